Background: an optimization exercise with open tools, aiming at small area. Do not read the settings as production practice.
Where RTL was checked, it was by simulation tests only, not by an equivalence proof against the original.
The runs stand in the order in which they began. Some may have run side by side, so a run need not build on the results above it, and the first need not be the original design.
Not every run is shown, and edits may drop behaviour that the tests do not exercise.
Function not checked in runs 3, 6 and 7: the RTL went through the layout flow alone.
Power and IR drop assume default switching activity.

<file path="flow/design.v">
module digital_resonator_bank #(
  parameter int unsigned DATA_W    = 16,
  parameter int unsigned COEF_W    = 18,
  parameter int unsigned COEF_FRAC = 16,
  parameter int unsigned NUM_CH    = 4,
  localparam int unsigned CH_W     = (NUM_CH > 1) ? $clog2(NUM_CH) : 1
) (
  input  logic                     clk,
  input  logic                     reset_n,
  input  logic                     enable,
  input  logic                     clr,
  input  logic [NUM_CH*DATA_W-1:0] d,
  input  logic                     coef_we,
  input  logic [CH_W-1:0]          coef_ch,
  input  logic [1:0]               coef_sel,
  input  logic [COEF_W-1:0]        coef_data,
  output logic [NUM_CH*DATA_W-1:0] q,
  output logic                     q_valid,
  output logic                     busy,
  output logic                     sat_flag,
  output logic                     overrun
);
  localparam int unsigned PROD_W = DATA_W + COEF_W;
  localparam int unsigned ACC_W  = PROD_W + 2;
  localparam logic signed [COEF_W-1:0] G_ONE = COEF_W'(64'(1) << COEF_FRAC);
  typedef enum logic [2:0] {
    S_IDLE, S_MAC_G, S_MAC_A1, S_MAC_A2, S_STORE, S_DONE
  } state_t;
  state_t state, state_next;
  logic signed [COEF_W-1:0] g_sh   [NUM_CH];
  logic signed [COEF_W-1:0] a1_sh  [NUM_CH];
  logic signed [COEF_W-1:0] a2_sh  [NUM_CH];
  logic signed [COEF_W-1:0] g_act  [NUM_CH];
  logic signed [COEF_W-1:0] a1_act [NUM_CH];
  logic signed [COEF_W-1:0] a2_act [NUM_CH];
  logic signed [DATA_W-1:0] x_lat  [NUM_CH];
  logic signed [DATA_W-1:0] y1     [NUM_CH];
  logic signed [DATA_W-1:0] y2     [NUM_CH];
  logic signed [DATA_W-1:0] stage  [NUM_CH];
  logic [CH_W-1:0]          ch;
  logic                     last_ch;
  logic                     accept;
  logic signed [DATA_W-1:0] mul_x;
  logic signed [COEF_W-1:0] mul_c;
  logic signed [PROD_W-1:0] prod;
  logic signed [ACC_W-1:0]  acc;
  logic signed [DATA_W-1:0] res;
  logic                     clip;
  logic                     sat_acc;
  assign last_ch = (ch == CH_W'(NUM_CH - 1));
  assign accept  = (state == S_IDLE) && enable && !clr;
  always_ff @(posedge clk or negedge reset_n) begin
    if (!reset_n) state <= S_IDLE;
    else          state <= state_next;
  end
  always_comb begin
    state_next = state;
    if (clr) begin
      state_next = S_IDLE;
    end else begin
      case (state)
        S_IDLE:   if (enable) state_next = S_MAC_G;
        S_MAC_G:  state_next = S_MAC_A1;
        S_MAC_A1: state_next = S_MAC_A2;
        S_MAC_A2: state_next = S_STORE;
        S_STORE:  state_next = last_ch ? S_DONE : S_MAC_G;
        S_DONE:   state_next = S_IDLE;
        default:  state_next = S_IDLE;
      endcase
    end
  end
  always_comb begin
    mul_x = x_lat[ch];
    mul_c = g_act[ch];
    case (state)
      S_MAC_A1: begin mul_x = y1[ch]; mul_c = a1_act[ch]; end
      S_MAC_A2: begin mul_x = y2[ch]; mul_c = a2_act[ch]; end
      default:  ;
    endcase
  end
  assign prod = PROD_W'(mul_x) * PROD_W'(mul_c);
  logic signed [ACC_W-1:0] shifted;
  always_comb begin
    shifted = acc >>> COEF_FRAC;
    res     = shifted[DATA_W-1:0];
    clip    = 1'b0;
    if (!(&shifted[ACC_W-1:DATA_W-1] || ~|shifted[ACC_W-1:DATA_W-1])) begin
      clip = 1'b1;
      res  = shifted[ACC_W-1] ? {1'b1, {(DATA_W-1){1'b0}}}
                              : {1'b0, {(DATA_W-1){1'b1}}};
    end
  end
  always_ff @(posedge clk or negedge reset_n) begin
    if (!reset_n) begin
      for (int unsigned k = 0; k < NUM_CH; k++) begin
        g_sh[k]  <= G_ONE;
        a1_sh[k] <= '0;
        a2_sh[k] <= '0;
      end
    end else if (coef_we) begin
      for (int unsigned k = 0; k < NUM_CH; k++) begin
        if (coef_ch == CH_W'(k)) begin
          case (coef_sel)
            2'd0:    g_sh[k]  <= coef_data;
            2'd1:    a1_sh[k] <= coef_data;
            2'd2:    a2_sh[k] <= coef_data;
            default: ;
          endcase
        end
      end
    end
  end
  always_ff @(posedge clk or negedge reset_n) begin
    if (!reset_n) begin
      for (int unsigned k = 0; k < NUM_CH; k++) begin
        g_act[k]  <= G_ONE;
        a1_act[k] <= '0;
        a2_act[k] <= '0;
      end
    end else if (accept) begin
      for (int unsigned k = 0; k < NUM_CH; k++) begin
        g_act[k]  <= g_sh[k];
        a1_act[k] <= a1_sh[k];
        a2_act[k] <= a2_sh[k];
      end
    end
  end
  always_ff @(posedge clk or negedge reset_n) begin
    if (!reset_n) begin
      for (int unsigned k = 0; k < NUM_CH; k++) begin
        x_lat[k] <= '0;
        y1[k]    <= '0;
        y2[k]    <= '0;
        stage[k] <= '0;
      end
      ch       <= '0;
      acc      <= '0;
      sat_acc  <= 1'b0;
      q        <= '0;
      q_valid  <= 1'b0;
      busy     <= 1'b0;
      sat_flag <= 1'b0;
      overrun  <= 1'b0;
    end else begin
      q_valid <= 1'b0;
      busy    <= (state_next != S_IDLE);
      if (clr) begin
        for (int unsigned k = 0; k < NUM_CH; k++) begin
          y1[k] <= '0;
          y2[k] <= '0;
        end
        ch      <= '0;
        overrun <= 1'b0;
      end else begin
        if (enable && (state != S_IDLE)) overrun <= 1'b1;
        case (state)
          S_IDLE: begin
            if (enable) begin
              for (int unsigned k = 0; k < NUM_CH; k++)
                x_lat[k] <= d[k*DATA_W +: DATA_W];
              ch      <= '0;
              sat_acc <= 1'b0;
            end
          end
          S_MAC_G:  acc <= ACC_W'(prod);
          S_MAC_A1: acc <= acc + ACC_W'(prod);
          S_MAC_A2: acc <= acc - ACC_W'(prod);
          S_STORE: begin
            y2[ch]    <= y1[ch];
            y1[ch]    <= res;
            stage[ch] <= res;
            sat_acc   <= sat_acc | clip;
            if (!last_ch) ch <= ch + CH_W'(1);
          end
          S_DONE: begin
            for (int unsigned k = 0; k < NUM_CH; k++)
              q[k*DATA_W +: DATA_W] <= stage[k];
            q_valid  <= 1'b1;
            sat_flag <= sat_acc;
          end
          default: ;
        endcase
      end
    end
  end
endmodule
</file>
<file path="flow/run.sh">
#!/bin/bash
# synth_recipe.tcl (not shown) runs the flow's synth.tcl, then flattens the netlist and writes it again
# the make line also repeats each setting of config.mk as NAME=value (left out here)
make -C /OpenROAD-flow-scripts/flow DESIGN_CONFIG=/design/flow/config.mk WORK_HOME=/design/flow/orfs CLKGATE_MAP_FILE= SYNTH_SCRIPT=/design/flow/synth_recipe.tcl finish
</file>
<file path="flow/config.mk">
export PLATFORM = sky130hd
export DESIGN_NAME = digital_resonator_bank
export DESIGN_NICKNAME = digital_resonator_bank
export VERILOG_FILES = /design/flow/design.v
export SDC_FILE = /design/flow/constraint.sdc
export NUM_CORES = 4
export LEC_CHECK = 0
export CAP_MARGIN = 20
export CORE_MARGIN = 2
export CORE_UTILIZATION = 40
export SLEW_MARGIN = 20
</file>
<file path="flow/constraint.sdc">
create_clock -name core_clock -period 20.0 [get_ports {clk}]
set_input_delay 4.0000 -clock core_clock [delete_from_list [all_inputs] [get_ports {clk}]]
set_output_delay 4.0000 -clock core_clock [all_outputs]
set_load 0.01 [all_outputs]
</file>
==> results.txt, run 1 <==
Simple-Gate Fraction of Synth Area 6.80%; clk_skew 0.0287 ns; Netlist cell types 75; Clk Latency, worst-skew pair 0.66 ns; Core Region 114000 sq um; Critical Path Most Common Cell fa_1; Finished Cell Area 52100 sq um; Final HPWL DP 85800 um; TNS Setup 0 ns; gpl congestion 0.945; mean number of vias per cell 5.53; slowest stage cell, crit path ha_4; hold crit path type register to register; DRT Wirelength 124000 um; Startpoint Class register; Die H 343 um; Tightest Pin Transition 1.19 ns; commonest non-fill, non-tap cell in the layout dfrtp_1; Wirelength per Cell 21.8 um; first-pass GRT wire length 196000 um; Vias 31479; largest stage delay on the critical path 0.74 ns; cell total after placement 5535; RSZ-0062 raised after global routing false; setup violators final 0; Main synth FF type dfrtp_1; Adder-Cell Fraction of Synth Area 16.1%; post-synthesis mux area share 15.7%; Syn. warnings 11; syn avg cell area 11.4 sq um; CTS Hold Buffers Added 0; clk buf depth 3; die width 343 um; Crit path required time 20.48 ns; Final Non-Filler Cells 5689; largest family of logic cells by synthesized area adder cells; fraction of layout cells with a size suffix above 1 19.8%; Synth Net Count 4539; Iter 0 DRT Violations 2703; number of buffers added on ports 158; outcome timing/DRC/antenna clean; Post-synth ARST share 100%; drt first pass iters 8; register area share after synthesis 43.4%; area fraction in compound gates after synthesis 11.1%; Mapped Cells 4031; largest net degree at the start of global routing 177; Synth Cell Area 46000 sq um; via count of the first global-routing pass 32460; final setup margin 7.10 ns; xor/xnor share of the synthesized area 1.79%; initial antenna violation count 3; FF+latch count, synth 798; starting density of the core 40.3%; Max FO, Critical Path 57; CP Class register to register; Area Overhead vs Synth 13.3%; most frequent cells in the layout dfrtp_1, mux2_2, inv_1; # IOs 159; filler cell count in the final layout 10671; gr ovfl total 0; WP buf/inv 6; nets 4617; Tcrit/Tclk final 64.5%; CTS root buf clkbuf_16; post-place setup slack 7.27 ns; fin crit period 12.90 ns; Setup Buffers After CTS 0; Tot GR Track Use 21.4%; clk slew on worst S/H paths 0.06 ns; Crit path max-delay family compound AO/OA/AOI/OAI gates; final hold violations 0; f_max 0.0775 GHz; clock tree sinks 798; Routed Antenna Nets 0; PostCTS Resize Cnt 0; EDFF count, synth 0; CTS H-tree depth 3; relative slew slack 20.6%; number of max-cap violations 0; cts bufs inserted 83; Placed Area 49300 sq um; CTS tree built; Row Count 124; # DRC 0; fin. max-slew vios 0; Die ar. 118000 sq um; CP arrival 13.38 ns; diode count 0; CP endpoint kind register
==> kinds of logic (layout without fill, tap and decap cells) <==
group,Yosys count,after routing
AOI/OAI and AO/OA,717,717
xor gates and xnor gates,94,94
adders and majority gates,417,417
buffers and inverters,627,773
DFF,798,798
muxes,648,648
and+or+nand+nor,730,730
==> Yosys cell counts (6+ instances only) <==
cell type,number,area (sq um)
dfrtp_1,790,19800
mux2_2,563,6340
inv_1,397,1490
nor2_1,328,1230
fa_1,292,5850
nand2_1,253,950
clkbuf_1,200,751
a21o_1,152,1140
a21oi_1,138,691
ha_1,125,1560
o21ai_0,116,581
a222oi_1,100,1000
mux2i_1,84,841
xnor2_1,61,534
a22o_1,50,438
xor2_1,33,289
buf_1,29,109
o211ai_1,25,188
nand2b_1,24,150
o21a_1,23,173
nor3_1,19,95.1
o21ai_1,19,95.1
nand3_1,18,90.1
and2_1,17,106
a31oi_1,15,93.8
a211oi_1,14,105
or2_2,13,81.3
and3_1,9,56.3
dfstp_2,8,210
or3_1,8,50.1
nor2b_1,7,43.8
o31ai_1,7,52.6
a22oi_1,6,45.0
==> sequential cells by signal, indices dropped and copies added, names as in the netlist, 3 cells and up <==
name    cells
a2_act     72
x_lat      64
a1_act     72
a1_sh      72
y2         64
acc        36
a2_sh      72
g_act      72
q          64
y1         64
stage      64
g_sh       72
state       3
==> area by class of cell <==
type | instances | area [sq um] | area share, %
Timing Repair Buffer | 222 | 2110 | 4.05
Tap cell | 1512 | 1890 | 3.63
Multi-Input combinational cell | 2606 | 23800 | 45.7
Clock inverter | 34 | 449 | 0.862
Clock buffer | 119 | 2360 | 4.53
Inverter | 398 | 1490 | 2.87
Sequential cell | 798 | 20000 | 38.3
==> routing by layer <==
layer	share of wire (%)	vias up	routed length [um]	global-route usage [%]
li1	-	13981	-	-
met1	45	16289	56300	31.0
met2	46	1036	56700	33.5
met3	6.6	171	8130	3.46
met4	2.2	2	2720	5.15
met5	0.0089	-	11	0
==> worst paths after layout <==
path | startpoint | to | slack [ns] | cells after the start
max | ch[0] | acc[35] | 7.10 | 41
min | stage[0][11] | stage[0][11] | 0.47 | 1
max reg2reg | ch[0] | acc[35] | 7.10 | 41
min reg2reg | stage[0][11] | stage[0][11] | 0.47 | 1
max in group asynchronous | reset_n | stage[2][10] | 13.59 | 4
min in group asynchronous | reset_n | a1_act[1][9] | 3.36 | 1
==> metrics by stage <==
stage	hold slack (ns)	util (%)
after global routing	0.486	45.6
final	0.475	45.6
after global placement	0.455	43.1
after floorplan	0.444	-
after CTS	0.478	45.6
after detailed placement	0.465	43.2
==> worst register-to-register path, delay by kind of cell (launching register included) <==
family	cells	cell delay [ns]
xor+xnor	2	0.25
simple gates	7	1.93
buf+inv	6	1.09
compound gates	16	4.46
flops	1	0.48
fa+ha+maj	9	4.28
mux	1	0.25
Power of run 1 is not shown: default switching activity piles up to over one toggle a cycle in this logic, so the estimate is an artifact.
==> run 2, diff against run 1 <==
==> flow/design.v (replaced) <==
module digital_resonator_bank #(
  parameter int unsigned DATA_W    = 16,
  parameter int unsigned COEF_W    = 18,
  parameter int unsigned COEF_FRAC = 16,
  parameter int unsigned NUM_CH    = 4,
  localparam int unsigned CH_W     = (NUM_CH > 1) ? $clog2(NUM_CH) : 1
) (
  input  logic                     clk,
  input  logic                     reset_n,
  input  logic                     enable,
  input  logic                     clr,
  input  logic [NUM_CH*DATA_W-1:0] d,
  input  logic                     coef_we,
  input  logic [CH_W-1:0]          coef_ch,
  input  logic [1:0]               coef_sel,
  input  logic [COEF_W-1:0]        coef_data,
  output logic [NUM_CH*DATA_W-1:0] q,
  output logic                     q_valid,
  output logic                     busy,
  output logic                     sat_flag,
  output logic                     overrun
);
  localparam int unsigned NB    = NUM_CH * DATA_W;        
  localparam int unsigned CNT_W = $clog2(NB);
  localparam int unsigned J_W   = $clog2(DATA_W);
  localparam int unsigned SW    = 3 * COEF_W;             
  localparam int unsigned AW    = COEF_W + 2;             
  localparam logic [COEF_W-1:0] G_ONE = COEF_W'(64'(1) << COEF_FRAC);
  logic [COEF_W-1:0]    sh   [NUM_CH][3];   
  logic [2:0]           shw  [NUM_CH];      
  logic [SW+2:0]        act  [NUM_CH];      
  logic signed [AW-1:0] accr [NUM_CH];      
  logic [NB-1:0]        xr;                 
  logic [NB-1:0]        y2r;                
  logic [CNT_W-1:0]     cnt;
  logic                 run;
  logic                 z1, z2;
  logic                 sat_acc;
  logic                 accept, done;
  logic [CH_W-1:0]      k;
  logic [J_W-1:0]       j;
  logic                 first, last;
  logic                 xb, y1b, y2b;
  logic [NB-1:0]        dperm;
  assign k      = cnt[CH_W-1:0];
  assign j      = cnt[CNT_W-1:CH_W];
  assign first  = (j == '0);
  assign last   = (j == J_W'(DATA_W - 1));
  assign accept = !run && enable && !clr;
  assign done   = run && (cnt == CNT_W'(NB - 1));
  assign busy     = run;
  assign sat_flag = sat_acc;
  always_comb begin
    for (int unsigned kk = 0; kk < NUM_CH; kk++)
      for (int unsigned jj = 0; jj < DATA_W; jj++)
        dperm[jj*NUM_CH + kk] = d[kk*DATA_W + jj];
  end
  assign xb  = xr[0];
  assign y1b = q[k*DATA_W + j] & !z1;
  assign y2b = y2r[0] & !z2;
  logic signed [COEF_W-1:0] cg, ca1, ca2;
  logic signed [AW:0]       t, ain, sum;
  logic signed [AW-1:0]     anew, ring_in;
  logic [DATA_W-1:0]        res;
  logic                     clip;
  assign cg  = act[0][SW]   ? act[0][COEF_W-1:0]          : G_ONE;
  assign ca1 = act[0][SW+1] ? act[0][2*COEF_W-1:COEF_W]   : '0;
  assign ca2 = act[0][SW+2] ? act[0][3*COEF_W-1:2*COEF_W] : '0;
  always_comb begin
    t    = (xb ? (AW+1)'(cg) : '0) + (y1b ? (AW+1)'(ca1) : '0)
         - (y2b ? (AW+1)'(ca2) : '0);
    ain  = first ? '0 : (AW+1)'(accr[0]);
    sum  = last ? (ain - t) : (ain + t);
    anew = sum[AW:1];
    res  = anew[DATA_W-1:0];
    clip = 1'b0;
    if (!(&anew[AW-1:DATA_W-1] || ~|anew[AW-1:DATA_W-1])) begin
      clip = 1'b1;
      res  = anew[AW-1] ? {1'b1, {(DATA_W-1){1'b0}}}
                        : {1'b0, {(DATA_W-1){1'b1}}};
    end
    ring_in = anew;
    if (last) ring_in[DATA_W-1:0] = res;
  end
  always_ff @(posedge clk or negedge reset_n) begin
    if (!reset_n) begin
      for (int unsigned c = 0; c < NUM_CH; c++) shw[c] <= '0;
    end else if (coef_we) begin
      for (int unsigned c = 0; c < NUM_CH; c++)
        for (int unsigned s = 0; s < 3; s++)
          if (coef_ch == CH_W'(c) && coef_sel == 2'(s)) shw[c][s] <= 1'b1;
    end
  end
  always_ff @(posedge clk) begin
    if (coef_we) begin
      for (int unsigned c = 0; c < NUM_CH; c++)
        for (int unsigned s = 0; s < 3; s++)
          if (coef_ch == CH_W'(c) && coef_sel == 2'(s)) sh[c][s] <= coef_data;
    end
  end
  always_ff @(posedge clk) begin
    for (int unsigned c = 0; c < NUM_CH; c++) begin
      if (accept) act[c] <= {shw[c], sh[c][2], sh[c][1], sh[c][0]};
      else        act[c] <= act[(c + 1) % NUM_CH];
      accr[c] <= (c == NUM_CH - 1) ? ring_in : accr[c + 1];
    end
    xr <= accept ? dperm : {dperm[NB-1], xr[NB-1:1]};
    if (run) y2r <= {y1b, y2r[NB-1:1]};
    cnt <= accept ? '0 : cnt + CNT_W'(1);
  end
  always_ff @(posedge clk or negedge reset_n) begin
    if (!reset_n) begin
      run     <= 1'b0;
      z1      <= 1'b1;
      z2      <= 1'b1;
      sat_acc <= 1'b0;
      q       <= '0;
      q_valid <= 1'b0;
      overrun <= 1'b0;
    end else begin
      q_valid <= 1'b0;
      if (clr) begin
        run     <= 1'b0;
        z1      <= 1'b1;
        z2      <= 1'b1;
        overrun <= 1'b0;
      end else begin
        if (enable && run) overrun <= 1'b1;
        if (accept) begin
          run     <= 1'b1;
          sat_acc <= 1'b0;
        end
        if (run && last) sat_acc <= sat_acc | clip;
        if (done) begin
          run     <= 1'b0;
          q_valid <= 1'b1;
          z1      <= 1'b0;
          z2      <= 1'b0;
          for (int unsigned c = 0; c < NUM_CH; c++)
            q[c*DATA_W +: DATA_W] <= (c == NUM_CH - 1) ? ring_in[DATA_W-1:0]
                                                       : accr[c + 1][DATA_W-1:0];
        end
      end
    end
  end
endmodule
==> results.txt, run 2 <==
largest net degree at the start of global routing 190 (+7.3%); CTS root buf clkbuf_16; CP Class register to register; fin crit period 9.37 ns (-3.53 ns); Synth Cell Area 26700 sq um (-42%); CTS H-tree depth 3 (unchanged); cts bufs inserted 73 (-12%); # DRC 0 (unchanged); Largest regs act (228), sh (216), accr (80); Tightest Pin Transition 1.10 ns (-0.0909 ns); diode count 0 (unchanged); Startpoint Class register; clock tree sinks 739 (-7.4%); relative slew slack 26.6% (+6.1 points); Die H 262 um (-24%); setup violators final 0 (unchanged); CTS tree built; mean number of vias per cell 4.91 (-11%); TNS Setup 0 ns (unchanged); Die ar. 68800 sq um (-42%); Core Region 65900 sq um (-42%); most frequent cells in the layout dfxtp_1, mux2_2, edfxtp_1; Max VDD drop 0.135 mV; Synth top area share 31.5% (-11 points); drt first pass iters 7 (-1); register area share after synthesis 67.4% (+24 points); first-pass GRT wire length 86400 um (-56%); DRT Wirelength 54700 um (-56%); via count of the first global-routing pass 15047 (-54%); Final HPWL DP 35500 um (-59%); filler cell count in the final layout 5652 (-47%); syn avg cell area 14.2 sq um (+24%); Main synth FF type dfxtp_1; Netlist cell types 75 (unchanged); Final Non-Filler Cells 2988 (-47%); Synth top cells by count dfxtp_1, mux2_2, edfxtp_1; fraction of layout cells with a size suffix above 1 23.0% (+3.2 points); Synth Net Count 2037 (-55%); Area Overhead vs Synth 19.0%; Post-synth ARST share 11.0% (-89 points); number of max-cap violations 0 (unchanged); Max FO, Critical Path 32 (-44%); CP arrival 9.88 ns (-3.50 ns); Finished Cell Area 31800 sq um (-39%); total power draw 4.82 mW; Tot GR Track Use 16.0% (-5.4 points); Hold WS 0.323 ns (-0.152 ns); PostCTS Resize Cnt 0 (unchanged); clk buf depth 3 (unchanged); largest cells by area after synthesis edfxtp_1, dfxtp_1, mux2_2; Iter 0 DRT Violations 950 (-65%); clk slew on worst S/H paths 0.06 ns (about the same); register area 18000 sq um (-9.9%); nets 2215 (-52%); Mapped Cells 1886 (-53%); max reg flops 228; final hold violations 0 (unchanged); FF+latch count, synth 739 (-7.4%); die width 262 um (-24%); clk_skew 0.0172 ns (-0.0115 ns); most common cell in the synthesized netlist dfxtp_1; starting density of the core 40.5% (+0.25 points); RSZ-0062 raised after global routing false; Routed Antenna Nets 0 (unchanged); gpl congestion 0.830 (-12%); CP endpoint kind register; Leakage Power 12.2 nW; outcome timing/DRC/antenna clean; EDFF count, synth 280 (+280); hold crit path type register to register; Setup Buffers After CTS 0 (unchanged); area leader, netlist edfxtp_1; f_max 0.107 GHz (+38%); initial antenna violation count 2 (-1); Crit path required time 20.51 ns (+0.03 ns); Row Count 94 (-24%); Syn. warnings 5 (-6); Vias 14675 (-53%); multi-input combinational cell area 8250 sq um (-65%); fin. max-slew vios 0 (unchanged); number of buffers added on ports 158 (unchanged); commonest non-fill, non-tap cell in the layout dfxtp_1; CTS Hold Buffers Added 0 (unchanged); Placed Area 29200 sq um (-41%); Largest Register act; P per Cell Area 152 nW/um^2; Wirelength per Cell 18.3 um (-16%); # IOs 159 (unchanged); gr ovfl total 0 (unchanged); Tcrit/Tclk final 46.8% (-18 points); Clk Latency, worst-skew pair 0.61 ns (-0.05 ns); cell total after placement 2853 (-48%)
-- run 2: where the power goes --
part           total (mW)  switching, mW  internal, mW
registers            1.91          0.113          1.80
logic                1.52          0.900         0.617
clock network        1.39          0.553         0.836
-- run 2: cell families after synthesis --
logic type	synth area share [%]
XOR/XNOR	1.84
AND/OR/NAND/NOR	7.16
AO/OA/AOI/OAI	4.15
buffers and inverters	1.92
flip-flops	67.4
multiplexers	14.1
adder cells (fa/ha/maj)	3.35
-- run 2: worst max-delay path: stages (launching register included) --
cell and delay, ns:
dfxtp_1 0.91, mux4_2 0.41, mux4_2 0.50, mux4_2 0.53
nor2b_1 0.17, and2_1 0.41, nand2_1 0.22, fa_1 0.40
inv_1 0.06, ha_1 0.28, a21o_1 0.23, a31oi_2 0.25
a31oi_1 0.22, o41a_1 0.45, xor2_1 0.19, or4_1 0.54
nor4_1 0.34, nor2_1 0.10, xnor2_1 0.16, ha_1 0.41
a21oi_1 0.26, and2_1 0.16, o311ai_0 0.16, a21o_1 0.22
a21o_1 0.25, xnor2_4 0.63, o21ai_1 0.49, o21ai_0 0.31
-- run 2: routing by layer --
layer / up-vias / GRT usage [%] / wire length (um)
li1: 7011 / - / -
met1: 7253 / 22.2 / 25900
met2: 316 / 25.4 / 25100
met3: 93 / 3.20 / 2470
met4: 2 / 4.65 / 1200
met5: - / 0 / 13
-- run 2: worst paths after layout --
kind,slack [ns],to,start,cells past startpoint
worst max-delay path,10.63,q[55],cnt[3],27
worst min-delay path,0.32,accr[1][17],accr[2][17],0
worst max register to register,10.63,q[55],cnt[3],27
worst min register to register,0.32,accr[1][17],accr[2][17],0
max in group asynchronous,15.97,run,reset_n,1
min in group asynchronous,3.41,q[25],reset_n,1
-- run 2: final cells by class --
class,count,share of cell area (%)
Timing Repair Buffer,176,5.45
Clock buffer,116,7.30
Sequential cell,739,56.7
Tap cell,864,3.40
Clock inverter,19,0.552
Inverter,53,0.626
Multi-Input combinational cell,1021,26.0
-- run 2: through the flow --
stage	utilization, %	worst slack (ns)
after floorplan	-	11.99
final	48.2	10.63
after global placement	44.4	10.20
after detailed placement	44.4	9.80
after global routing	48.2	10.07
after CTS	48.2	9.75
==> run 3, diff against run 2 <==
--- a/flow/design.v
+++ b/flow/design.v
@@ -30,5 +30,5 @@
   logic [2:0]           shw  [NUM_CH];      
   logic [SW+2:0]        act  [NUM_CH];      
-  logic signed [AW-1:0] accr [NUM_CH];      
+  logic [AW-1:0]        accr [NUM_CH];      
   logic [NB-1:0]        xr;                 
   logic [NB-1:0]        y2r;                
@@ -59,26 +59,55 @@
   assign y1b = q[k*DATA_W + j] & !z1;
   assign y2b = y2r[0] & !z2;
-  logic signed [COEF_W-1:0] cg, ca1, ca2;
-  logic signed [AW:0]       t, ain, sum;
-  logic signed [AW-1:0]     anew, ring_in;
-  logic [DATA_W-1:0]        res;
-  logic                     clip;
+  logic [COEF_W-1:0] cg, ca1, ca2;
+  logic [COEF_W-1:0] p1, p2, p3;           
+  logic [AW-1:0]     rin;                  
+  logic [COEF_W-1:0] s1, c1;               
+  logic [AW-1:0]     s2, c2;               
+  logic [AW:0]       u, cy;
+  logic [AW-1:0]     v, vl, ring_in;
+  logic [DATA_W-1:0] res;
+  logic              clip;
+  logic              y2nb;
   assign cg  = act[0][SW]   ? act[0][COEF_W-1:0]          : G_ONE;
   assign ca1 = act[0][SW+1] ? act[0][2*COEF_W-1:COEF_W]   : '0;
   assign ca2 = act[0][SW+2] ? act[0][3*COEF_W-1:2*COEF_W] : '0;
+  assign y2nb = !y2b;
   always_comb begin
-    t    = (xb ? (AW+1)'(cg) : '0) + (y1b ? (AW+1)'(ca1) : '0)
-         - (y2b ? (AW+1)'(ca2) : '0);
-    ain  = first ? '0 : (AW+1)'(accr[0]);
-    sum  = last ? (ain - t) : (ain + t);
-    anew = sum[AW:1];
-    res  = anew[DATA_W-1:0];
-    clip = 1'b0;
-    if (!(&anew[AW-1:DATA_W-1] || ~|anew[AW-1:DATA_W-1])) begin
-      clip = 1'b1;
-      res  = anew[AW-1] ? {1'b1, {(DATA_W-1){1'b0}}}
-                        : {1'b0, {(DATA_W-1){1'b1}}};
+    p1 = {COEF_W{xb}}   & cg;
+    p2 = {COEF_W{y1b}}  & ca1;
+    p3 = {COEF_W{y2nb}} & ca2;
+    p1[COEF_W-1] = !p1[COEF_W-1];
+    p2[COEF_W-1] = !p2[COEF_W-1];
+    p3[COEF_W-1] = !p3[COEF_W-1];
+    if (first)     rin = {1'b1, 1'b0, !ca2[COEF_W-1], ca2[COEF_W-2:0]};
+    else if (last) rin = ~accr[0];
+    else           rin = accr[0];
+    for (int i = 0; i < COEF_W; i++) begin
+      s1[i] = p1[i] ^ p2[i] ^ p3[i];
+      c1[i] = (p1[i] & p2[i]) | (p1[i] & p3[i]) | (p2[i] & p3[i]);
     end
-    ring_in = anew;
+    s2[0] = rin[0] ^ s1[0];
+    c2[0] = rin[0] & s1[0];
+    for (int i = 1; i < COEF_W; i++) begin
+      s2[i] = rin[i] ^ s1[i] ^ c1[i-1];
+      c2[i] = (rin[i] & s1[i]) | (rin[i] & c1[i-1]) | (s1[i] & c1[i-1]);
+    end
+    s2[COEF_W]   = !(rin[COEF_W] ^ c1[COEF_W-1]);
+    c2[COEF_W]   = rin[COEF_W] | c1[COEF_W-1];
+    s2[COEF_W+1] = rin[COEF_W+1];
+    c2[COEF_W+1] = 1'b0;
+    u[0]  = s2[0];
+    cy[1] = 1'b0;
+    for (int i = 1; i <= AW-1; i++) begin
+      u[i]    = s2[i] ^ c2[i-1] ^ cy[i];
+      cy[i+1] = (s2[i] & c2[i-1]) | (s2[i] & cy[i]) | (c2[i-1] & cy[i]);
+    end
+    u[AW] = cy[AW];
+    v = u[AW:1];
+    vl = {!v[AW-1], v[AW-2:0]};
+    clip = !(&vl[AW-1:DATA_W-1] || ~|vl[AW-1:DATA_W-1]);
+    res  = clip ? (vl[AW-1] ? {1'b0, {(DATA_W-1){1'b1}}} : {1'b1, {(DATA_W-1){1'b0}}})
+                : ~vl[DATA_W-1:0];
+    ring_in = v;
     if (last) ring_in[DATA_W-1:0] = res;
   end
--- a/flow/config.mk
+++ b/flow/config.mk
@@ -8,4 +8,6 @@
 export CAP_MARGIN = 20
 export CORE_MARGIN = 2
-export CORE_UTILIZATION = 40
+export CORE_UTILIZATION = 60
+export CTS_BUF_LIST = sky130_fd_sc_hd__clkbuf_8
+export CTS_CLUSTER_SIZE = 40
 export SLEW_MARGIN = 20
==> results.txt, run 3 <==
worst hold endpoint accr[0][19]; clk buf depth 3 (unchanged); Largest regs act (228), sh (216), accr (80); register area 18000 sq um (about the same); # DRC 0 (unchanged); Max VDD drop 0.0769 mV (-43%); Synth top cells by count dfxtp_1, mux2_2, edfxtp_1; gr ovfl total 0 (unchanged); largest net degree at the start of global routing 85 (-55%); Synth Cell Area 25800 sq um (-3.4%); Reg2Reg Depth 37 (+37%); clock tree sinks 739 (unchanged); clk slew on worst S/H paths 0.06 ns (about the same); hold_sp accr[1][19]; most frequent cells in the layout dfxtp_1, mux2_2, edfxtp_1; CP Class register to register; Wirelength per Cell 20.0 um (+9.2%); Area Overhead vs Synth 17.7%; multi-input combinational cell area 7340 sq um (-11%); Startpoint Class register; Synth top area share 32.6% (+1.1 points); Final HPWL DP 30800 um (-13%); register area share after synthesis 69.8% (+2.4 points); Routed Antenna Nets 0 (unchanged); CP endpoint kind register; filler cell count in the final layout 2808 (-50%); mean number of vias per cell 5.32 (+8.3%); cts bufs inserted 112 (+53%); Reg-to-Reg Start cnt[3]; largest stage delay on the critical path 0.92 ns (about the same); CTS root buf clkbuf_8; Critical Path Source cnt[3]; syn avg cell area 16.4 sq um (+16%); Crit path required time 20.59 ns (+0.08 ns); CP arrival 13.96 ns (+4.08 ns); Clk Latency, worst-skew pair 0.71 ns (+0.10 ns); RSZ-0062 raised after global routing false; DRT Wirelength 48700 um (-11%); Leakage Power 11.9 nW (-2.3%); gpl congestion 0.796 (-4.2%); Largest Register act; outcome timing/DRC/antenna clean; # IOs 159 (unchanged); fin. max-slew vios 0 (unchanged); Core Region 42100 sq um (-36%); Critical Path Most Common Cell fa_1; P per Cell Area 130 nW/um^2 (-14%); fin crit period 13.37 ns (+4.01 ns); slowest stage cell, crit path dfxtp_1; Tightest Pin Transition 1.04 ns (-0.0567 ns); Iter 0 DRT Violations 649 (-32%); Row Count 75 (-20%); initial antenna violation count 2 (unchanged); first-pass GRT wire length 76500 um (-11%); relative slew slack 30.4% (+3.8 points); Vias 12952 (-12%); EDFF count, synth 280 (unchanged); WHS Path Cells 0 (unchanged); Die ar. 44600 sq um (-35%); clk_skew 0.0249 ns (+0.00766 ns); TNS Setup 0 ns (unchanged); max reg flops 228 (unchanged); Tcrit/Tclk final 66.9% (+20 points); Post-synth ARST share 11.0% (unchanged); Synth Net Count 1720 (-16%); via count of the first global-routing pass 13647 (-9.3%); diode count 0 (unchanged); number of max-cap violations 0 (unchanged); PostCTS Resize Cnt 0 (unchanged); CTS H-tree depth 3 (unchanged); area leader, netlist edfxtp_1; nets 1946 (-12%); CTS tree built; drt first pass iters 4 (-3); most common cell in the synthesized netlist dfxtp_1; f_max 0.0748 GHz (-30%); Mapped Cells 1573 (-17%); number of buffers added on ports 158 (unchanged); hold crit path type register to register; Tot GR Track Use 22.7% (+6.7 points); die width 211 um (-19%); setup violators final 0 (unchanged); total power draw 3.95 mW (-18%); Max FO, Critical Path 21 (-34%); R2R Setup Slk 6.63 ns (-4.01 ns); FF+latch count, synth 739 (unchanged); Syn. warnings 5 (unchanged); terminus of the critical flop-to-flop path q[61]; Main synth FF type dfxtp_1; starting density of the core 61.2% (+21 points); largest cells by area after synthesis edfxtp_1, dfxtp_1, mux2_2; Netlist cell types 56 (-25%); final hold violations 0 (unchanged); Die H 211 um (-19%); CTS Hold Buffers Added 0 (unchanged); commonest non-fill, non-tap cell in the layout dfxtp_1; fraction of layout cells with a size suffix above 1 31.1% (+8.1 points); Setup Buffers After CTS 0 (unchanged)
-- run 3: changes by cell type after synthesis, moves of 14 or more --
cell     change
nand2_1    -201
fa_1        +34
nor2_1      -24
and2_1      -38
and3_1      +15
mux2_2      +60
ha_1        -38
buf_2       +14
xnor2_1     -27
nor2b_1     +17
o21ai_1     -19
a21oi_1     -49
-- run 3: where the power goes --
| group | internal [mW] | total [mW] | leakage, nW | switching, mW |
|---|---|---|---|---|
| Combinational | 0.377 | 0.792 | 3.78 | 0.415 |
| Clock | 0.693 | 1.26 | 1.38 | 0.565 |
| Sequential | 1.79 | 1.90 | 6.77 | 0.116 |
| Total | 2.86 | 3.95 | 11.9 | 1.10 |
-- run 3: worst max-delay path by stage --
| stage | endpoint | slack, ns | depth (start not counted) |
|---|---|---|---|
| finish | q[61] | 6.63 | 37 |
| global route | q[60] | 6.03 | 37 |
| CTS | q[52] | 6.55 | 37 |
| detailed placement | q[61] | 6.54 | 37 |
| global placement | q[51] | 6.76 | 37 |
| floorplan | q[57] | 7.62 | 36 |
-- run 3: critical path, delay by kind of cell (launching register included) --
family | cells | cell delay (ns)
and+or+nand+nor | 2 | 0.45
buffers and inverters | 6 | 0.84
muxes | 4 | 1.09
adders and majority gates | 21 | 8.94
AOI/OAI and AO/OA | 4 | 0.99
DFF | 1 | 0.92
-- run 3: logic make-up after synthesis --
| kind of cell | count (synthesis) | share of synthesized area [%] |
|---|---|---|
| compound gates | 75 | 2.46 |
| fa+ha+maj | 56 | 4.26 |
| buf+inv | 121 | 1.98 |
| flops | 739 | 69.8 |
| mux | 379 | 17.0 |
| xor+xnor | 24 | 0.815 |
| simple gates | 179 | 3.63 |
-- run 3: through the flow --
stage	hold slack [ns]	worst slack (ns)	utilization, %	instance area, sq um	instances
after global routing	0.330	6.03	72.0	30300	2436
final	0.320	6.63	72.0	30300	2436
after floorplan	0.310	7.62	-	25800	1573
after detailed placement	0.312	6.54	66.4	28000	2224
after global placement	0.313	6.76	66.4	28000	2224
after CTS	0.316	6.55	72.0	30300	2436
-- run 3: routing by layer --
metal | share of wire, % | vias up | wire (um) | track usage (%)
li1 | - | 6112 | - | -
met1 | 48 | 6513 | 23600 | 33.1
met2 | 46 | 244 | 22200 | 34.3
met3 | 4.0 | 81 | 1940 | 4.85
met4 | 1.9 | 2 | 904 | 7.12
met5 | 0.027 | - | 13 | 0
-- run 3: final cells by class --
type | count | share of cell area, %
Clock buffer | 135 | 6.12
Clock inverter | 77 | 1.68
Inverter | 49 | 0.606
Multi-Input combinational cell | 713 | 24.2
Sequential cell | 739 | 59.3
Tap cell | 539 | 2.22
Timing Repair Buffer | 184 | 5.86
==> run 4, diff against run 3 <==
--- a/flow/design.v
+++ b/flow/design.v
@@ -69,7 +69,9 @@
   logic              clip;
   logic              y2nb;
-  assign cg  = act[0][SW]   ? act[0][COEF_W-1:0]          : G_ONE;
-  assign ca1 = act[0][SW+1] ? act[0][2*COEF_W-1:COEF_W]   : '0;
-  assign ca2 = act[0][SW+2] ? act[0][3*COEF_W-1:2*COEF_W] : '0;
+  logic [SW+2:0] act0;
+  assign act0 = ~act[0];
+  assign cg  = act0[SW]   ? act0[COEF_W-1:0]          : G_ONE;
+  assign ca1 = act0[SW+1] ? act0[2*COEF_W-1:COEF_W]   : '0;
+  assign ca2 = act0[SW+2] ? act0[3*COEF_W-1:2*COEF_W] : '0;
   assign y2nb = !y2b;
   always_comb begin
@@ -125,11 +127,13 @@
       for (int unsigned c = 0; c < NUM_CH; c++)
         for (int unsigned s = 0; s < 3; s++)
-          if (coef_ch == CH_W'(c) && coef_sel == 2'(s)) sh[c][s] <= coef_data;
+          if (coef_ch == CH_W'(c) && coef_sel == 2'(s))
+            sh[c][s] <= (c % 2 == 1) ? ~coef_data : coef_data;
     end
   end
   always_ff @(posedge clk) begin
     for (int unsigned c = 0; c < NUM_CH; c++) begin
-      if (accept) act[c] <= {shw[c], sh[c][2], sh[c][1], sh[c][0]};
-      else        act[c] <= act[(c + 1) % NUM_CH];
+      if (accept) act[c] <= ~{(c % 2 == 1) ? ~shw[c] : shw[c],
+                              sh[c][2], sh[c][1], sh[c][0]};
+      else        act[c] <= ~act[(c + 1) % NUM_CH];
       accr[c] <= (c == NUM_CH - 1) ? ring_in : accr[c + 1];
     end
--- a/flow/config.mk
+++ b/flow/config.mk
@@ -10,4 +10,5 @@
 export CORE_UTILIZATION = 60
 export CTS_BUF_LIST = sky130_fd_sc_hd__clkbuf_8
-export CTS_CLUSTER_SIZE = 40
+export CTS_CLUSTER_DIAMETER = 60
+export CTS_CLUSTER_SIZE = 20
 export SLEW_MARGIN = 20
==> results.txt, run 4 <==
top sig layer met4; register area share after synthesis 70.3% (+0.51 points); WHS Path Cells 0 (unchanged); Placed Area 27800 sq um (-0.72%); Max VDD drop 0.106 mV (+38%); DRT Wirelength 47200 um (-3.0%); Tcrit/Tclk final 68.2% (+1.3 points); Largest Register act; relative slew slack 25.6% (-4.8 points); Mapped Cells 1592 (+1.2%); Core Region 42000 sq um (-0.22%); RSZ-0062 raised after global routing false; Tightest Pin Transition 1.12 ns (+0.0726 ns); via count of the first global-routing pass 12722 (-6.8%); clk buf depth 3 (unchanged); syn avg cell area 16.1 sq um (-1.9%); EDFF count, synth 280 (unchanged); Final HPWL DP 29600 um (-3.7%); clock tree sinks 739 (unchanged); Post-synth ARST share 11.0% (unchanged); largest cells by area after synthesis edfxtp_1, dfxtp_1, mux2i_1; Crit path required time 20.54 ns (-0.05 ns); cts bufs inserted 46 (-59%); f_max 0.0734 GHz (-1.9%); largest stage delay on the critical path 0.68 ns (-0.24 ns); M1 WL 23700 um (+0.64%); R2R Setup Slk 6.37 ns (-0.26 ns); gr ovfl total 0 (unchanged); fin crit period 13.63 ns (+0.260 ns); Synth Cell Area 25600 sq um (-0.73%); largest net degree at the start of global routing 180 (+110%); Reg-to-Reg Start cnt[2]; met3 WL post-DR 1890 um (-2.6%); Synth Net Count 1739 (+1.1%); CP arrival 14.17 ns (+0.21 ns); # DRC 0 (unchanged); Leakage Power 10.8 nW (-9.2%); worst hold endpoint accr[2][19]; max reg flops 228 (unchanged); # IOs 159 (unchanged); Max FO, Critical Path 19 (-9.5%); outcome timing/DRC/antenna clean; hold crit path type register to register; most frequent cells in the layout dfxtp_1, edfxtp_1, mux2i_1; post-place setup slack 6.27 ns (-0.271 ns); Row Count 75 (unchanged); Wirelength per Cell 20.3 um (+1.7%); gpl congestion 0.806 (+1.2%); CP endpoint kind register; area leader, netlist edfxtp_1; Startpoint Class register; met2 WL 20900 um (-5.8%); Die H 211 um (-0.36%); P per Cell Area 115 nW/um^2 (-11%); Die ar. 44300 sq um (-0.71%); fin. max-slew vios 0 (unchanged); Largest regs act (228), sh (216), accr (80); Setup Buffers After CTS 0 (unchanged); initial antenna violation count 1 (-1); Tot GR Track Use 21.9% (-0.77 points); terminus of the critical flop-to-flop path q[49]; CTS H-tree depth 2 (-1); Finished Cell Area 28700 sq um (-5.3%); Reg2Reg Depth 38 (+2.7%); Clk Latency, worst-skew pair 0.67 ns (-0.04 ns); number of max-cap violations 0 (unchanged); Netlist cell types 48 (-14%); clk slew on worst S/H paths 0.11 ns (+0.05 ns); Main synth FF type dfxtp_1; CP Class register to register; PostCTS Resize Cnt 0 (unchanged); fraction of layout cells with a size suffix above 1 15.0% (-16 points); final setup margin 6.37 ns (-0.260 ns); multi-input combinational cell area 7100 sq um (-3.3%); register area 18000 sq um (unchanged); CTS Hold Buffers Added 0 (unchanged); Syn. warnings 5 (unchanged); TNS Setup 0 ns (unchanged); final hold violations 0 (unchanged); diode count 0 (unchanged); die width 211 um (-0.36%); Critical Path Most Common Cell fa_1; CTS tree built; nets 1895 (-2.6%); Iter 0 DRT Violations 849 (+31%); most common cell in the synthesized netlist dfxtp_1; Routed Antenna Nets 0 (unchanged); Synth top cells by count dfxtp_1, edfxtp_1, mux2i_1; mean number of vias per cell 5.41 (+1.7%); setup violators final 0 (unchanged); Area Overhead vs Synth 12.3%; clk_skew 0.0421 ns (+0.0172 ns); CTS root buf clkbuf_8; Vias 12564 (-3.0%); Critical Path Source cnt[2]; filler cell count in the final layout 2926 (+4.2%); commonest non-fill, non-tap cell in the layout dfxtp_1; FF+latch count, synth 739 (unchanged); hold_sp accr[3][19]; number of buffers added on ports 158 (unchanged); slowest stage cell, crit path dfxtp_1; starting density of the core 60.9% (-0.31 points); drt first pass iters 5 (+1); first-pass GRT wire length 73900 um (-3.4%); Synth top area share 32.9% (+0.24 points)
[run 4: cell count changes in the layout (fill, tap and decap cells not counted), moves of 9 or more]
cell      change
mux2_2      -221
mux2i_1     +220
clkbuf_8     -88
nand2b_1     +32
nand2_1      -23
nor3_1       +19
and3_1       -17
nand3_1      -17
nor3b_1      +17
or3_1        +15
nor2b_1      -14
a22oi_2      +10
clkinv_2     -10
a32oi_2       -9
[run 4: cells by family after synthesis]
kind of cell               synth area share, %
adders and majority gates                 4.29
AOI/OAI and AO/OA                         2.31
muxes                                     15.9
buffers and inverters                     2.28
and+or+nand+nor                           4.07
DFF                                       70.3
xor gates and xnor gates                 0.821
[run 4: power breakdown]
group | switching [mW] | internal [mW] | leakage [nW]
combinational | 0.367 | 0.324 | 3.51
clock | 0.453 | 0.269 | 0.555
sequential | 0.118 | 1.79 | 6.77
[run 4: per-layer routing]
| layer | GRT usage (%) | up-vias |
|---|---|---|
| met5 | 0 | - |
| met4 | 4.32 | 0 |
| met3 | 3.58 | 55 |
| met2 | 33.3 | 242 |
| met1 | 33.8 | 6308 |
| li1 | - | 5959 |
[run 4: worst max-delay path by stage]
stage / depth (start not counted) / slack [ns] / to
after floorplan: 36 / 7.73 / q[53]
after global placement: 38 / 6.52 / q[57]
after detailed placement: 38 / 6.27 / q[60]
after CTS: 38 / 6.26 / q[58]
after global routing: 38 / 5.90 / q[58]
final: 38 / 6.37 / q[49]
[run 4: metrics by stage]
stage          hold slack (ns)  std cells  util [%]  power [mW]
6_report                 0.320       2324      68.4        3.32
2_1_floorplan            0.310       1592         -        2.38
3_3_place_gp             0.312       2238      66.1        2.61
4_1_cts                  0.320       2323      68.3        3.35
3_5_place_dp             0.312       2238      66.1        2.63
5_1_grt                  0.312       2324      68.4        3.50
[run 4: critical path: cells and delay by family (launching register included)]
family / cells / cell delay, ns
adder cells (fa/ha/maj): 21 / 8.92
AND/OR/NAND/NOR: 2 / 0.48
AO/OA/AOI/OAI: 4 / 0.96
multiplexers: 4 / 1.24
flip-flops: 1 / 0.68
buffers and inverters: 7 / 1.22
[run 4: cell type report]
class,count,area share [%]
Sequential cell,739,62.6
Multi-Input combinational cell,714,24.7
Timing Repair Buffer,179,6.17
Tap cell,539,2.35
Clock buffer,47,2.25
Clock inverter,38,0.993
Inverter,68,0.888
==> run 5, diff against run 4 <==
==> flow/flow/run.sh (new file) <==
#!/bin/bash
set -o pipefail
cp standard.sh standard_sh_copy.log
export BUFFER_PORTS_ARGS="-buffer_cell sky130_fd_sc_hd__buf_1"
bash standard.sh > standard.log 2>&1
==> flow/standard.sh (new file) <==
#!/bin/bash
# synth_recipe.tcl (not shown) runs the flow's synth.tcl, then flattens the netlist and writes it again
# the make line also repeats each setting of config.mk as NAME=value (left out here)
make -C /OpenROAD-flow-scripts/flow DESIGN_CONFIG=/design/flow/config.mk WORK_HOME=/design/flow/orfs CLKGATE_MAP_FILE= SYNTH_SCRIPT=/design/flow/synth_recipe.tcl "${@:-finish}"
removed: flow/run.sh
==> results.txt, run 5 <==
hold_sp accr[1][17]; Reg2Reg Depth 37 (-2.6%); Main synth FF type dfxtp_1; # IOs 159 (unchanged); Tightest Pin Transition 1.22 ns (+0.108 ns); number of buffers added on ports 158 (unchanged); clk slew on worst S/H paths 0.12 ns (about the same); relative slew slack 18.3% (-7.2 points); # DRC 0 (unchanged); CP endpoint kind register; clock tree sinks 739 (unchanged); Reg-to-Reg Start cnt[3]; filler cell count in the final layout 3107 (+6.2%); Tot GR Track Use 22.2% (+0.32 points); commonest non-fill, non-tap cell in the layout dfxtp_1; R2R Setup Slk 6.63 ns (+0.26 ns); cell total after placement 2238 (unchanged); Syn. warnings 5 (unchanged); Max FO, Critical Path 20 (+1); Finished Cell Area 27700 sq um (-3.8%); number of max-cap violations 0 (unchanged); starting density of the core 60.9% (unchanged); drt first pass iters 5 (unchanged); TNS Setup 0 ns (unchanged); Leakage Power 10.4 nW (-4.0%); initial antenna violation count 2 (+1); largest stage delay on the critical path 0.89 ns (+0.21 ns); max reg flops 228 (unchanged); Synth Cell Area 25600 sq um (unchanged); Max VDD drop 0.0798 mV (-25%); P per Cell Area 119 nW/um^2 (+2.8%); CTS H-tree depth 2 (unchanged); fin. max-slew vios 0 (unchanged); slowest stage cell, crit path dfxtp_1; worst hold endpoint accr[0][17]; Setup Buffers After CTS 0 (unchanged); EDFF count, synth 280 (unchanged); Crit path required time 20.52 ns (-0.02 ns); CP Class register to register; Clk Latency, worst-skew pair 0.65 ns (-0.02 ns); first-pass GRT wire length 74300 um (+0.65%); register area share after synthesis 70.3% (unchanged); die width 211 um (unchanged); CTS Hold Buffers Added 0 (unchanged); most frequent cells in the layout dfxtp_1, edfxtp_1, mux2i_1; DRT Wirelength 47800 um (+1.1%); gr ovfl total 0 (unchanged); Die ar. 44300 sq um (unchanged); largest net degree at the start of global routing 180 (unchanged); Synth top cells by count dfxtp_1, edfxtp_1, mux2i_1; Row Count 75 (unchanged); syn avg cell area 16.1 sq um (unchanged); Tcrit/Tclk final 66.8% (-1.3 points); Startpoint Class register; outcome timing/DRC/antenna clean; PostCTS Resize Cnt 0 (unchanged); Post-synth ARST share 11.0% (unchanged); total power draw 3.28 mW (-1.1%); terminus of the critical flop-to-flop path q[51]; setup violators final 0 (unchanged); Vias 12566 (+0.016%); Iter 0 DRT Violations 928 (+9.3%); Netlist cell types 48 (unchanged); Hold WS 0.314 ns (-0.00532 ns); cts bufs inserted 46 (unchanged); FF+latch count, synth 739 (unchanged); hold crit path type register to register; Placed Area 26800 sq um (-3.5%); Synth Net Count 1739 (unchanged); RSZ-0062 raised after global routing false; clk_skew 0.0401 ns (-0.00194 ns); fraction of layout cells with a size suffix above 1 14.8% (-0.22 points); clk buf depth 3 (unchanged); WHS Path Cells 0 (unchanged); gpl congestion 0.814 (+1.0%); mean number of vias per cell 5.41 (about the same); Mapped Cells 1592 (unchanged); CP arrival 13.89 ns (-0.28 ns); Final Non-Filler Cells 2323 (-0.043%); largest cells by area after synthesis edfxtp_1, dfxtp_1, mux2i_1; fin crit period 13.37 ns (-0.264 ns); Routed Antenna Nets 0 (unchanged); Wirelength per Cell 20.6 um (+1.2%); f_max 0.0748 GHz (+2.0%); most common cell in the synthesized netlist dfxtp_1; via count of the first global-routing pass 12738 (+0.13%); Final HPWL DP 29800 um (+0.56%); Synth top area share 32.9% (unchanged); Largest Register act; CTS root buf clkbuf_8; area leader, netlist edfxtp_1; final hold violations 0 (unchanged); CTS tree built; Core Region 42000 sq um (unchanged); Critical Path Most Common Cell fa_1; nets 1894 (-0.053%); Die H 211 um (unchanged); Largest regs act (228), sh (216), accr (80); diode count 0 (unchanged); Area Overhead vs Synth 8.05%
==> run 5: cell counts after synthesis <==
Identical to the previous run, type by type.
==> run 5: cells by family after synthesis <==
kind of cell,Yosys count,share of synthesized area [%]
DFF,739,70.3
muxes,374,15.9
and+or+nand+nor,183,4.07
buffers and inverters,139,2.28
AOI/OAI and AO/OA,77,2.31
adders and majority gates,56,4.29
xor gates and xnor gates,24,0.821
==> run 5: per-stage QoR <==
step,setup slack [ns],utilization (%)
floorplan,7.73,-
global placement,6.86,63.7
detailed placement,6.63,63.7
CTS,6.57,65.8
global route,5.96,65.8
finish,6.63,65.8
==> run 5: critical path: cells and delay by family (launching register included) <==
family	cells	cell delay [ns]
fa+ha+maj	21	8.99
mux	4	1.09
compound gates	4	0.96
flops	1	0.89
buf+inv	6	0.84
simple gates	2	0.45
==> run 5: how the worst max path moves through the flow <==
stage / from / end / cells past startpoint
floorplan: cnt[2] / q[53] / 36
global placement: cnt[3] / q[57] / 37
detailed placement: cnt[3] / q[51] / 37
CTS: cnt[3] / q[51] / 37
global route: cnt[2] / q[54] / 38
finish: cnt[3] / q[51] / 37
==> run 5: per-layer routing <==
layer	vias up	wire (um)	GRT usage [%]
met4	2	662	5.05
met3	50	1850	3.29
met5	-	13	0
li1	5929	-	-
met2	218	21300	33.7
met1	6367	23900	34.3
==> run 5: report_power, final <==
| group | internal, mW | switching [mW] |
|---|---|---|
| clock network | 0.235 | 0.453 |
| registers | 1.79 | 0.121 |
| logic | 0.314 | 0.371 |
==> run 5: area by class of cell <==
type	count	area [sq um]	share of cell area, %
multi-input cells	714	7100	25.7
inverters	68	255	0.923
clock inverters	37	199	0.719
repair buffers	178	759	2.75
clock buffers	48	661	2.39
flip-flops and latches	739	18000	65.1
well taps	539	674	2.44
==> run 6, diff against run 5 <==
--- a/flow/design.v
+++ b/flow/design.v
@@ -70,5 +70,5 @@
   logic              y2nb;
   logic [SW+2:0] act0;
-  assign act0 = ~act[0];
+  assign act0 = act[0];
   assign cg  = act0[SW]   ? act0[COEF_W-1:0]          : G_ONE;
   assign ca1 = act0[SW+1] ? act0[2*COEF_W-1:COEF_W]   : '0;
@@ -128,10 +128,10 @@
         for (int unsigned s = 0; s < 3; s++)
           if (coef_ch == CH_W'(c) && coef_sel == 2'(s))
-            sh[c][s] <= (c % 2 == 1) ? ~coef_data : coef_data;
+            sh[c][s] <= (c % 2 == 0) ? ~coef_data : coef_data;
     end
   end
   always_ff @(posedge clk) begin
     for (int unsigned c = 0; c < NUM_CH; c++) begin
-      if (accept) act[c] <= ~{(c % 2 == 1) ? ~shw[c] : shw[c],
+      if (accept) act[c] <= ~{(c % 2 == 0) ? ~shw[c] : shw[c],
                               sh[c][2], sh[c][1], sh[c][0]};
       else        act[c] <= ~act[(c + 1) % NUM_CH];
==> flow/flow/run.sh (replaced) <==
#!/bin/bash
set -o pipefail
export BUFFER_PORTS_ARGS="-buffer_cell sky130_fd_sc_hd__buf_1"
bash standard.sh > standard.log 2>&1
==> results.txt, run 6 <==
Setup Buffers After CTS 0 (unchanged); fin crit period 13.60 ns (+0.230 ns); relative slew slack 23.9% (+5.5 points); hold crit path type register to register; post-synthesis mux area share 16.0% (+0.12 points); Die ar. 44100 sq um (-0.44%); P_sw 0.940 mW (-0.64%); clock tree sinks 739 (unchanged); slowest stage cell, crit path dfxtp_1; die width 210 um (-0.22%); Clk Latency, worst-skew pair 0.66 ns (about the same); P per Cell Area 119 nW/um^2 (about the same); TNS Setup 0 ns (unchanged); Routed Antenna Nets 0 (unchanged); Crit path required time 20.53 ns (about the same); clk slew on worst S/H paths 0.12 ns (about the same); area leader, netlist edfxtp_1; # IOs 159 (unchanged); initial antenna violation count 1 (-1); Netlist cell types 53 (+10%); terminus of the critical flop-to-flop path q[55]; Core Region 41900 sq um (-0.22%); Simple-Gate Fraction of Synth Area 3.64% (-0.42 points); Tot GR Track Use 22.5% (+0.33 points); Main synth FF type dfxtp_1; DRT Wirelength 48900 um (+2.4%); CP endpoint kind register; Row Count 75 (unchanged); f_max 0.0735 GHz (-1.7%); largest family of logic cells by synthesized area multiplexers; Adder-Cell Fraction of Synth Area 4.31% (+0.019 points); FF+latch count, synth 739 (unchanged); number of buffers added on ports 158 (unchanged); xor/xnor share of the synthesized area 0.825% (+0.0037 points); clock power share 21.4% (+0.4 points); final hold violations 0 (unchanged); Synth top area share 33.0% (+0.15 points); hold_sp accr[1][4]; Critical Path Source cnt[2]; Critical Path Most Common Cell fa_1; WP buf/inv 7 (+1); Reg-to-Reg Start cnt[2]; register area share after synthesis 70.7% (+0.31 points); largest net degree at the start of global routing 143 (-21%); PostCTS Resize Cnt 0 (unchanged); setup violators final 0 (unchanged); Synth Cell Area 25500 sq um (-0.44%); nets 1893 (-0.053%); Largest Register act; starting density of the core 60.7% (-0.14 points); CTS tree built; Tcrit/Tclk final 68.0% (+1.1 points); largest stage delay on the critical path 0.68 ns (-0.21 ns); Leakage Power 10.6 nW (+2.1%); sw frac 28.7% (-0.096 points); CTS Hold Buffers Added 0 (unchanged); mean number of vias per cell 5.42 (+0.19%); cts bufs inserted 45 (-2.2%); clk_skew 0.0381 ns (-0.00201 ns); largest cells by area after synthesis edfxtp_1, dfxtp_1, mux2i_1; # DRC 0 (unchanged); Finished Cell Area 27600 sq um (-0.26%); most common cell in the synthesized netlist dfxtp_1; EDFF count, synth 280 (unchanged); via count of the first global-routing pass 12555 (-1.4%); Vias 12584 (+0.14%); RSZ-0062 raised after global routing false; drt first pass iters 5 (unchanged); Area Overhead vs Synth 8.25%; worst hold endpoint accr[0][4]; Iter 0 DRT Violations 897 (-3.3%); commonest non-fill, non-tap cell in the layout dfxtp_1; Placed Area 26700 sq um (-0.35%); most frequent cells in the layout dfxtp_1, edfxtp_1, mux2i_1; Syn. warnings 5 (unchanged); Tightest Pin Transition 1.14 ns (-0.0829 ns); fraction of layout cells with a size suffix above 1 7.91% (-6.9 points); power share of the combinational group 20.1% (-0.8 points); CTS H-tree depth 2 (unchanged); fin. max-slew vios 0 (unchanged); gr ovfl total 0 (unchanged); CP arrival 14.12 ns (+0.23 ns); number of max-cap violations 0 (unchanged); Post-synth ARST share 11.0% (unchanged); outcome timing/DRC/antenna clean; diode count 0 (unchanged); Mapped Cells 1593 (+0.063%); max reg flops 228 (unchanged); R2R Setup Slk 6.40 ns (-0.23 ns); Synth top cells by count dfxtp_1, edfxtp_1, mux2i_1; Die H 210 um (-0.22%); syn avg cell area 16.0 sq um (-0.51%); clk buf depth 3 (unchanged); Reg power frac 58.5% (+0.4 points); area fraction in compound gates after synthesis 2.29% (-0.024 points); Max VDD drop 0.0751 mV (-5.9%); WHS Path Cells 0 (unchanged); gpl congestion 0.834 (+2.5%); Synth Net Count 1740 (+0.058%); internal power 2.33 mW (-0.17%); Wirelength per Cell 21.1 um (+2.4%); CP Class register to register; CTS root buf clkbuf_8; Reg2Reg Depth 38 (+2.7%); first-pass GRT wire length 74600 um (+0.39%); Largest regs act (228), sh (216), accr (80); Startpoint Class register; Max FO, Critical Path 19 (-5.0%); Crit path max-delay family adder cells; Final HPWL DP 31100 um (+4.2%)
## run 6: worst max-delay path by stage
stage / endpoint / slack [ns] / cells after the start
6_report: q[55] / 6.40 / 38
5_1_grt: q[55] / 5.87 / 38
4_1_cts: q[55] / 6.32 / 38
3_5_place_dp: q[55] / 6.36 / 38
3_3_place_gp: q[61] / 6.58 / 38
2_1_floorplan: q[53] / 7.73 / 36
## run 6: area by class of cell
class | count | area (sq um)
Sequential cell | 739 | 18000
Fill cell | 3112 | 14400
Multi-Input combinational cell | 713 | 7000
Timing Repair Buffer | 179 | 767
Tap cell | 539 | 674
Clock buffer | 47 | 647
Inverter | 68 | 255
Clock inverter | 37 | 235
## run 6: cell families (layout without fill, tap and decap cells)
logic type / after synthesis / in the layout
DFF: 739 / 739
muxes: 374 / 374
and+or+nand+nor: 180 / 180
buffers and inverters: 141 / 331
AOI/OAI and AO/OA: 79 / 79
adders and majority gates: 56 / 56
xor gates and xnor gates: 24 / 24
## run 6: routing by layer
| metal | GRT usage (%) | share of wire, % |
|---|---|---|
| met1 | 34.7 | 49 |
| met3 | 2.92 | 3.7 |
| met2 | 34.3 | 45 |
| met4 | 5.62 | 1.8 |
| met5 | 0 | 0 |
## run 6: stage by stage
step                setup slack [ns]  power [mW]  cells  hold slack, ns  util (%)
finish                          6.40        3.27   2322           0.337      65.8
CTS                             6.32        3.30   2322           0.341      65.8
global route                    5.87        3.44   2322           0.341      65.8
floorplan                       7.73        2.35   1593           0.310         -
global placement                6.58        2.58   2238           0.313      63.6
detailed placement              6.36        2.60   2238           0.312      63.6
## run 6: worst register-to-register path, delay by kind of cell (launching register included)
family | cells | cell delay [ns]
adder cells (fa/ha/maj) | 21 | 8.91
AO/OA/AOI/OAI | 4 | 0.97
buffers and inverters | 7 | 1.24
flip-flops | 1 | 0.68
AND/OR/NAND/NOR | 2 | 0.45
multiplexers | 4 | 1.24
## run 6: power groups by stage
stage          Clock, mW  Sequential, mW  Combinational [mW]
5_1_grt            0.775            1.93               0.733
6_report           0.701            1.91               0.658
2_1_floorplan          0            1.87               0.481
3_3_place_gp           0            1.94               0.640
3_5_place_dp           0            1.94               0.659
4_1_cts            0.724            1.91               0.660
==> run 7, diff against run 6 <==
--- a/flow/config.mk
+++ b/flow/config.mk
@@ -6,5 +6,5 @@
 export NUM_CORES = 4
 export LEC_CHECK = 0
-export CAP_MARGIN = 20
+export CAP_MARGIN = 0
 export CORE_MARGIN = 2
 export CORE_UTILIZATION = 60
@@ -12,3 +12,3 @@
 export CTS_CLUSTER_DIAMETER = 60
 export CTS_CLUSTER_SIZE = 20
-export SLEW_MARGIN = 20
+export SLEW_MARGIN = 0
==> results.txt, run 7 <==
largest stage delay on the critical path 0.68 ns (about the same); Placed Area 26700 sq um (unchanged); register area 18000 sq um (unchanged); Tightest Pin Transition 1.14 ns (unchanged); setup violators final 0 (unchanged); fin. max-slew vios 0 (unchanged); syn avg cell area 16.0 sq um (unchanged); Mapped Cells 1593 (unchanged); relative slew slack 23.9% (unchanged); sw frac 28.7% (unchanged); gr ovfl total 0 (unchanged); CTS Hold Buffers Added 0 (unchanged); Core Region 41900 sq um (unchanged); Vias 12584 (unchanged); DRT Wirelength 48900 um (unchanged); commonest non-fill, non-tap cell in the layout dfxtp_1; Final HPWL DP 31100 um (unchanged); starting density of the core 60.7% (unchanged); largest cells by area after synthesis edfxtp_1, dfxtp_1, mux2i_1; CTS root buf clkbuf_8; # IOs 159 (unchanged); Netlist cell types 53 (unchanged); Setup Buffers After CTS 0 (unchanged); Reg power frac 58.5% (about the same); Reg2Reg Depth 38 (unchanged); largest net degree at the start of global routing 143 (unchanged); diode count 0 (unchanged); first-pass GRT wire length 74600 um (unchanged); die width 210 um (unchanged); Reg-to-Reg Start cnt[2]; f_max 0.0735 GHz (unchanged); Post-synth ARST share 11.0% (unchanged); terminus of the critical flop-to-flop path q[55]; Startpoint Class register; RSZ-0062 raised after global routing false; Largest regs act (228), sh (216), accr (80); cts bufs inserted 45 (unchanged); number of max-cap violations 0 (unchanged); Critical Path Most Common Cell fa_1; final hold violations 0 (unchanged); number of buffers added on ports 158 (unchanged); area leader, netlist edfxtp_1; PostCTS Resize Cnt 0 (unchanged); hold crit path type register to register; clk buf depth 3 (unchanged); Synth Cell Area 25500 sq um (unchanged); Die ar. 44100 sq um (unchanged); Routed Antenna Nets 0 (unchanged); Synth top cells by count dfxtp_1, edfxtp_1, mux2i_1; Synth top area share 33.0% (unchanged); fin crit period 13.60 ns (unchanged); Largest Register act; R2R Setup Slk 6.40 ns (about the same); Leakage Power 10.6 nW (unchanged); # DRC 0 (unchanged); via count of the first global-routing pass 12555 (unchanged); Tcrit/Tclk final 68.0% (unchanged); clock power share 21.4% (about the same); Synth Net Count 1740 (unchanged); EDFF count, synth 280 (unchanged); Row Count 75 (unchanged); CP endpoint kind register; clk_skew 0.0381 ns (unchanged); max reg flops 228 (unchanged); power share of the combinational group 20.1% (about the same); multi-input combinational cell area 7000 sq um (unchanged); most frequent cells in the layout dfxtp_1, edfxtp_1, mux2i_1; Clk Latency, worst-skew pair 0.66 ns (about the same); clk slew on worst S/H paths 0.12 ns (about the same); Syn. warnings 5 (unchanged); P_sw 0.940 mW (unchanged); crit path capture q[55]; filler cell count in the final layout 3112 (unchanged); Area Overhead vs Synth 8.25% (unchanged); Die H 210 um (unchanged); nets 1893 (unchanged); P per Cell Area 119 nW/um^2 (unchanged); gpl congestion 0.834 (unchanged); CP arrival 14.12 ns (about the same); Tot GR Track Use 22.5% (unchanged); CTS tree built; FF+latch count, synth 739 (unchanged); mean number of vias per cell 5.42 (unchanged); most common cell in the synthesized netlist dfxtp_1; Max FO, Critical Path 19 (unchanged); clock tree sinks 739 (unchanged); CP Class register to register; Wirelength per Cell 21.1 um (unchanged); Finished Cell Area 27600 sq um (unchanged); outcome timing/DRC/antenna clean; fraction of layout cells with a size suffix above 1 7.91% (unchanged); CTS H-tree depth 2 (unchanged); Main synth FF type dfxtp_1; Max VDD drop 0.0751 mV (unchanged); internal power 2.33 mW (unchanged); Iter 0 DRT Violations 897 (unchanged); TNS Setup 0 ns (unchanged); slowest stage cell, crit path dfxtp_1; initial antenna violation count 1 (unchanged); drt first pass iters 5 (unchanged); Critical Path Source cnt[2]; Crit path required time 20.53 ns (about the same); register area share after synthesis 70.7% (unchanged)
[run 7: cell type report]
class,count,share of cell area (%)
Sequential cell,739,65.3
Multi-Input combinational cell,713,25.4
Timing Repair Buffer,179,2.78
Tap cell,539,2.45
Clock buffer,47,2.35
Inverter,68,0.925
Clock inverter,37,0.853
[run 7: worst min path at each step]
stage	start	end	slack (ns)	depth (start not counted)
after CTS	accr[2][18]	accr[1][18]	0.34	0
after global routing	accr[1][4]	accr[0][4]	0.34	0
after detailed placement	accr[2][18]	accr[1][18]	0.31	0
after floorplan	accr[1][16]	accr[0][16]	0.31	0
final	accr[1][4]	accr[0][4]	0.34	0
after global placement	accr[1][16]	accr[0][16]	0.31	0
[run 7: per-stage QoR]
step | std cells | util [%] | hold slack, ns | total power, mW | worst slack (ns)
after floorplan | 1593 | - | 0.310 | 2.35 | 7.73
after global placement | 2238 | 63.6 | 0.313 | 2.58 | 6.58
after detailed placement | 2238 | 63.6 | 0.312 | 2.60 | 6.36
after CTS | 2322 | 65.8 | 0.341 | 3.30 | 6.32
after global routing | 2322 | 65.8 | 0.341 | 3.44 | 5.87
final | 2322 | 65.8 | 0.337 | 3.27 | 6.40
[run 7: logic make-up after synthesis]
logic type                 synth area share, %
AOI/OAI and AO/OA                         2.29
xor gates and xnor gates                 0.825
adders and majority gates                 4.31
buffers and inverters                     2.28
DFF                                       70.7
muxes                                     16.0
and+or+nand+nor                           3.64
[run 7: power by group through the flow]
stage | combinational, mW | clock, mW | sequential (mW)
after CTS | 0.660 | 0.724 | 1.91
after global placement | 0.640 | 0 | 1.94
after global routing | 0.733 | 0.775 | 1.93
final | 0.658 | 0.701 | 1.91
after floorplan | 0.481 | 0 | 1.87
after detailed placement | 0.659 | 0 | 1.94
[run 7: routing by layer]
layer	part of all wire, %	track usage (%)	up-vias
met4	1.8	5.62	0
li1	-	-	5939
met2	45	34.3	206
met5	0	0	-
met1	49	34.7	6376
met3	3.7	2.92	63
[run 7: worst max-delay path: cells and delay by family (launching register included)]
kind	cells	cell delay, ns
AOI/OAI and AO/OA	4	0.95
adders and majority gates	21	8.91
buffers and inverters	7	1.24
DFF	1	0.68
muxes	4	1.23
and+or+nand+nor	2	0.45
==> run 8, diff against run 7 <==
--- a/flow/design.v
+++ b/flow/design.v
@@ -68,19 +68,15 @@
   logic [DATA_W-1:0] res;
   logic              clip;
-  logic              y2nb;
-  logic [SW+2:0] act0;
-  assign act0 = act[0];
-  assign cg  = act0[SW]   ? act0[COEF_W-1:0]          : G_ONE;
-  assign ca1 = act0[SW+1] ? act0[2*COEF_W-1:COEF_W]   : '0;
-  assign ca2 = act0[SW+2] ? act0[3*COEF_W-1:2*COEF_W] : '0;
-  assign y2nb = !y2b;
+  assign cg  = act[0][SW]   ? act[0][COEF_W-1:0]          : G_ONE;
+  assign ca1 = act[0][SW+1] ? act[0][2*COEF_W-1:COEF_W]   : '0;
+  assign ca2 = act[0][SW+2] ? act[0][3*COEF_W-1:2*COEF_W] : '0;
   always_comb begin
     p1 = {COEF_W{xb}}   & cg;
     p2 = {COEF_W{y1b}}  & ca1;
-    p3 = {COEF_W{y2nb}} & ca2;
+    p3 = {COEF_W{y2b}} & ca2;
     p1[COEF_W-1] = !p1[COEF_W-1];
     p2[COEF_W-1] = !p2[COEF_W-1];
-    p3[COEF_W-1] = !p3[COEF_W-1];
-    if (first)     rin = {1'b1, 1'b0, !ca2[COEF_W-1], ca2[COEF_W-2:0]};
+    p3[COEF_W-2:0] = ~p3[COEF_W-2:0];      
+    if (first)     rin = AW'(20'hA0000);     
     else if (last) rin = ~accr[0];
     else           rin = accr[0];
@@ -89,6 +85,6 @@
       c1[i] = (p1[i] & p2[i]) | (p1[i] & p3[i]) | (p2[i] & p3[i]);
     end
-    s2[0] = rin[0] ^ s1[0];
-    c2[0] = rin[0] & s1[0];
+    s2[0] = !(rin[0] ^ s1[0]);             
+    c2[0] = rin[0] | s1[0];
     for (int i = 1; i < COEF_W; i++) begin
       s2[i] = rin[i] ^ s1[i] ^ c1[i-1];
==> flow/flow/run.sh (replaced) <==
#!/bin/bash
set -o pipefail
export BUFFER_PORTS_ARGS="-buffer_cell sky130_fd_sc_hd__buf_1"
export CTS_ARGS="-sink_clustering_enable -repair_clock_nets -sink_clustering_size 16 -sink_clustering_max_diameter 50 -buf_list sky130_fd_sc_hd__clkbuf_8 -dont_use_dummy_load"
bash standard.sh > standard.log 2>&1
--- a/flow/config.mk
+++ b/flow/config.mk
@@ -6,5 +6,5 @@
 export NUM_CORES = 4
 export LEC_CHECK = 0
-export CAP_MARGIN = 0
+export CAP_MARGIN = 20
 export CORE_MARGIN = 2
 export CORE_UTILIZATION = 60
@@ -12,3 +12,3 @@
 export CTS_CLUSTER_DIAMETER = 60
 export CTS_CLUSTER_SIZE = 20
-export SLEW_MARGIN = 0
+export SLEW_MARGIN = 20
==> results.txt, run 8 <==
outcome timing/DRC/antenna clean; Final Non-Filler Cells 2264 (-2.5%); Largest regs act (228), sh (216), accr (80); Post-synth ARST share 11.0% (unchanged); Synth Cell Area 25400 sq um (-0.38%); CTS tree built; P_sw 0.946 mW (+0.68%); first-pass GRT wire length 72600 um (-2.7%); GR Layer Usage met2 33.1% (-1.2 points); CP Class register to register; gr ovfl total 0 (unchanged); clk buf depth 3 (unchanged); TNS Setup 0 ns (unchanged); Core Region 41900 sq um (-0.22%); Die ar. 44000 sq um (-0.37%); cell total after placement 2206 (-1.4%); Main synth FF type dfxtp_1; Tightest Pin Transition 1.08 ns (-0.0585 ns); Core Util, Final 65.5% (-0.29 points); CTS Hold Buffers Added 0 (unchanged); sw frac 28.4% (-0.36 points); clock tree sinks 739 (unchanged); Final HPWL DP 30200 um (-2.7%); power share of the combinational group 22.4% (+2.3 points); Leakage Power 10.2 nW (-3.9%); busiest grt layer met1; PostCTS Resize Cnt 0 (unchanged); Startpoint Class register; fraction of layout cells with a size suffix above 1 15.4% (+7.5 points); CP endpoint kind register; Reg2Reg Depth 35 (-7.9%); clk slew on worst S/H paths 0.09 ns (-0.03 ns); largest cells by area after synthesis edfxtp_1, dfxtp_1, mux2i_1; fin. max-slew vios 0 (unchanged); Tcrit/Tclk final 70.4% (+2.4 points); DRT Wirelength 47000 um (-3.9%); die width 210 um (-0.19%); Crit path required time 20.51 ns (-0.02 ns); largest net degree at the start of global routing 168 (+17%); nets 1873 (-1.1%); number of max-cap violations 0 (unchanged); R2R Setup Slk 5.92 ns (-0.48 ns); Area Overhead vs Synth 7.95%; terminus of the critical flop-to-flop path q[48]; Vias 12393 (-1.5%); Clk Latency, worst-skew pair 0.68 ns (+0.02 ns); gpl congestion 0.788 (-5.5%); CTS root buf clkbuf_8; syn avg cell area 16.3 sq um (+1.9%); fin crit period 14.08 ns (+0.483 ns); # DRC 0 (unchanged); EDFF count, synth 280 (unchanged); area leader, netlist edfxtp_1; clock power share 20.3% (-1.1 points); Critical Path Most Common Cell fa_1; CP arrival 14.59 ns (+0.47 ns); Placed Area 26600 sq um (-0.37%); largest stage delay on the critical path 0.88 ns (+0.20 ns); mean number of vias per cell 5.47 (+1.0%); RSZ-0062 raised after global routing false; final hold violations 0 (unchanged); Hold WS 0.327 ns (-0.0101 ns); relative slew slack 27.8% (+3.9 points); Syn. warnings 5 (unchanged); initial antenna violation count 4 (+3); Reg-to-Reg Start cnt[2]; Iter 0 DRT Violations 763 (-15%); f_max 0.0710 GHz (-3.4%); register area share after synthesis 70.9% (+0.27 points); starting density of the core 60.6% (-0.094 points); slowest stage cell, crit path a21oi_1; post-place setup slack 5.82 ns (-0.545 ns); CTS H-tree depth 2 (unchanged); Die H 210 um (-0.19%); WHS Path Cells 0 (unchanged); max reg flops 228 (unchanged); Synth top area share 33.1% (+0.13 points); commonest non-fill, non-tap cell in the layout dfxtp_1; Max FO, Critical Path 20 (+1); clk_skew 0.0588 ns (+0.0207 ns); total power draw 3.34 mW (+2.0%); Row Count 75 (unchanged); cts bufs inserted 56 (+24%); Setup Buffers After CTS 0 (unchanged); Finished Cell Area 27400 sq um (-0.66%); Tot GR Track Use 21.8% (-0.77 points); # IOs 159 (unchanged); hold crit path type register to register; most frequent cells in the layout dfxtp_1, edfxtp_1, mux2i_1; worst hold endpoint accr[0][15]; Wirelength per Cell 20.8 um (-1.4%); Reg power frac 57.3% (-1.2 points); most common cell in the synthesized netlist dfxtp_1; hold_sp accr[1][15]; Synth Net Count 1705 (-2.0%); Routed Antenna Nets 0 (unchanged); Max VDD drop 0.0701 mV (-6.7%); Largest Register act; internal power 2.39 mW (+2.5%); Netlist cell types 52 (-1.9%); M3 GR Usage 3.85% (+0.93 points); drt first pass iters 4 (-1); setup violators final 0 (unchanged); grt met1 use 33.2% (-1.6 points); number of buffers added on ports 158 (unchanged); via count of the first global-routing pass 12458 (-0.77%); P per Cell Area 122 nW/um^2 (+2.6%); Synth top cells by count dfxtp_1, edfxtp_1, mux2i_1; FF+latch count, synth 739 (unchanged); final setup margin 5.92 ns (-0.483 ns); Mapped Cells 1558 (-2.2%)
==> run 8: cell count changes in the layout (fill, tap and decap cells not counted), sizes merged, moves of 3 or more <==
| cell | previous run | this run |
|---|---|---|
| nor3 | 16 | 3 |
| inv | 100 | 57 |
| mux2i | 233 | 230 |
| xor2 | 20 | 3 |
| clkbuf | 48 | 57 |
| a211o | 13 | 0 |
| o21a | 0 | 15 |
| and2 | 3 | 18 |
| nand3 | 19 | 3 |
| xnor2 | 4 | 20 |
| a21oi | 9 | 6 |
==> run 8: cells by family (layout without fill, tap and decap cells) <==
logic type / Yosys count / after routing / synth area share (%)
other: 0 / 1 / 0
buffers and inverters: 124 / 290 / 2.05
AO/OA/AOI/OAI: 75 / 75 / 2.45
adder cells (fa/ha/maj): 56 / 56 / 4.33
multiplexers: 373 / 373 / 16.0
AND/OR/NAND/NOR: 168 / 168 / 3.48
flip-flops: 739 / 739 / 70.9
XOR/XNOR: 23 / 23 / 0.794
==> run 8: how the worst max path moves through the flow <==
stage           start    end  slack (ns)  cells after the start
6_report       cnt[2]  q[48]        5.92                     35
5_1_grt        cnt[2]  q[51]        5.22                     35
4_1_cts        cnt[2]  q[48]        5.81                     35
3_5_place_dp   cnt[2]  q[60]        5.82                     35
3_3_place_gp   cnt[2]  q[59]        6.02                     35
2_1_floorplan  cnt[2]  q[53]        7.71                     35
==> run 8: layer usage <==
layer / vias to the layer above / routed length (um) / share of wire [%]
met3: 68 / 2080 / 4.4
met2: 246 / 21000 / 45
met5: - / 0 / 0
li1: 5794 / - / -
met4: 0 / 835 / 1.8
met1: 6285 / 23100 / 49
==> run 8: final cells by class <==
cell class	instances	area [sq um]
tap	539	674
clock buffer	56	771
inverter	57	214
fill	3104	14500
antenna	1	2.50
sequential	739	18000
multi-input combinational	695	6960
timing repair buffer	177	772
==> run 8: power groups by stage <==
stage | combinational (mW) | clock, mW | sequential [mW]
global route | 0.844 | 0.750 | 1.93
floorplan | 0.559 | 0 | 1.88
detailed placement | 0.752 | 0 | 1.95
finish | 0.748 | 0.676 | 1.91
CTS | 0.759 | 0.702 | 1.91
global placement | 0.724 | 0 | 1.94
==> run 8: worst max-delay path: cells and delay by family, from the launching register on <==
family / cells / cell delay [ns]
adder cells (fa/ha/maj): 21 / 8.87
AO/OA/AOI/OAI: 5 / 1.89
multiplexers: 3 / 1.08
buffers and inverters: 4 / 0.80
AND/OR/NAND/NOR: 2 / 0.65
flip-flops: 1 / 0.64
==> run 9, diff against run 8 <==
==> flow/flow/run.sh (replaced) <==
#!/bin/bash
set -o pipefail
export BUFFER_PORTS_ARGS="-buffer_cell sky130_fd_sc_hd__buf_1"
export CTS_ARGS="-sink_clustering_enable -repair_clock_nets -sink_clustering_size 20 -sink_clustering_max_diameter 60 -buf_list sky130_fd_sc_hd__clkbuf_8 -dont_use_dummy_load"
bash standard.sh > standard.log 2>&1
==> results.txt, run 9 <==
outcome timing/DRC/antenna clean; FF+latch count, synth 739 (unchanged); final hold violations 0 (unchanged); Synth Cell Area 25400 sq um (unchanged); Reg-to-Reg Start cnt[2]; R2R Setup Slk 5.91 ns (about the same); Tcrit/Tclk final 70.5% (about the same); Die H 210 um (unchanged); hold_sp accr[3][17]; Synth top cells by count dfxtp_1, edfxtp_1, mux2i_1; largest net degree at the start of global routing 168 (unchanged); Synth Net Count 1705 (unchanged); fin crit period 14.09 ns (+0.0115 ns); CTS tree built; Die ar. 44000 sq um (unchanged); mean number of vias per cell 5.45 (-0.44%); via count of the first global-routing pass 12373 (-0.68%); RSZ-0062 raised after global routing false; fraction of layout cells with a size suffix above 1 14.9% (-0.49 points); Reg2Reg Depth 35 (unchanged); Max VDD drop 0.0795 mV (+13%); power share of the combinational group 22.8% (+0.4 points); gr ovfl total 0 (unchanged); Core Region 41900 sq um (unchanged); Mapped Cells 1558 (unchanged); most common cell in the synthesized netlist dfxtp_1; internal power 2.35 mW (-1.8%); initial antenna violation count 5 (+1); register area share after synthesis 70.9% (unchanged); clock power share 19.1% (-1.2 points); CTS H-tree depth 2 (unchanged); relative slew slack 26.7% (-1.1 points); Synth top area share 33.1% (unchanged); starting density of the core 60.6% (unchanged); hold crit path type register to register; drt first pass iters 5 (+1); worst hold endpoint accr[2][17]; # DRC 0 (unchanged); TNS Setup 0 ns (unchanged); DRT Wirelength 47100 um (about the same); largest stage delay on the critical path 0.89 ns (about the same); most frequent cells in the layout dfxtp_1, edfxtp_1, mux2i_1; clk_skew 0.0880 ns (+0.0292 ns); EDFF count, synth 280 (unchanged); first-pass GRT wire length 72400 um (-0.24%); slowest stage cell, crit path a21oi_1; Row Count 75 (unchanged); Syn. warnings 5 (unchanged); Wirelength per Cell 20.9 um (+0.48%); nets 1863 (-0.53%); P per Cell Area 121 nW/um^2 (-0.93%); Leakage Power 10.1 nW (-0.70%); CP endpoint kind register; Setup Buffers After CTS 0 (unchanged); P_sw 0.941 mW (-0.55%); Largest regs act (228), sh (216), accr (80); CP Class register to register; PostCTS Resize Cnt 0 (unchanged); clk slew on worst S/H paths 0.11 ns (+0.02 ns); Iter 0 DRT Violations 790 (+3.5%); Tot GR Track Use 21.8% (about the same); # IOs 159 (unchanged); Post-synth ARST share 11.0% (unchanged); post-place setup slack 5.82 ns (unchanged); number of max-cap violations 0 (unchanged); area leader, netlist edfxtp_1; max reg flops 228 (unchanged); Startpoint Class register; Routed Antenna Nets 0 (unchanged); Largest Register act; clock tree sinks 739 (unchanged); fin. max-slew vios 0 (unchanged); gpl congestion 0.788 (unchanged); Tightest Pin Transition 1.10 ns (+0.0166 ns); number of buffers added on ports 158 (unchanged); CP arrival 14.61 ns (+0.02 ns); Main synth FF type dfxtp_1; setup violators final 0 (unchanged); WHS Path Cells 0 (unchanged); clk buf depth 3 (unchanged); total power draw 3.29 mW (-1.4%); syn avg cell area 16.3 sq um (unchanged); Final HPWL DP 30200 um (unchanged); commonest non-fill, non-tap cell in the layout dfxtp_1; die width 210 um (unchanged); Placed Area 26600 sq um (unchanged); Max FO, Critical Path 20 (unchanged); terminus of the critical flop-to-flop path q[57]; CTS root buf clkbuf_8; Finished Cell Area 27300 sq um (-0.49%); largest cells by area after synthesis edfxtp_1, dfxtp_1, mux2i_1; CTS Hold Buffers Added 0 (unchanged); f_max 0.0710 GHz (about the same); sw frac 28.6% (+0.25 points); final setup margin 5.91 ns (-0.0115 ns); Hold WS 0.338 ns (+0.0111 ns); Critical Path Most Common Cell fa_1; cts bufs inserted 46 (-18%); Crit path required time 20.52 ns (about the same); Netlist cell types 52 (unchanged); Reg power frac 58.1% (+0.8 points); Clk Latency, worst-skew pair 0.67 ns (about the same); Area Overhead vs Synth 7.41%; Vias 12290 (-0.83%)
## run 9: cell counts after synthesis
Identical to the previous run, type by type.
## run 9: worst max-delay path, delay by kind of cell, from the launching register on
| kind | cells | cell delay, ns |
|---|---|---|
| compound gates | 5 | 1.91 |
| mux | 3 | 1.08 |
| simple gates | 2 | 0.65 |
| buf+inv | 4 | 0.82 |
| flops | 1 | 0.65 |
| fa+ha+maj | 21 | 8.88 |
## run 9: cell type report
type                       count  area [sq um]
sequential                   739         18000
inverter                      57           214
clock buffer                  46           633
timing repair buffer         177           772
antenna                        2          5.00
fill                        3126         14600
multi-input combinational    695          6960
tap                          539           674
## run 9: kinds of logic after synthesis
group | share of synthesized area, %
flops | 70.9
mux | 16.0
simple gates | 3.48
buf+inv | 2.05
xor+xnor | 0.794
compound gates | 2.45
fa+ha+maj | 4.33
## run 9: how the worst max path moves through the flow
| stage | start | endpoint |
|---|---|---|
| 6_report | cnt[2] | q[57] |
| 5_1_grt | cnt[2] | q[57] |
| 4_1_cts | cnt[2] | q[52] |
| 3_5_place_dp | cnt[2] | q[60] |
| 3_3_place_gp | cnt[2] | q[59] |
| 2_1_floorplan | cnt[2] | q[53] |
## run 9: per-layer routing
metal	up-vias	global-route usage (%)	share of wire [%]
li1	5779	-	-
met4	0	5.04	1.8
met2	231	33.0	45
met1	6220	33.2	49
met5	-	0	0
met3	60	3.86	4.2
## run 9: power groups by stage
stage / logic [mW] / clock network, mW / registers (mW)
after floorplan: 0.559 / 0 / 1.88
after global placement: 0.724 / 0 / 1.94
after detailed placement: 0.752 / 0 / 1.95
after CTS: 0.759 / 0.650 / 1.91
after global routing: 0.844 / 0.698 / 1.93
final: 0.750 / 0.627 / 1.91
## run 9: per-stage QoR
stage / cells / util [%]
floorplan: 1558 / -
global placement: 2206 / 63.5
detailed placement: 2206 / 63.6
CTS: 2252 / 65.1
global route: 2254 / 65.1
finish: 2255 / 65.1
==> run 10, diff against run 9 <==
--- a/flow/config.mk
+++ b/flow/config.mk
@@ -8,5 +8,5 @@
 export CAP_MARGIN = 20
 export CORE_MARGIN = 2
-export CORE_UTILIZATION = 60
+export CORE_UTILIZATION = 75
 export CTS_BUF_LIST = sky130_fd_sc_hd__clkbuf_8
 export CTS_CLUSTER_DIAMETER = 60
==> results.txt, run 10 <==
post-place setup slack 6.03 ns (+0.212 ns); P per Cell Area 121 nW/um^2 (about the same); Syn. warnings 5 (unchanged); Startpoint Class register; TNS Setup 0 ns (unchanged); filler cell count in the final layout 1854 (-41%); initial antenna violation count 1 (-4); Finished Cell Area 27100 sq um (-0.47%); Die ar. 35300 sq um (-20%); R2R Setup Slk 6.10 ns (+0.19 ns); cell total after placement 2121 (-3.9%); Synth top area share 33.1% (unchanged); FF+latch count, synth 739 (unchanged); RSZ-0062 raised after global routing false; Iter 0 DRT Violations 845 (+7.0%); starting density of the core 75.9% (+15 points); Final HPWL DP 31100 um (+2.7%); Critical Path Most Common Cell fa_1; relative slew slack 27.4% (+0.71 points); gr ovfl total 0 (unchanged); Die H 188 um (-10%); CTS Hold Buffers Added 0 (unchanged); largest stage delay on the critical path 0.81 ns (-0.08 ns); slowest stage cell, crit path a21oi_1; CP arrival 14.39 ns (-0.22 ns); CP endpoint kind register; Leakage Power 10.2 nW (about the same); largest cells by area after synthesis edfxtp_1, dfxtp_1, mux2i_1; nets 1866 (+0.16%); fraction of layout cells with a size suffix above 1 15.0% (+0.15 points); hold crit path type register to register; die width 188 um (-10%); setup violators final 0 (unchanged); Main synth FF type dfxtp_1; outcome timing/DRC/antenna clean; Netlist cell types 52 (unchanged); Final Non-Filler Cells 2165 (-4.0%); commonest non-fill, non-tap cell in the layout dfxtp_1; Synth Cell Area 25400 sq um (unchanged); syn avg cell area 16.3 sq um (unchanged); via count of the first global-routing pass 13123 (+6.1%); total power draw 3.27 mW (-0.47%); Row Count 67 (-11%); Vias 12562 (+2.2%); f_max 0.0719 GHz (+1.4%); Max FO, Critical Path 22 (+10%); fin crit period 13.90 ns (-0.193 ns); CP Class register to register; most common cell in the synthesized netlist dfxtp_1; max reg flops 228 (unchanged); WHS Path Cells 0 (unchanged); Core Region 33400 sq um (-20%); Post-synth ARST share 11.0% (unchanged); CTS tree built; CTS H-tree depth 2 (unchanged); Mapped Cells 1558 (unchanged); final setup margin 6.10 ns (+0.193 ns); gpl congestion 0.873 (+11%); area leader, netlist edfxtp_1; Synth Net Count 1705 (unchanged); Routed Antenna Nets 0 (unchanged); Synth top cells by count dfxtp_1, edfxtp_1, mux2i_1; Crit path required time 20.49 ns (-0.03 ns); drt first pass iters 5 (unchanged); Hold WS 0.323 ns (-0.0152 ns); mean number of vias per cell 5.80 (+6.5%); largest net degree at the start of global routing 82 (-51%); clk buf depth 3 (unchanged); # IOs 159 (unchanged); number of max-cap violations 0 (unchanged); Setup Buffers After CTS 0 (unchanged); clock tree sinks 739 (unchanged); cts bufs inserted 44 (-4.3%); most frequent cells in the layout dfxtp_1, edfxtp_1, mux2i_1; clk_skew 0.0787 ns (-0.00930 ns); Reg2Reg Depth 35 (unchanged); Placed Area 26500 sq um (-0.29%); DRT Wirelength 47200 um (+0.23%); number of buffers added on ports 158 (unchanged); Tightest Pin Transition 1.09 ns (-0.0107 ns); first-pass GRT wire length 74300 um (+2.6%); Wirelength per Cell 21.8 um (+4.4%); multi-input combinational cell area 6950 sq um (-0.14%); Largest Register act; Core Util, Final 81.1% (+16 points); Tot GR Track Use 27.6% (+5.9 points); # DRC 0 (unchanged); clk slew on worst S/H paths 0.11 ns (about the same); EDFF count, synth 280 (unchanged); register area share after synthesis 70.9% (unchanged); register area 18000 sq um (unchanged); Area Overhead vs Synth 6.91%; diode count 0 (-2); CTS root buf clkbuf_8; Largest regs act (228), sh (216), accr (80); fin. max-slew vios 0 (unchanged); Max VDD drop 0.0987 mV (+24%); Clk Latency, worst-skew pair 0.64 ns (-0.03 ns); PostCTS Resize Cnt 0 (unchanged); Tcrit/Tclk final 69.5% (-0.96 points); final hold violations 0 (unchanged)
run 10: routing by layer:
metal | vias to the layer above | global-route usage (%) | part of all wire, %
met1 | 6356 | 41.2 | 46
met5 | - | 0 | 0
met4 | 0 | 7.30 | 2.2
li1 | 5772 | - | -
met3 | 79 | 3.97 | 5.4
met2 | 355 | 43.7 | 47
run 10: worst max-delay path, delay by kind of cell (launching register included):
family / cells / cell delay, ns
AO/OA/AOI/OAI: 5 / 1.87
multiplexers: 3 / 1.15
AND/OR/NAND/NOR: 2 / 0.65
adder cells (fa/ha/maj): 21 / 8.81
buffers and inverters: 4 / 0.79
flip-flops: 1 / 0.54
run 10: final cells by class:
cell class	instances	area share, %
flip-flops and latches	739	66.4
inverters	57	0.788
clock buffers	44	2.23
multi-input cells	695	25.6
repair buffers	182	2.95
well taps	448	2.07
run 10: final timing paths:
path / from / to
setup / recovery: cnt[2] / q[56]
hold / removal: accr[3][6] / accr[2][6]
setup reg to reg: cnt[2] / q[56]
hold reg to reg: accr[3][6] / accr[2][6]
max in group asynchronous: reset_n / q[36]
min in group asynchronous: reset_n / q[9]
run 10: cells by family after synthesis:
logic type / count (synthesis) / share of synthesized area [%]
buffers and inverters: 124 / 2.05
flip-flops: 739 / 70.9
AO/OA/AOI/OAI: 75 / 2.45
AND/OR/NAND/NOR: 168 / 3.48
multiplexers: 373 / 16.0
adder cells (fa/ha/maj): 56 / 4.33
XOR/XNOR: 23 / 0.794
run 10: power by group:
part / total [mW] / switching (mW) / internal [mW]
Clock: 0.607 / 0.408 / 0.199
Sequential: 1.91 / 0.119 / 1.79
Combinational: 0.753 / 0.406 / 0.347
Total: 3.27 / 0.933 / 2.34
==> run 11, diff against run 10 <==
--- a/flow/design.v
+++ b/flow/design.v
@@ -56,5 +56,5 @@
         dperm[jj*NUM_CH + kk] = d[kk*DATA_W + jj];
   end
-  assign xb  = xr[0];
+  assign xb  = xr[0] ^ !cnt[0];
   assign y1b = q[k*DATA_W + j] & !z1;
   assign y2b = y2r[0] & !z2;
@@ -134,5 +134,5 @@
       accr[c] <= (c == NUM_CH - 1) ? ring_in : accr[c + 1];
     end
-    xr <= accept ? dperm : {dperm[NB-1], xr[NB-1:1]};
+    xr <= ~(accept ? dperm : {dperm[NB-1], xr[NB-1:1]});
     if (run) y2r <= {y1b, y2r[NB-1:1]};
     cnt <= accept ? '0 : cnt + CNT_W'(1);
--- a/flow/config.mk
+++ b/flow/config.mk
@@ -8,5 +8,5 @@
 export CAP_MARGIN = 20
 export CORE_MARGIN = 2
-export CORE_UTILIZATION = 75
+export CORE_UTILIZATION = 60
 export CTS_BUF_LIST = sky130_fd_sc_hd__clkbuf_8
 export CTS_CLUSTER_DIAMETER = 60
==> results.txt, run 11 <==
Max VDD drop 0.0834 mV (-16%); Die H 209 um (+11%); Synth Net Count 1711 (+0.35%); Startpoint Class register; Synth top cells by count dfxtp_1, mux2i_1, edfxtp_1; Area Overhead vs Synth 7.61%; register area share after synthesis 71.3% (+0.35 points); DRT Wirelength 48800 um (+3.4%); total power draw 3.36 mW (+2.6%); Synth Cell Area 25300 sq um (-0.49%); Largest Register act; hold crit path type register to register; clk buf depth 3 (unchanged); Clk Latency, worst-skew pair 0.65 ns (about the same); RSZ-0062 raised after global routing false; Netlist cell types 49 (-5.8%); Die ar. 43800 sq um (+24%); first-pass GRT wire length 74500 um (+0.24%); WP buf/inv 3 (-1); outcome timing/DRC/antenna clean; diode count 0 (unchanged); Vias 12366 (-1.6%); clk slew on worst S/H paths 0.11 ns (about the same); register area 18000 sq um (unchanged); clock tree sinks 739 (unchanged); CTS root buf clkbuf_8; clk_skew 0.0667 ns (-0.0120 ns); # IOs 159 (unchanged); gr ovfl total 0 (unchanged); PostCTS Resize Cnt 0 (unchanged); Iter 0 DRT Violations 1003 (+19%); fin crit period 13.87 ns (-0.0286 ns); cts bufs inserted 46 (+4.5%); # DRC 0 (unchanged); final hold violations 0 (unchanged); Final HPWL DP 31700 um (+2.2%); Max FO, Critical Path 20 (-9.1%); starting density of the core 60.5% (-15 points); f_max 0.0721 GHz (+0.21%); number of max-cap violations 0 (unchanged); FF+latch count, synth 739 (unchanged); drt first pass iters 6 (+1); initial antenna violation count 1 (unchanged); gpl congestion 0.775 (-11%); Post-synth ARST share 11.0% (unchanged); largest cells by area after synthesis edfxtp_1, dfxtp_1, mux2i_1; Largest regs act (228), sh (216), accr (80); Hold WS 0.288 ns (-0.0358 ns); CTS Hold Buffers Added 0 (unchanged); P per Cell Area 124 nW/um^2 (+2.5%); setup violators final 0 (unchanged); Wirelength per Cell 21.5 um (-1.3%); Tot GR Track Use 22.6% (-5.0 points); multi-input combinational cell area 6800 sq um (-2.2%); most common cell in the synthesized netlist dfxtp_1; most frequent cells in the layout dfxtp_1, mux2i_1, edfxtp_1; Tightest Pin Transition 1.13 ns (+0.0415 ns); Synth top area share 33.3% (+0.16 points); Leakage Power 10.1 nW (-0.11%); Row Count 75 (+12%); Crit path required time 20.47 ns (-0.02 ns); CTS tree built; fraction of layout cells with a size suffix above 1 10.6% (-4.4 points); Crit path max-delay family adder cells; Critical Path Most Common Cell fa_1; CTS H-tree depth 2 (unchanged); CP arrival 14.34 ns (-0.05 ns); area leader, netlist edfxtp_1; Tcrit/Tclk final 69.4% (-0.14 points); Mapped Cells 1564 (+0.39%); filler cell count in the final layout 3084 (+66%); fin. max-slew vios 0 (unchanged); TNS Setup 0 ns (unchanged); nets 1878 (+0.64%); max reg flops 228 (unchanged); largest net degree at the start of global routing 70 (-15%); CP Class register to register; Routed Antenna Nets 0 (unchanged); die width 209 um (+11%); via count of the first global-routing pass 12519 (-4.6%); mean number of vias per cell 5.45 (-6.0%); syn avg cell area 16.1 sq um (-0.87%); Setup Buffers After CTS 0 (unchanged); largest stage delay on the critical path 0.91 ns (+0.10 ns); relative slew slack 24.6% (-2.8 points); slowest stage cell, crit path a21oi_1; number of buffers added on ports 158 (unchanged); EDFF count, synth 280 (unchanged); Core Region 41800 sq um (+25%); Syn. warnings 5 (unchanged); commonest non-fill, non-tap cell in the layout dfxtp_1; Main synth FF type dfxtp_1; CP endpoint kind register
==> run 11: worst paths after layout <==
| check | from | endpoint | slack (ns) | cells after the start |
|---|---|---|---|---|
| worst max-delay path | cnt[3] | q[57] | 6.13 | 33 |
| worst min-delay path | accr[2][16] | accr[1][16] | 0.29 | 0 |
| worst max register to register | cnt[3] | q[57] | 6.13 | 33 |
| worst min register to register | accr[2][16] | accr[1][16] | 0.29 | 0 |
| max in group asynchronous | reset_n | shw[1][0] | 15.48 | 2 |
| min in group asynchronous | reset_n | q[24] | 3.26 | 1 |
==> run 11: kinds of logic after synthesis <==
kind of cell / count (synthesis) / share of synthesized area [%]
flops: 739 / 71.3
mux: 373 / 15.8
simple gates: 168 / 3.44
buf+inv: 127 / 2.10
compound gates: 77 / 2.19
fa+ha+maj: 56 / 4.35
xor+xnor: 24 / 0.832
==> run 11: through the flow <==
step / utilization [%] / instance area [sq um] / setup slack [ns] / std cells
after detailed placement: 63.5 / 26500 / 6.26 / 2221
after floorplan: - / 25300 / 7.80 / 1564
after CTS: 65.0 / 27200 / 6.15 / 2267
after global routing: 65.1 / 27200 / 5.60 / 2268
after global placement: 63.4 / 26500 / 6.45 / 2220
final: 65.1 / 27200 / 6.13 / 2268
==> run 11: metal layers <==
layer | routed length, um | up-vias | track usage (%) | share of wire, %
met2 | 21200 | 256 | 33.6 | 43
met5 | 0 | - | 0 | 0
met4 | 810 | 0 | 5.39 | 1.7
li1 | - | 5815 | - | -
met3 | 2180 | 59 | 3.11 | 4.5
met1 | 24600 | 6236 | 35.7 | 50
==> run 11: report_power, final <==
part | switching (mW) | internal, mW
Clock | 0.419 | 0.208
Sequential | 0.124 | 1.79
Combinational | 0.449 | 0.366
==> run 11: area by class of cell <==
type | instances | share of cell area (%)
Multi-Input combinational cell | 698 | 25.0
Timing Repair Buffer | 187 | 3.12
Clock buffer | 46 | 2.33
Inverter | 59 | 0.815
Tap cell | 539 | 2.48
Sequential cell | 739 | 66.2
==> run 11: worst reg2reg max path, delay by kind of cell, from the launching register on <==
family | cells | cell delay [ns]
mux | 1 | 0.26
flops | 1 | 0.88
buf+inv | 3 | 0.44
simple gates | 2 | 1.12
fa+ha+maj | 21 | 8.93
compound gates | 6 | 2.05
==> run 12, diff against run 11 <==
==> flow/run.sh (new file) <==
#!/bin/bash
# synth_recipe.tcl (not shown) runs the flow's synth.tcl, then flattens the netlist and writes it again
# the make line also repeats each setting of config.mk as NAME=value (left out here)
make -C /OpenROAD-flow-scripts/flow DESIGN_CONFIG=/design/flow/config.mk WORK_HOME=/design/flow/orfs CLKGATE_MAP_FILE= SYNTH_SCRIPT=/design/flow/synth_recipe.tcl finish
removed: flow/flow/run.sh
removed: flow/standard.sh
==> results.txt, run 12 <==
WHS Path Cells 0 (unchanged); Largest Register act; CTS tree built; Row Count 75 (unchanged); Main synth FF type dfxtp_1; fin. max-slew vios 0 (unchanged); fin crit period 13.35 ns (-0.520 ns); post-place setup slack 6.25 ns (-0.00659 ns); die width 209 um (unchanged); largest net degree at the start of global routing 142 (+100%); Leakage Power 10.7 nW (+5.4%); CP arrival 13.89 ns (-0.45 ns); Synth top area share 33.3% (unchanged); FF+latch count, synth 739 (unchanged); setup violators final 0 (unchanged); TNS Setup 0 ns (unchanged); Die H 209 um (unchanged); drt first pass iters 5 (-1); clk buf depth 3 (unchanged); Synth Net Count 1711 (unchanged); max reg flops 228 (unchanged); CTS H-tree depth 2 (unchanged); filler cell count in the final layout 2943 (-4.6%); Startpoint Class register; area leader, netlist edfxtp_1; Crit path required time 20.54 ns (+0.07 ns); Setup Buffers After CTS 0 (unchanged); Synth Cell Area 25300 sq um (unchanged); nets 1869 (-0.48%); worst hold endpoint accr[1][17]; most frequent cells in the layout dfxtp_1, mux2i_1, edfxtp_1; Reg-to-Reg Start cnt[3]; Mapped Cells 1564 (unchanged); first-pass GRT wire length 75400 um (+1.2%); fraction of layout cells with a size suffix above 1 11.0% (+0.39 points); Max FO, Critical Path 20 (unchanged); number of buffers added on ports 158 (unchanged); register area share after synthesis 71.3% (unchanged); Die ar. 43800 sq um (unchanged); Largest regs act (228), sh (216), accr (80); # IOs 159 (unchanged); slowest stage cell, crit path dfxtp_1; CP endpoint kind register; Netlist cell types 49 (unchanged); Vias 12351 (-0.12%); # DRC 0 (unchanged); Routed Antenna Nets 0 (unchanged); syn avg cell area 16.1 sq um (unchanged); number of max-cap violations 0 (unchanged); R2R Setup Slk 6.65 ns (+0.52 ns); Syn. warnings 5 (unchanged); largest cells by area after synthesis edfxtp_1, dfxtp_1, mux2i_1; Wirelength per Cell 21.5 um (+0.19%); starting density of the core 60.5% (unchanged); clk_skew 0.0356 ns (-0.0312 ns); PostCTS Resize Cnt 0 (unchanged); clk slew on worst S/H paths 0.12 ns (about the same); commonest non-fill, non-tap cell in the layout dfxtp_1; outcome timing/DRC/antenna clean; most common cell in the synthesized netlist dfxtp_1; final hold violations 0 (unchanged); Max VDD drop 0.0863 mV (+3.5%); Clk Latency, worst-skew pair 0.68 ns (+0.03 ns); Tcrit/Tclk final 66.8% (-2.6 points); terminus of the critical flop-to-flop path q[49]; Final HPWL DP 31700 um (-0.12%); relative slew slack 25.9% (+1.2 points); Post-synth ARST share 11.0% (unchanged); via count of the first global-routing pass 12444 (-0.60%); Core Region 41800 sq um (unchanged); P per Cell Area 122 nW/um^2 (-1.3%); f_max 0.0749 GHz (+3.9%); DRT Wirelength 49500 um (+1.6%); CP Class register to register; Synth top cells by count dfxtp_1, mux2i_1, edfxtp_1; RSZ-0062 raised after global routing false; EDFF count, synth 280 (unchanged); cts bufs inserted 47 (+2.2%); gpl congestion 0.801 (+3.3%); final setup margin 6.65 ns (+0.520 ns); Tot GR Track Use 23.1% (+0.43 points); gr ovfl total 0 (unchanged); hold crit path type register to register; initial antenna violation count 1 (unchanged); Tightest Pin Transition 1.11 ns (-0.0187 ns); CTS root buf clkbuf_8; Reg2Reg Depth 33 (unchanged); Area Overhead vs Synth 12.4%; hold_sp accr[2][17]; CTS Hold Buffers Added 0 (unchanged); largest stage delay on the critical path 0.85 ns (-0.06 ns); Hold WS 0.338 ns (+0.0506 ns); Critical Path Most Common Cell fa_1; clock tree sinks 739 (unchanged); Iter 0 DRT Violations 854 (-15%); mean number of vias per cell 5.37 (-1.5%)
-- run 12: metrics by stage --
stage / total power, mW / instance area (sq um) / util (%) / std cells
finish: 3.46 / 28400 / 68.0 / 2299
global route: 3.66 / 28400 / 68.0 / 2297
CTS: 3.49 / 28400 / 68.0 / 2297
detailed placement: 2.77 / 27500 / 65.8 / 2212
global placement: 2.73 / 27500 / 65.7 / 2212
floorplan: 2.47 / 25300 / - / 1564
-- run 12: layout make-up --
type | count | area, sq um | area share, %
clock inverters | 38 | 277 | 0.974
inverters | 59 | 221 | 0.780
diodes | 2 | 5.00 | 0.0176
clock buffers | 47 | 647 | 2.28
flip-flops and latches | 739 | 18000 | 63.4
multi-input cells | 698 | 6820 | 24.0
repair buffers | 177 | 1750 | 6.15
well taps | 539 | 674 | 2.38
-- run 12: metal layers --
metal	share of wire, %	routed length [um]	vias up	GRT usage (%)
met5	0	0	-	0
met4	1.7	863	0	5.89
met3	4.9	2440	59	4.19
met2	44	21700	252	34.3
met1	49	24500	6201	35.4
li1	-	-	5839	-
-- run 12: worst max-delay path by stage --
stage | startpoint | to | slack (ns)
after floorplan | cnt[2] | q[53] | 7.80
after global placement | cnt[3] | q[49] | 6.52
after detailed placement | cnt[3] | q[56] | 6.25
after CTS | cnt[3] | q[49] | 6.21
after global routing | cnt[3] | q[49] | 5.95
final | cnt[3] | q[49] | 6.65
-- run 12: logic make-up after synthesis --
group           share of synthesized area, %
simple gates                            3.44
flops                                   71.3
fa+ha+maj                               4.35
mux                                     15.8
buf+inv                                 2.10
xor+xnor                               0.832
compound gates                          2.19
-- run 12: worst max-delay path, delay by kind of cell (launching register included) --
kind / cells / cell delay, ns
flops: 1 / 0.85
mux: 1 / 0.27
buf+inv: 3 / 0.43
compound gates: 6 / 1.58
fa+ha+maj: 21 / 8.91
simple gates: 2 / 1.14
-- run 12: power by group --
part           leakage (nW)  switching, mW  total (mW)  internal [mW]
Sequential             6.78          0.118        1.91           1.79
Combinational          3.38          0.451       0.827          0.376
Clock                 0.540          0.466       0.725          0.259
Total                  10.7           1.04        3.46           2.43

[separate check: timing with driven ports]
The results above use ideal ports. As a check the final layouts listed here were re-extracted and re-timed, cells and wires unchanged. Step 1, drivers: a clkbuf_16 drives clk and a buf_2 each remaining input, both assumed. Step 2 adds t to the input delays and takes it off the output delays; t is the mean of the earliest and latest rising clock arrival at the registers after step 1. Input paths then give back, and output paths get back, about the clock's delay inside the block. Three values: ideal ports, drivers, drivers and shift; two values: the first two.
| run | t, ns | slack for setup (ns) | worst hold slack (ns) | cell pins on the clock port's net |
|---|---|---|---|---|
| run 1 | 0.719 | 7.101 / 7.101 / 7.101 | 0.475 / 0.475 / 0.475 | 1 |
| run 2 | 0.657 | 10.634 / 10.634 / 10.634 | 0.323 / 0.323 / 0.323 | 1 |
| run 3 | 0.750 | 6.628 / 6.628 / 6.628 | 0.320 / 0.320 / 0.320 | 1 |
| run 4 | 0.698 | 6.368 / 6.368 / 6.368 | 0.320 / 0.320 / 0.320 | 1 |
| run 5 | 0.689 | 6.632 / 6.632 / 6.632 | 0.314 / 0.314 / 0.314 | 1 |
| run 6 | 0.695 | 6.402 / 6.402 / 6.402 | 0.337 / 0.337 / 0.337 | 1 |
| run 7 | 0.695 | 6.402 / 6.402 / 6.402 | 0.337 / 0.337 / 0.337 | 1 |
| run 8 | 0.691 | 5.919 / 5.919 / 5.919 | 0.327 / 0.327 / 0.327 | 1 |
| run 9 | 0.684 | 5.908 / 5.908 / 5.908 | 0.338 / 0.338 / 0.338 | 1 |
| run 10 | 0.648 | 6.101 / 6.101 / 6.101 | 0.323 / 0.323 / 0.323 | 1 |
| run 11 | 0.669 | 6.129 / 6.129 / 6.129 | 0.288 / 0.288 / 0.288 | 1 |
| run 12 | 0.712 | 6.649 / 6.649 / 6.649 | 0.338 / 0.338 / 0.338 | 1 |
After both steps setup and hold are still met in every run listed.
